Source: an optimization exercise on an open RTL-to-GDS flow (aim: a short achievable clock period and few clock cycles). Production flows keep margins and buffers that such runs may drop. In this exercise RTL edits were held to simulation tests only and were not proved equivalent to the original. The runs stand in the order in which they began. Some may have run side by side, so a run need not build on the results above it, and the first need not be the original design. The series may have gaps, and a smaller design here may also do less where the tests do not look. Power and IR drop assume default switching activity.

`flow/run.sh`:
```
#!/bin/bash
# synth_recipe.tcl (not shown) runs the flow's synth.tcl, then flattens the netlist and writes it again
# the make line also repeats each setting of config.mk as NAME=value (left out here)
make -C /OpenROAD-flow-scripts/flow DESIGN_CONFIG=/design/flow/config.mk WORK_HOME=/design/flow/orfs CLKGATE_MAP_FILE= SYNTH_SCRIPT=/design/flow/synth_recipe.tcl finish
```
`flow/config.mk`:
```
export PLATFORM = sky130hd
export DESIGN_NAME = mips_multi
export DESIGN_NICKNAME = mips_multi
export VERILOG_FILES = /design/flow/design.v
export SDC_FILE = /design/flow/constraint.sdc
export NUM_CORES = 4
export LEC_CHECK = 0
export CAP_MARGIN = 20
export CORE_MARGIN = 2
export CORE_UTILIZATION = 40
export SLEW_MARGIN = 20
```
`flow/constraint.sdc`:
```
create_clock -name core_clock -period 8.0 [get_ports {clk}]
set_input_delay 1.6000 -clock core_clock [delete_from_list [all_inputs] [get_ports {clk}]]
set_output_delay 1.6000 -clock core_clock [all_outputs]
set_load 0.01 [all_outputs]
```
`flow/design.v`:
```
module mips_multi #(
  parameter int unsigned ADDR_W   = 32,
  parameter logic [31:0] RESET_PC = 32'h0000_0000
) (
  input  logic              clk,
  input  logic              rst,
  output logic              mem_req,
  output logic              mem_we,
  output logic [ADDR_W-1:0] mem_addr,
  output logic [31:0]       mem_wdata,
  input  logic [31:0]       mem_rdata,
  input  logic              mem_ready,
  output logic              halted,
  output logic [31:0]       retired
);
  localparam logic [2:0] S_FETCH  = 3'd0;
  localparam logic [2:0] S_DECODE = 3'd1;
  localparam logic [2:0] S_EXEC   = 3'd2;
  localparam logic [2:0] S_MEM    = 3'd3;
  localparam logic [2:0] S_WB     = 3'd4;
  localparam logic [2:0] S_HALT   = 3'd5;
  logic [2:0]  r_state;
  logic [31:0] r_pc;
  logic [31:0] r_ir;
  logic [31:0] r_a;
  logic [31:0] r_b;
  logic [31:0] r_imm;
  logic [31:0] r_target;
  logic [31:0] r_alu;
  logic [31:0] r_mdr;
  logic [31:0] r_retired;
  logic [31:0] r_regs [32];
  logic [5:0]  w_op;
  logic [4:0]  w_rs;
  logic [4:0]  w_rt;
  logic [4:0]  w_rd;
  logic [5:0]  w_funct;
  logic [31:0] w_simm;
  logic [31:0] w_rs_val;
  logic [31:0] w_rt_val;
  assign w_op     = r_ir[31:26];
  assign w_rs     = r_ir[25:21];
  assign w_rt     = r_ir[20:16];
  assign w_rd     = r_ir[15:11];
  assign w_funct  = r_ir[5:0];
  assign w_simm   = {{16{r_ir[15]}}, r_ir[15:0]};
  assign w_rs_val = (w_rs == 5'd0) ? 32'd0 : r_regs[w_rs];
  assign w_rt_val = (w_rt == 5'd0) ? 32'd0 : r_regs[w_rt];
  logic w_is_r, w_is_lw, w_is_sw, w_is_beq, w_is_addi, w_is_j, w_is_jal, w_is_halt;
  logic w_is_jr, w_r_alu_ok;
  assign w_is_r     = (w_op == 6'h00);
  assign w_is_lw    = (w_op == 6'h23);
  assign w_is_sw    = (w_op == 6'h2B);
  assign w_is_beq   = (w_op == 6'h04);
  assign w_is_addi  = (w_op == 6'h08);
  assign w_is_j     = (w_op == 6'h02);
  assign w_is_jal   = (w_op == 6'h03);
  assign w_is_halt  = (w_op == 6'h3F);
  assign w_is_jr    = w_is_r && (w_funct == 6'h08);
  assign w_r_alu_ok = w_is_r && ((w_funct == 6'h20) || (w_funct == 6'h22) ||
                                 (w_funct == 6'h24) || (w_funct == 6'h25) ||
                                 (w_funct == 6'h2A));
  logic [31:0] w_alu;
  always_comb begin
    w_alu = r_a + r_imm;
    if (w_is_r) begin
      case (w_funct)
        6'h20:   w_alu = r_a + r_b;
        6'h22:   w_alu = r_a - r_b;
        6'h24:   w_alu = r_a & r_b;
        6'h25:   w_alu = r_a | r_b;
        6'h2A:   w_alu = ($signed(r_a) < $signed(r_b)) ? 32'd1 : 32'd0;
        default: w_alu = 32'd0;
      endcase
    end
  end
  always_comb begin
    mem_req   = 1'b0;
    mem_we    = 1'b0;
    mem_addr  = '0;
    mem_wdata = 32'd0;
    if (!rst) begin
      case (r_state)
        S_FETCH: begin
          mem_req  = 1'b1;
          mem_addr = r_pc[ADDR_W-1:0];
        end
        S_MEM: begin
          mem_req   = 1'b1;
          mem_we    = w_is_sw;
          mem_addr  = r_alu[ADDR_W-1:0];
          mem_wdata = w_is_sw ? r_b : 32'd0;
        end
        default: ;
      endcase
    end
  end
  logic w_hs;
  logic w_retire;
  assign w_hs = mem_req && mem_ready;
  always_comb begin
    w_retire = 1'b0;
    case (r_state)
      S_DECODE: w_retire = !w_is_halt && !(w_r_alu_ok || w_is_lw || w_is_sw ||
                                           w_is_beq || w_is_addi);
      S_EXEC:   w_retire = w_is_beq;
      S_MEM:    w_retire = w_hs && w_is_sw;
      S_WB:     w_retire = 1'b1;
      default:  w_retire = 1'b0;
    endcase
  end
  logic [4:0]  w_wb_dst;
  logic [31:0] w_wb_val;
  assign w_wb_dst = w_is_r ? w_rd : w_rt;
  assign w_wb_val = w_is_lw ? r_mdr : r_alu;
  assign halted  = (r_state == S_HALT);
  assign retired = r_retired;
  always_ff @(posedge clk) begin
    if (rst) begin
      r_state   <= S_FETCH;
      r_pc      <= RESET_PC;
      r_ir      <= 32'd0;
      r_a       <= 32'd0;
      r_b       <= 32'd0;
      r_imm     <= 32'd0;
      r_target  <= 32'd0;
      r_alu     <= 32'd0;
      r_mdr     <= 32'd0;
      r_retired <= 32'd0;
      for (int i = 0; i < 32; i++) r_regs[i] <= 32'd0;
    end else begin
      if (w_retire) r_retired <= r_retired + 32'd1;
      case (r_state)
        S_FETCH: begin
          if (w_hs) begin
            r_ir    <= mem_rdata;
            r_pc    <= r_pc + 32'd4;
            r_state <= S_DECODE;
          end
        end
        S_DECODE: begin
          r_a      <= w_rs_val;
          r_b      <= w_rt_val;
          r_imm    <= w_simm;
          r_target <= r_pc + {w_simm[29:0], 2'b00};
          if (w_is_halt) begin
            r_state <= S_HALT;
          end else if (w_is_j || w_is_jal) begin
            r_pc <= {r_pc[31:28], r_ir[25:0], 2'b00};
            if (w_is_jal) r_regs[31] <= r_pc;
            r_state <= S_FETCH;
          end else if (w_is_jr) begin
            r_pc    <= w_rs_val;
            r_state <= S_FETCH;
          end else if (w_r_alu_ok || w_is_lw || w_is_sw || w_is_beq || w_is_addi) begin
            r_state <= S_EXEC;
          end else begin
            r_state <= S_FETCH;
          end
        end
        S_EXEC: begin
          r_alu <= w_alu;
          if (w_is_beq) begin
            if (r_a == r_b) r_pc <= r_target;
            r_state <= S_FETCH;
          end else if (w_is_lw || w_is_sw) begin
            r_state <= S_MEM;
          end else begin
            r_state <= S_WB;
          end
        end
        S_MEM: begin
          if (w_hs) begin
            if (w_is_sw) begin
              r_state <= S_FETCH;
            end else begin
              r_mdr   <= mem_rdata;
              r_state <= S_WB;
            end
          end
        end
        S_WB: begin
          if (w_wb_dst != 5'd0) r_regs[w_wb_dst] <= w_wb_val;
          r_state <= S_FETCH;
        end
        S_HALT:  r_state <= S_HALT;
        default: r_state <= S_FETCH;
      endcase
    end
  end
endmodule
```
==> results of run 1 <==
synthesized netlist by cell type, drive strengths merged, types with 35 or more instances:
library cell,count
a211oi,50
a21o,46
a21oi,342
a22o,35
buf,119
clkbuf,416
dfxtp,285
edfxtp,1024
ha,173
inv,114
mux2i,106
mux4,640
nand2,498
nand2b,50
nand3,51
nor2,1280
nor3,104
o21ai,157
xnor2,74
critical path: stages:
cell             delay, ns
buf_8                 0.18
nor3_4                0.79
buf_4                 0.50
a22o_1                0.21
clkdlybuf4s50_1       0.54
per-stage QoR:
stage | worst slack [ns] | hold slack [ns]
after global routing | 2.34 | 0.476
after floorplan | 3.62 | 0.431
final | 2.42 | 0.460
after CTS | 2.48 | 0.454
after global placement | 2.49 | 0.438
after detailed placement | 2.49 | 0.446
worst paths after layout:
kind,from,endpoint,slack (ns),cells after the start
worst max-delay path,rst,mem_addr[26],2.42,5
worst min-delay path,r_target[9],r_target[9],0.46,2
worst max register to register,r_state[2],r_pc[15],3.64,14
worst min register to register,r_target[9],r_target[9],0.46,2
logic make-up after synthesis:
| kind of cell | count (synthesis) | synth area share, % |
|---|---|---|
| mux | 747 | 21.5 |
| buf+inv | 650 | 3.50 |
| fa+ha+maj | 177 | 3.11 |
| xor+xnor | 107 | 1.30 |
| simple gates | 2152 | 12.4 |
| compound gates | 861 | 7.59 |
| other cells | 1 | 0.00520 |
| flops | 1309 | 50.6 |
power groups by stage:
stage | logic, mW | clock network (mW) | registers, mW
final | 2.06 | 6.82 | 7.78
after global routing | 2.14 | 7.11 | 7.80
after CTS | 2.01 | 6.86 | 7.77
after detailed placement | 2.01 | 0 | 7.91
after global placement | 2.00 | 0 | 7.90
after floorplan | 1.30 | 0 | 7.78
routing by layer:
metal	global-route usage [%]	share of wire (%)	up-vias
li1	-	-	22200
met1	37.9	37	27400
met2	44.7	46	3433
met3	7.13	12	557
met4	12.4	5.0	18
met5	0	0.046	-
final cells by class:
type | instances | area share [%]
diodes | 5 | 0.0154
clock buffers | 194 | 4.92
clock inverters | 68 | 0.932
inverters | 115 | 0.532
multi-input cells | 4076 | 41.7
flip-flops and latches | 1309 | 45.0
well taps | 2355 | 3.63
repair buffers | 277 | 3.21
flip-flops by register name (all words and copies together) (netlist names), named ones only:
name / flops
r_a: 32
r_alu: 32
r_b: 32
r_imm: 16
r_ir: 32
r_mdr: 32
r_pc: 32
r_regs: 1024
r_retired: 32
r_state: 3
r_target: 32
placed cells by master (no fill, tap or decap), types with 21 or more instances in the layout:
| master | count |
|---|---|
| a21oi_1 | 341 |
| a22o_1 | 35 |
| clkdlybuf4s50_1 | 132 |
| conb_1 | 32 |
| o21ai_0 | 151 |
| o22ai_1 | 23 |
| xnor2_1 | 74 |
| dfxtp_1 | 273 |
| edfxtp_1 | 1024 |
| or3_1 | 27 |
| a21o_1 | 46 |
| nand3_1 | 47 |
| buf_4 | 131 |
| ha_1 | 173 |
| mux4_2 | 640 |
| nand2b_2 | 23 |
| clkinv_1 | 21 |
| a22oi_1 | 23 |
| a31oi_1 | 22 |
| clkbuf_16 | 151 |
| clkbuf_1 | 36 |
| nor3_1 | 100 |
| mux2i_4 | 24 |
| nand2_2 | 28 |
| mux2i_1 | 72 |
| nor2_1 | 1274 |
| inv_1 | 112 |
| and3_1 | 26 |
| xor2_1 | 33 |
| nand2_1 | 469 |
| a211oi_1 | 49 |
==> impl_metrics.env, run 1 <==
export IMPL_setup_viol=0
export IMPL_grt_max_degree=106
export IMPL_cts_htree_levels=4
export IMPL_postCtsSetupBuffers=0
export IMPL_fin_area_sq_um=81100
export IMPL_sw_frac_of_total_pct=26.5
export IMPL_cts_buffers_inserted=144
export IMPL_clkTransAtPathRegs_ns=0.06
export IMPL_grt_pass1_vias=51000
export IMPL_synth_edf_count=1024
export IMPL_ys_top_cells_by_area="edfxtp_1, mux4_2, dfxtp_1, nor2_1, ha_1"
export IMPL_slew_headroom_pct=18.3
export IMPL_num_io_pins=134
export IMPL_arrival_ns=3.98
export IMPL_status="no timing/DRC/antenna violations"
export IMPL_maxCapViolCount=0
export IMPL_synth_top_cell_by_area="edfxtp_1"
export IMPL_max_slew_worst_pin_slew_ns=1.19
export IMPL_power_total_mw=16.7
export IMPL_drv_slew=0
export IMPL_ir_drop_mv=0.168
export IMPL_fin_tns_setup_ns=0
export IMPL_clock_skew_ns=0.0358
export IMPL_comb_power_share_pct=12.4
export IMPL_synth_ff_type="edfxtp_1"
export IMPL_ff_latch_area_sq_um=36500
export IMPL_p_leak_nw=26.0
export IMPL_antenna_found_initial=22
export IMPL_insertion_delay_ns=0.81
export IMPL_final_min_clock_period_ns=5.58
export IMPL_synth_avg_cell_area_sq_um=12.0
export IMPL_drt_total_wl_mm=267
export IMPL_ys_types=98
export IMPL_hold_violations=0
export IMPL_clkPwrFrac_pct=40.9
export IMPL_drt_pass1_iterations=8
export IMPL_start_kind="primary input"
export IMPL_cts_tree="done"
export IMPL_cts_hold_buf=0
export IMPL_die_h_um=429
export IMPL_utilization_pct=45.3
export IMPL_wl_per_cell_um=31.8
export IMPL_crit_fanout=70
export IMPL_fin_cells=8399
export IMPL_grt_ovfl_total=0
export IMPL_core_area_sq_um=179000
export IMPL_fmax_mhz=179
export IMPL_synthCells=6004
export IMPL_synth_top_area_share_pct=42.7
export IMPL_drc=0
export IMPL_multi_input_area_sq_um=33800
export IMPL_io_buffers=133
export IMPL_required_ns=6.40
export IMPL_num_fill_cells=16200
export IMPL_die_x_um=429
export IMPL_fin_crit_sh_pct=69.8
export IMPL_dr_first_iter_drc_count=7944
export IMPL_gp_congestion=0.946
export IMPL_p_sw_mw=4.41
export IMPL_end_kind="output port"
export IMPL_cellPowerDensity_nw_per_um2=205
export IMPL_areaGrowthSynthToFinish_pct=12.5
export IMPL_async_flop_share_pct=0
export IMPL_grt_pass1_wl_mm=379
export IMPL_start_util_pct=40.3
export IMPL_clk_path_buf_depth=3
export IMPL_clock_sinks=1309
export IMPL_dpl_cell_area_sq_um=76200
export IMPL_synth_warnings=1
export IMPL_hold_class="flip-flop to flip-flop"
export IMPL_ys_ff_latch=1309
export IMPL_nets=6135
export IMPL_rows=155
export IMPL_yosysSeqAreaShare_pct=50.6
export IMPL_detail_route_vias_per_cell=6.37
export IMPL_netlist_area_sq_um=72100
export IMPL_num_vias=53500
export IMPL_die_area_sq_um=184000
export IMPL_rsz0062_at_grt="false"
export IMPL_p_seq_share_pct=46.7
export IMPL_cts_root_buf="clkbuf_16"
export IMPL_intPower_mw=12.2
export IMPL_dp_hpwl_mm=181
export IMPL_drive_gt1_share_pct=18.9
export IMPL_cts_resized=0
export IMPL_place_inst=8128
export IMPL_worstSetupPathType="primary input to output port"
export IMPL_grt_usage_pct=28.6
export IMPL_ant_nets=0
Testbench counts, summed over its fixed seeds: cycles 171,797.
==> run 2, diff against run 1 <==
==> flow/design.v (replaced) <==
module mips_multi #(
  parameter int unsigned ADDR_W   = 32,
  parameter logic [31:0] RESET_PC = 32'h0000_0000
) (
  input  logic              clk,
  input  logic              rst,
  output logic              mem_req,
  output logic              mem_we,
  output logic [ADDR_W-1:0] mem_addr,
  output logic [31:0]       mem_wdata,
  input  logic [31:0]       mem_rdata,
  input  logic              mem_ready,
  output logic              halted,
  output logic [31:0]       retired
);
  logic [31:0] r_regs [32];
  logic        f_need;      
  logic        f_pend;      
  logic [31:0] r_fpc;
  logic        x_valid;
  logic        x_halt;
  logic        x_wr;        
  logic [4:0]  x_rd;
  logic [4:0]  x_rs;
  logic [4:0]  x_rt;
  logic        x_mem;       
  logic        x_ld;
  logic        x_sw;
  logic        x_beq;
  logic        x_jr;
  logic        x_jmp;       
  logic        x_link;      
  logic        x_useimm;    
  logic        x_sub;
  logic        x_and;
  logic        x_or;
  logic        x_slt;
  logic [31:0] x_a;
  logic [31:0] x_b;
  logic [31:0] x_imm;
  logic [31:0] x_pc4;
  logic [31:0] x_bt;
  logic [25:0] x_tgt;
  logic        m_valid;
  logic        m_we;
  logic [4:0]  m_rt;        
  logic [31:0] m_addr;
  logic [31:0] m_wdata;
  logic        r_halted;
  logic [31:0] r_retired;
  logic [31:0] w_op2;
  logic [31:0] w_sum;
  logic        w_lt;
  logic [31:0] w_res;
  logic        w_eq;
  logic [31:0] w_npc;
  assign w_op2 = x_useimm ? x_imm : (x_sub ? ~x_b : x_b);
  assign w_sum = x_a + w_op2 + {31'd0, x_sub};
  assign w_lt  = (x_a[31] != x_b[31]) ? x_a[31] : w_sum[31];
  always_comb begin
    if (x_link)      w_res = x_pc4;
    else if (x_and)  w_res = x_a & x_b;
    else if (x_or)   w_res = x_a | x_b;
    else if (x_slt)  w_res = {31'd0, w_lt};
    else             w_res = w_sum;
  end
  assign w_eq = (x_a == x_b);
  always_comb begin
    if (x_jr)                w_npc = x_a;
    else if (x_jmp)          w_npc = {x_pc4[31:28], x_tgt, 2'b00};
    else if (x_beq && w_eq)  w_npc = x_bt;
    else                     w_npc = x_pc4;
  end
  logic w_use_m;      
  logic w_x_go;       
  logic w_use_f;      
  logic [31:0] w_fa;  
  assign w_use_m = m_valid && !f_pend;
  assign w_x_go  = x_valid && !m_valid && !x_halt;
  assign w_use_f = f_pend || (!m_valid && (f_need || w_x_go));
  assign w_fa    = x_valid ? w_npc : r_fpc;
  always_comb begin
    mem_req   = 1'b0;
    mem_we    = 1'b0;
    mem_addr  = w_fa[ADDR_W-1:0];
    mem_wdata = m_wdata;
    if (w_use_m) begin
      mem_we   = m_we;
      mem_addr = m_addr[ADDR_W-1:0];
    end
    if (!rst) mem_req = w_use_m || w_use_f;
  end
  logic w_m_done;
  logic w_f_done;
  assign w_m_done = w_use_m && mem_ready;
  assign w_f_done = w_use_f && mem_ready;
  assign halted  = r_halted || (x_valid && x_halt && !m_valid);
  assign retired = r_retired;
  logic [31:0] w_ir;
  logic [5:0]  w_op;
  logic [5:0]  w_fn;
  logic [4:0]  w_rs;
  logic [4:0]  w_rt;
  logic [4:0]  w_rdf;
  logic [31:0] w_simm;
  logic        w_is_r, w_r_alu;
  logic [31:0] w_rs_val;
  logic [31:0] w_rt_val;
  assign w_ir   = mem_rdata;
  assign w_op   = w_ir[31:26];
  assign w_fn   = w_ir[5:0];
  assign w_rs   = w_ir[25:21];
  assign w_rt   = w_ir[20:16];
  assign w_rdf  = w_ir[15:11];
  assign w_simm = {{16{w_ir[15]}}, w_ir[15:0]};
  assign w_is_r = (w_op == 6'h00);
  assign w_r_alu = w_is_r && ((w_fn == 6'h20) || (w_fn == 6'h22) || (w_fn == 6'h24) ||
                              (w_fn == 6'h25) || (w_fn == 6'h2A));
  logic w_xw;
  assign w_xw = w_x_go && x_wr;
  assign w_rs_val = (w_rs == 5'd0) ? 32'd0 :
                    (w_xw && (x_rd == w_rs)) ? w_res : r_regs[w_rs];
  assign w_rt_val = (w_rt == 5'd0) ? 32'd0 :
                    (w_xw && (x_rd == w_rt)) ? w_res : r_regs[w_rt];
  logic [4:0] w_dst;
  logic       w_wr;
  always_comb begin
    w_dst = 5'd0;
    if (w_r_alu)            w_dst = w_rdf;
    else if (w_op == 6'h08) w_dst = w_rt;
    else if (w_op == 6'h03) w_dst = 5'd31;
    w_wr = (w_dst != 5'd0);
  end
  logic        w_rf_we;
  logic [4:0]  w_rf_wa;
  logic [31:0] w_rf_wd;
  assign w_rf_we = w_xw || (w_m_done && !m_we && (m_rt != 5'd0));
  assign w_rf_wa = w_use_m ? m_rt : x_rd;
  assign w_rf_wd = w_use_m ? mem_rdata : w_res;
  always_ff @(posedge clk) begin
    if (rst) begin
      for (int i = 0; i < 32; i++) r_regs[i] <= 32'd0;
    end else if (w_rf_we) begin
      r_regs[w_rf_wa] <= w_rf_wd;
    end
  end
  always_ff @(posedge clk) begin
    if (rst) begin
      f_need    <= 1'b1;
      f_pend    <= 1'b0;
      r_fpc     <= RESET_PC;
      x_valid   <= 1'b0;
      x_halt    <= 1'b0;
      x_wr      <= 1'b0;
      x_rd      <= 5'd0;
      x_rs      <= 5'd0;
      x_rt      <= 5'd0;
      x_mem     <= 1'b0;
      x_ld      <= 1'b0;
      x_sw      <= 1'b0;
      x_beq     <= 1'b0;
      x_jr      <= 1'b0;
      x_jmp     <= 1'b0;
      x_link    <= 1'b0;
      x_useimm  <= 1'b0;
      x_sub     <= 1'b0;
      x_and     <= 1'b0;
      x_or      <= 1'b0;
      x_slt     <= 1'b0;
      x_a       <= 32'd0;
      x_b       <= 32'd0;
      x_imm     <= 32'd0;
      x_pc4     <= 32'd0;
      x_bt      <= 32'd0;
      x_tgt     <= 26'd0;
      m_valid   <= 1'b0;
      m_we      <= 1'b0;
      m_rt      <= 5'd0;
      m_addr    <= 32'd0;
      m_wdata   <= 32'd0;
      r_halted  <= 1'b0;
      r_retired <= 32'd0;
    end else begin
      f_pend <= w_use_f && !mem_ready;
      if (w_x_go) begin
        r_retired <= r_retired + 32'd1;
        x_valid   <= 1'b0;
        r_fpc     <= w_npc;
        f_need    <= 1'b1;
        if (x_mem) begin
          m_valid <= 1'b1;
          m_we    <= x_sw;
          m_rt    <= x_ld ? x_rt : 5'd0;
          m_addr  <= x_a + x_imm;
          m_wdata <= x_b;
        end
      end
      if (x_valid && x_halt && !m_valid) r_halted <= 1'b1;
      if (w_m_done) begin
        m_valid <= 1'b0;
        if (!m_we && m_rt != 5'd0) begin
          if (x_rs == m_rt) x_a <= mem_rdata;
          if (x_rt == m_rt) x_b <= mem_rdata;
        end
      end
      if (w_use_f) begin
        x_valid  <= mem_ready;
        if (mem_ready) f_need <= 1'b0;
        x_halt   <= (w_op == 6'h3F);
        x_wr     <= w_wr;
        x_rd     <= w_dst;
        x_rs     <= w_rs;
        x_rt     <= w_rt;
        x_mem    <= (w_op == 6'h23) || (w_op == 6'h2B);
        x_ld     <= (w_op == 6'h23);
        x_sw     <= (w_op == 6'h2B);
        x_beq    <= (w_op == 6'h04);
        x_jr     <= w_is_r && (w_fn == 6'h08);
        x_jmp    <= (w_op == 6'h02) || (w_op == 6'h03);
        x_link   <= (w_op == 6'h03);
        x_useimm <= !w_is_r;
        x_sub    <= w_is_r && ((w_fn == 6'h22) || (w_fn == 6'h2A));
        x_and    <= w_is_r && (w_fn == 6'h24);
        x_or     <= w_is_r && (w_fn == 6'h25);
        x_slt    <= w_is_r && (w_fn == 6'h2A);
        x_a      <= w_rs_val;
        x_b      <= w_rt_val;
        x_imm    <= w_simm;
        x_pc4    <= w_fa + 32'd4;
        x_bt     <= w_fa + 32'd4 + {w_simm[29:0], 2'b00};
        x_tgt    <= w_ir[25:0];
      end
    end
  end
endmodule
==> run 2 against run 1 <==
Maximum frequency shrank 25%. Final cell count grew 16%. Via count grew 16%. Critical path depth grew 6. Synthesized cell count grew 20%. Still clean on timing, DRC and antenna. Setup slack lost 1.9 ns. Flip-flop and latch count grew 25. Design area grew 4.9%. Largest cell class unchanged. Largest power group unchanged.
==> impl_metrics.env, run 2 <==
export IMPL_start_util_pct=40.2
export IMPL_postCtsSetupBuffers=0
export IMPL_nets=7291
export IMPL_drt_pass1_iterations=8
export IMPL_r2r_slack_ns=0.78
export IMPL_power_total_mw=19.0
export IMPL_ys_top_cells_by_count="nor2_1, edfxtp_1, clkbuf_1"
export IMPL_layout_commonest_cell="nor2_1"
export IMPL_cts_tree="done"
export IMPL_end_kind="output port"
export IMPL_synth_ff_type="edfxtp_1"
export IMPL_clk_path_buf_depth=3
export IMPL_grt_ovfl_total=0
export IMPL_rsz0062_at_grt="false"
export IMPL_netlist_area_sq_um=75200
export IMPL_rr_endpoint="x_bt[31]"
export IMPL_synth_most_common_cell="nor2_1"
export IMPL_detail_route_vias_per_cell=6.43
export IMPL_cts_buffers_inserted=152
export IMPL_grt_usage_pct=30.8
export IMPL_drv_slew=0
export IMPL_ys_types=92
export IMPL_maxCapViolCount=0
export IMPL_utilization_pct=45.4
export IMPL_worst_hold_startpoint="m_addr[21]"
export IMPL_clock_sinks=1334
export IMPL_synthSimpleGateAreaFrac_pct=13.5
export IMPL_grt_max_degree=99
export IMPL_ff_latch_area_sq_um=37000
export IMPL_crit_fanout=11
export IMPL_required_ns=6.40
export IMPL_drive_gt1_share_pct=14.5
export IMPL_fin_crit_sh_pct=93.0
export IMPL_drt_total_wl_mm=302
export IMPL_synth_warnings=1
export IMPL_cellPowerDensity_nw_per_um2=224
export IMPL_drc=0
export IMPL_worstHoldPathCells=2
export IMPL_die_h_um=438
export IMPL_max_slew_worst_pin_slew_ns=1.35
export IMPL_antenna_found_initial=11
export IMPL_worstSetupPathType="flip-flop to output port"
export IMPL_rr_startpoint="x_a[1]"
export IMPL_dr_first_iter_drc_count=8653
export IMPL_worst_r2r_path_depth=21
export IMPL_async_flop_share_pct=0
export IMPL_dpl_cell_area_sq_um=80000
export IMPL_grt_pass1_vias=60100
export IMPL_ys_top_cells_by_area="edfxtp_1, mux4_2, dfxtp_1, nor2_1, mux2i_1"
export IMPL_synth_edf_count=1024
export IMPL_die_area_sq_um=191000
export IMPL_cts_htree_levels=4
export IMPL_start_kind="flip-flop"
export IMPL_largest_reg_flops=1024
export IMPL_final_min_clock_period_ns=7.44
export IMPL_synth_top_area_share_pct=40.9
export IMPL_arrival_ns=5.84
export IMPL_wl_per_cell_um=31.2
export IMPL_fin_tns_setup_ns=0
export IMPL_setup_viol=0
export IMPL_ir_drop_mv=0.165
export IMPL_final_cell_mix="nor2_1, edfxtp_1, nand2_1"
export IMPL_status="no timing/DRC/antenna violations"
export IMPL_dp_hpwl_mm=192
export IMPL_synthCells=7189
export IMPL_p_leak_nw=30.9
export IMPL_die_x_um=438
export IMPL_clkTransAtPathRegs_ns=0.06
export IMPL_multi_input_area_sq_um=36000
export IMPL_num_fill_cells=17300
export IMPL_ys_ff_latch=1334
export IMPL_muxShareOfSynthArea_pct=15.7
export IMPL_cts_root_buf="clkbuf_16"
export IMPL_cts_resized=0
export IMPL_num_io_pins=134
export IMPL_hold_violations=0
export IMPL_num_vias=62300
export IMPL_whs_endpoint="m_addr[21]"
export IMPL_hold_class="flip-flop to flip-flop"
export IMPL_synth_xor_area_share_pct=2.03
export IMPL_ant_nets=0
export IMPL_areaGrowthSynthToFinish_pct=13.1
export IMPL_gp_congestion=0.983
export IMPL_whs_ns=0.451
export IMPL_insertion_delay_ns=0.84
export IMPL_synth_top_cell_by_area="edfxtp_1"
export IMPL_clock_skew_ns=0.0532
export IMPL_fmax_mhz=134
export IMPL_yosysSeqAreaShare_pct=49.1
export IMPL_synth_compound_area_share_pct=13.1
export IMPL_fin_area_sq_um=85100
export IMPL_core_area_sq_um=187000
export IMPL_grt_pass1_wl_mm=430
export IMPL_cts_hold_buf=0
export IMPL_synthAdderAreaFrac_pct=2.74
export IMPL_rows=159
export IMPL_slew_headroom_pct=9.23
export IMPL_io_buffers=133
export IMPL_synth_avg_cell_area_sq_um=10.5
export IMPL_synth_comb_area_leader="multiplexers"
run 2: cell count changes in the layout (fill, tap and decap cells not counted), moves of 68 or more:
| cell | delta |
|---|---|
| mux4_2 | -342 |
| mux2i_1 | +296 |
| o21ai_0 | +237 |
| nor2_1 | +193 |
| mux2_2 | +114 |
| a221oi_1 | +112 |
| a22oi_1 | +103 |
| buf_4 | +97 |
| o211ai_1 | +68 |
run 2: worst max path at each step:
stage	slack [ns]	endpoint	cells after the start	start
after floorplan	2.66	x_bt[31]	24	x_a[3]
after global placement	0.95	x_bt[31]	21	x_a[26]
after detailed placement	0.85	x_bt[31]	21	x_a[1]
after CTS	0.58	mem_addr[28]	11	x_a[1]
after global routing	0.23	x_bt[31]	21	x_a[1]
final	0.56	mem_addr[28]	11	x_a[1]
run 2: area by class of cell:
class,count,area share (%)
multi-input combinational,5107,42.3
antenna,3,0.00882
timing repair buffer,387,4.38
clock inverter,67,0.830
clock buffer,197,4.84
tap,2495,3.67
sequential,1334,43.4
inverter,112,0.494
run 2: per-stage QoR:
stage,setup slack (ns),instances
after floorplan,2.66,7189
after global placement,0.945,9421
after detailed placement,0.847,9426
after CTS,0.584,9690
after global routing,0.226,9699
final,0.563,9702
run 2: layer usage:
layer / part of all wire, % / GRT usage, % / vias up
li1: - / - / 26300
met1: 38 / 39.9 / 30900
met2: 45 / 47.8 / 4138
met3: 12 / 7.57 / 951
met4: 6.0 / 16.1 / 14
met5: 0.032 / 0 / -
run 2: critical path: stages, from the launching register on:
cell and delay (ns):
dfxtp_1 0.50, inv_1 0.15, ha_1 0.33, nor4_1 0.54, nand4_1 0.70, buf_4 0.42
nor4_2 0.82, mux2i_1 0.17, mux2i_1 0.22, mux2i_1 0.19, o21ai_0 0.36, clkdlybuf4s50_1 0.60
run 2: power breakdown:
group	internal, mW	switching, mW
registers	7.73	0.253
clock network	3.93	3.06
logic	1.33	2.71
run 2: cells by family (layout without fill, tap and decap cells):
group | after synthesis | after routing
muxes | 793 | 793
AOI/OAI and AO/OA | 1533 | 1533
and+or+nand+nor | 2447 | 2447
other | 0 | 3
DFF | 1334 | 1334
buffers and inverters | 748 | 763
adders and majority gates | 162 | 162
xor gates and xnor gates | 172 | 172
Testbench counts for the RTL of run 2, summed over its fixed seeds: cycles 58,591.
==> run 3, diff against run 2 <==
==> flow/design.v (replaced) <==
module mips_multi #(
  parameter int unsigned ADDR_W   = 32,
  parameter logic [31:0] RESET_PC = 32'h0000_0000
) (
  input  logic              clk,
  input  logic              rst,
  output logic              mem_req,
  output logic              mem_we,
  output logic [ADDR_W-1:0] mem_addr,
  output logic [31:0]       mem_wdata,
  input  logic [31:0]       mem_rdata,
  input  logic              mem_ready,
  output logic              halted,
  output logic [31:0]       retired
);
  localparam bit IC_EN = 1'b1;               
  localparam int IC_IW = 6;                  
  localparam int IC_N  = 1 << IC_IW;
  localparam int IC_TW = 30 - IC_IW;         
  logic [31:0] r_regs [32];
  logic        f_need;      
  logic        f_pend;      
  logic [31:0] r_fpc;
  logic        x_valid;
  logic        x_halt;
  logic        x_wr;        
  logic [4:0]  x_rd;        
  logic [4:0]  x_rs;        
  logic [4:0]  x_rt;
  logic [4:0]  x_rd_ld;     
  logic        x_mem;       
  logic        x_ld;
  logic        x_sw;
  logic        x_link;      
  logic        x_sub;
  logic        x_and;
  logic        x_or;
  logic        x_slt;
  logic [31:0] x_a;
  logic [31:0] x_b;
  logic [31:0] x_op2;       
  logic [31:0] x_imm;
  logic [31:0] x_pc;        
  logic [31:0] x_pc4;
  logic [31:0] x_pc8;
  logic [31:0] x_npc;       
  logic        x_nseq;      
  logic        m_valid;
  logic        m_we;
  logic [4:0]  m_rt;        
  logic [31:0] m_addr;
  logic [31:0] m_wdata;
  logic              ic_v   [IC_N];
  logic [IC_TW-1:0]  ic_tag [IC_N];
  logic [31:0]       ic_dat [IC_N];
  logic              fl_v;
  logic [31:0]       fl_a;
  logic [31:0]       fl_d;
  logic              pb_v;
  logic [31:0]       pb_a;
  logic [31:0]       pb_d;
  logic        r_halted;
  logic [31:0] r_retired;
  logic [31:0] w_sum;
  logic        w_lt;
  logic [31:0] w_res;
  assign w_sum = x_a + x_op2 + {31'd0, x_sub};
  assign w_lt  = (x_a[31] != x_b[31]) ? x_a[31] : w_sum[31];
  always_comb begin
    if (x_link)      w_res = x_pc4;
    else if (x_and)  w_res = x_a & x_b;
    else if (x_or)   w_res = x_a | x_b;
    else if (x_slt)  w_res = {31'd0, w_lt};
    else             w_res = w_sum;
  end
  logic w_use_m;      
  logic w_dep;        
  logic w_x_run;      
  logic w_x_go;       
  logic w_use_f;      
  logic w_pb_try;     
  logic [31:0] w_fa;  
  assign w_use_m  = m_valid && !f_pend;
  assign w_dep    = m_valid && (m_rt != 5'd0) &&
                    ((m_rt == x_rs) || (m_rt == x_rt) || (m_rt == x_rd));
  assign w_x_run  = x_valid && !x_halt && !w_dep;
  assign w_x_go   = w_x_run && (!m_valid || (!f_pend && (!x_mem || mem_ready)));
  assign w_use_f  = f_pend || (!m_valid && (f_need || w_x_go));
  assign w_pb_try = pb_v && w_use_m && w_x_go && (pb_a == x_pc4);
  assign w_fa     = x_valid ? x_npc : r_fpc;
  always_comb begin
    mem_req   = 1'b0;
    mem_we    = w_use_m && m_we;
    mem_addr  = w_use_m ? m_addr[ADDR_W-1:0] : w_fa[ADDR_W-1:0];
    mem_wdata = m_wdata;
    if (!rst) mem_req = w_use_m || w_use_f;
  end
  logic w_m_done;
  logic w_f_done;
  logic w_m_ld;
  assign w_m_done = w_use_m && mem_ready;
  assign w_f_done = w_use_f && mem_ready;
  assign w_m_ld   = w_m_done && !m_we && (m_rt != 5'd0);
  assign halted  = r_halted || (x_valid && x_halt && !m_valid);
  assign retired = r_retired;
  logic [31:0] w_ir;
  logic [5:0]  w_op;
  logic [5:0]  w_fn;
  logic [4:0]  w_rs;
  logic [4:0]  w_rt;
  logic [4:0]  w_rdf;
  logic [31:0] w_simm;
  logic        w_is_r, w_r_alu;
  logic        w_is_jr, w_is_jmp, w_is_beq;
  logic [31:0] w_rs_val;
  logic [31:0] w_rt_val;
  assign w_ir   = (IC_EN && w_use_m) ? pb_d : mem_rdata;
  assign w_op   = w_ir[31:26];
  assign w_fn   = w_ir[5:0];
  assign w_rs   = w_ir[25:21];
  assign w_rt   = w_ir[20:16];
  assign w_rdf  = w_ir[15:11];
  assign w_simm = {{16{w_ir[15]}}, w_ir[15:0]};
  assign w_is_r = (w_op == 6'h00);
  assign w_r_alu = w_is_r && ((w_fn == 6'h20) || (w_fn == 6'h22) || (w_fn == 6'h24) ||
                              (w_fn == 6'h25) || (w_fn == 6'h2A));
  assign w_is_jr  = w_is_r && (w_fn == 6'h08);
  assign w_is_jmp = (w_op == 6'h02) || (w_op == 6'h03);
  assign w_is_beq = (w_op == 6'h04);
  logic w_xw;
  assign w_xw = w_x_run && x_wr;
  assign w_rs_val = (w_rs == 5'd0) ? 32'd0 :
                    (w_xw && (x_rd == w_rs)) ? w_res :
                    (w_m_ld && (m_rt == w_rs)) ? mem_rdata : r_regs[w_rs];
  assign w_rt_val = (w_rt == 5'd0) ? 32'd0 :
                    (w_xw && (x_rd == w_rt)) ? w_res :
                    (w_m_ld && (m_rt == w_rt)) ? mem_rdata : r_regs[w_rt];
  logic [31:0] w_fa4, w_bt, w_jt, w_npc;
  logic        w_eq, w_nseq;
  assign w_fa4  = w_fa + 32'd4;
  assign w_bt   = w_fa4 + {w_simm[29:0], 2'b00};
  assign w_jt   = {w_fa4[31:28], w_ir[25:0], 2'b00};
  assign w_eq   = (w_rs_val == w_rt_val);
  always_comb begin
    if (w_is_jr)                 w_npc = w_rs_val;
    else if (w_is_jmp)           w_npc = w_jt;
    else if (w_is_beq && w_eq)   w_npc = w_bt;
    else                         w_npc = w_fa4;
  end
  assign w_nseq = w_is_jr || w_is_jmp || (w_is_beq && w_eq);
  logic [4:0] w_dst;
  logic       w_wr;
  logic       w_use_rs, w_use_rt;
  always_comb begin
    w_dst = 5'd0;
    if (w_r_alu)            w_dst = w_rdf;
    else if (w_op == 6'h08) w_dst = w_rt;
    else if (w_op == 6'h03) w_dst = 5'd31;
    w_wr = (w_dst != 5'd0);
    w_use_rs = (w_is_r && (w_r_alu || w_is_jr)) || (w_op == 6'h08) ||
               (w_op == 6'h23) || (w_op == 6'h2B) || w_is_beq;
    w_use_rt = w_r_alu || (w_op == 6'h2B) || w_is_beq;
  end
  logic w_fsub;
  assign w_fsub = w_is_r && ((w_fn == 6'h22) || (w_fn == 6'h2A));
  always_ff @(posedge clk) begin
    if (rst) begin
      for (int i = 0; i < 32; i++) r_regs[i] <= 32'd0;
    end else begin
      for (int i = 1; i < 32; i++) begin
        if (w_m_ld && (m_rt == 5'(i)))      r_regs[i] <= mem_rdata;
        else if (w_xw && (x_rd == 5'(i)))   r_regs[i] <= w_res;
      end
    end
  end
  logic [IC_IW-1:0] w_lk_i;
  logic             w_lk_hit;
  assign w_lk_i   = x_pc8[IC_IW+1:2];
  assign w_lk_hit = ic_v[w_lk_i] && (ic_tag[w_lk_i] == x_pc8[31:IC_IW+2]);
  always_ff @(posedge clk) begin
    if (rst) begin
      for (int i = 0; i < IC_N; i++) ic_v[i] <= 1'b0;
      fl_v <= 1'b0;
      pb_v <= 1'b0;
    end else begin
      fl_v <= w_f_done;
      if (fl_v) ic_v[fl_a[IC_IW+1:2]] <= 1'b1;
      pb_v <= IC_EN && w_x_go && x_mem && w_lk_hit;
    end
  end
  always_ff @(posedge clk) begin
    fl_a <= w_fa;
    fl_d <= mem_rdata;
    if (fl_v) begin
      ic_tag[fl_a[IC_IW+1:2]] <= fl_a[31:IC_IW+2];
      ic_dat[fl_a[IC_IW+1:2]] <= fl_d;
    end
    pb_a <= x_pc8;
    pb_d <= ic_dat[w_lk_i];
  end
  logic w_f_load;    
  assign w_f_load = w_use_f || w_pb_try;
  always_ff @(posedge clk) begin
    if (rst) begin
      f_need    <= 1'b1;
      f_pend    <= 1'b0;
      r_fpc     <= RESET_PC;
      x_valid   <= 1'b0;
      x_halt    <= 1'b0;
      x_wr      <= 1'b0;
      x_rd      <= 5'd0;
      x_rs      <= 5'd0;
      x_rt      <= 5'd0;
      x_rd_ld   <= 5'd0;
      x_mem     <= 1'b0;
      x_ld      <= 1'b0;
      x_sw      <= 1'b0;
      x_link    <= 1'b0;
      x_sub     <= 1'b0;
      x_and     <= 1'b0;
      x_or      <= 1'b0;
      x_slt     <= 1'b0;
      x_a       <= 32'd0;
      x_b       <= 32'd0;
      x_op2     <= 32'd0;
      x_imm     <= 32'd0;
      x_pc      <= 32'd0;
      x_pc4     <= 32'd0;
      x_pc8     <= 32'd0;
      x_npc     <= 32'd0;
      x_nseq    <= 1'b0;
      m_valid   <= 1'b0;
      m_we      <= 1'b0;
      m_rt      <= 5'd0;
      m_addr    <= 32'd0;
      m_wdata   <= 32'd0;
      r_halted  <= 1'b0;
      r_retired <= 32'd0;
    end else begin
      f_pend <= w_use_f && !mem_ready;
      if (w_m_done) begin
        m_valid <= 1'b0;
        if (x_valid && w_dep) begin
          x_valid <= 1'b0;
          r_fpc   <= x_pc;
          f_need  <= 1'b1;
        end
      end
      if (w_x_go) begin
        r_retired <= r_retired + 32'd1;
        x_valid   <= 1'b0;
        r_fpc     <= x_npc;
        f_need    <= 1'b1;
        if (x_mem) begin
          m_valid <= 1'b1;
          m_we    <= x_sw;
          m_rt    <= x_ld ? x_rd_ld : 5'd0;
          m_addr  <= x_a + x_imm;
          m_wdata <= x_b;
        end
      end
      if (x_valid && x_halt && !m_valid) r_halted <= 1'b1;
      if (w_f_load) begin
        x_valid  <= w_use_f ? mem_ready : !x_nseq;
        if (w_use_f ? mem_ready : !x_nseq) f_need <= 1'b0;
        x_halt   <= (w_op == 6'h3F);
        x_wr     <= w_wr;
        x_rd     <= w_dst;
        x_rs     <= w_use_rs ? w_rs : 5'd0;
        x_rt     <= w_use_rt ? w_rt : 5'd0;
        x_rd_ld  <= w_rt;
        x_mem    <= (w_op == 6'h23) || (w_op == 6'h2B);
        x_ld     <= (w_op == 6'h23);
        x_sw     <= (w_op == 6'h2B);
        x_link   <= (w_op == 6'h03);
        x_sub    <= w_fsub;
        x_and    <= w_is_r && (w_fn == 6'h24);
        x_or     <= w_is_r && (w_fn == 6'h25);
        x_slt    <= w_is_r && (w_fn == 6'h2A);
        x_a      <= w_rs_val;
        x_b      <= w_rt_val;
        x_op2    <= !w_is_r ? w_simm : (w_fsub ? ~w_rt_val : w_rt_val);
        x_imm    <= w_simm;
        x_pc     <= w_fa;
        x_pc4    <= w_fa4;
        x_pc8    <= w_fa4 + 32'd4;
        x_npc    <= w_npc;
        x_nseq   <= w_nseq;
      end
    end
  end
endmodule
--- a/flow/config.mk
+++ b/flow/config.mk
@@ -6,6 +6,8 @@
 export NUM_CORES = 4
 export LEC_CHECK = 0
+export ABC_CLOCK_PERIOD_IN_PS = 3500
 export CAP_MARGIN = 20
 export CORE_MARGIN = 2
 export CORE_UTILIZATION = 40
+export SETUP_SLACK_MARGIN = 4.4
 export SLEW_MARGIN = 20
==> run 3 against run 2 <==
The flow now stops in global routing (5_1_grt). Synthesized cell count up 120%. Synthesized area rose to 2.9 times the previous value.
==> impl_metrics.env, run 3 <==
export IMPL_status="did not finish"
export IMPL_lastStage="global routing (5_1_grt)"
export IMPL_error_line="[ERROR GRT-0232] Routing congestion too high. Check the congestion heatmap in the GUI."
export IMPL_cts_root_buf="clkbuf_16"
export IMPL_synth_most_common_cell="edfxtp_1"
export IMPL_ys_top_cells_by_area="edfxtp_1, dfxtp_1, mux4_2, a22oi_1, a21oi_1"
export IMPL_ys_ff_latch=5179
export IMPL_die_h_um=747
export IMPL_synth_top_area_share_pct=48.8
export IMPL_io_buffers=133
export IMPL_synth_avg_cell_area_sq_um=13.8
export IMPL_gp_congestion=1.10
export IMPL_netlist_area_sq_um=221000
export IMPL_start_util_pct=40.2
export IMPL_synthCells=16000
export IMPL_cts_buffers_inserted=560
export IMPL_yosysSeqAreaShare_pct=63.3
export IMPL_dp_hpwl_mm=709
export IMPL_num_io_pins=134
export IMPL_clock_sinks=5179
export IMPL_place_inst=22900
export IMPL_clk_path_buf_depth=4
export IMPL_ys_types=105
export IMPL_ys_top_cells_by_count="edfxtp_1, dfxtp_1, nand2_1"
export IMPL_synth_edf_count=3584
export IMPL_cts_htree_levels=6
export IMPL_async_flop_share_pct=0
export IMPL_grt_max_degree=190
export IMPL_synth_top_cell_by_area="edfxtp_1"
export IMPL_synth_warnings=2
export IMPL_die_x_um=747
export IMPL_synth_ff_type="edfxtp_1"
export IMPL_grt_usage_pct=42.1
export IMPL_rows=272
export IMPL_grt_ovfl_total=1
-- run 3: cell types whose count changed after synthesis, moves of 199 or more --
cell      delta
a21oi_1    +924
a22oi_1   +1284
clkbuf_1   +481
dfxtp_1   +1285
edfxtp_1  +2560
mux2i_1    -254
mux4_2     +884
nand2_1    +980
nor2_1     -314
o21ai_0    -199
-- run 3: power groups by stage --
stage	Sequential, mW	Combinational (mW)	Clock [mW]
CTS	29.3	6.53	26.4
detailed placement	29.9	5.49	0
global placement	29.9	5.49	0
floorplan	29.6	3.41	0
-- run 3: through the flow --
stage | instance area, sq um | worst slack, ns | util (%)
3_5_place_dp | 237000 | 0.280 | 43.2
4_1_cts | 270000 | 2.36 | 49.2
3_3_place_gp | 237000 | -0.336 | 43.1
2_1_floorplan | 223000 | 2.47 | -
-- run 3: layer usage --
metal | overflow | global-route usage [%]
met5 | 0 | 6.24
met4 | 0 | 29.9
met3 | 0 | 21.5
met2 | 0 | 56.3
met1 | 1 | 51.4
-- run 3: cell families after synthesis --
logic type,share of synthesized area [%]
flops,63.3
compound gates,12.7
mux,12.9
xor+xnor,1.16
buf+inv,2.69
fa+ha+maj,0.581
simple gates,6.70
-- run 3: repair_timing --
item                                     CTS
pin swaps                                431
endpoints found under the setup margin  1670
resized for setup                       1702
gates cloned                              75
hold buffers                               0
setup buffers                            693
-- run 3: worst max-delay path by stage --
stage,end,cells past startpoint
CTS,x_npc[28],24
detailed placement,x_npc[28],20
global placement,x_npc[28],21
floorplan,x_npc[30],21
Testbench counts for the RTL of run 3, summed over its fixed seeds: cycles 52,681.
==> run 4, diff against run 3 <==
--- a/flow/design.v
+++ b/flow/design.v
@@ -14,8 +14,23 @@
   output logic [31:0]       retired
 );
-  localparam bit IC_EN = 1'b1;               
+  localparam logic IC_EN = 1'b1;             
   localparam int IC_IW = 6;                  
   localparam int IC_N  = 1 << IC_IW;
   localparam int IC_TW = 30 - IC_IW;         
+  function automatic logic [31:0] fadd(input logic [31:0] a, input logic [31:0] b,
+                                       input logic cin);
+    logic [31:0] p0, g, p;
+    p0 = a ^ b;
+    g  = a & b;
+    g[0] = g[0] | (p0[0] & cin);
+    p  = p0;
+    for (int k = 0; k < 5; k++) begin
+      for (int i = 31; i >= (1 << k); i--) begin
+        g[i] = g[i] | (p[i] & g[i - (1 << k)]);
+        p[i] = p[i] & p[i - (1 << k)];
+      end
+    end
+    fadd = p0 ^ {g[30:0], cin};
+  endfunction
   logic [31:0] r_regs [32];
   logic        f_need;      
@@ -65,5 +80,5 @@
   logic        w_lt;
   logic [31:0] w_res;
-  assign w_sum = x_a + x_op2 + {31'd0, x_sub};
+  assign w_sum = fadd(x_a, x_op2, x_sub);
   assign w_lt  = (x_a[31] != x_b[31]) ? x_a[31] : w_sum[31];
   always_comb begin
@@ -89,10 +104,11 @@
   assign w_pb_try = pb_v && w_use_m && w_x_go && (pb_a == x_pc4);
   assign w_fa     = x_valid ? x_npc : r_fpc;
+  logic o_req, o_selm, o_selx, o_we, o_halted;
   always_comb begin
     mem_req   = 1'b0;
-    mem_we    = w_use_m && m_we;
-    mem_addr  = w_use_m ? m_addr[ADDR_W-1:0] : w_fa[ADDR_W-1:0];
+    mem_we    = o_we;
+    mem_addr  = o_selm ? m_addr[ADDR_W-1:0] : (o_selx ? x_npc[ADDR_W-1:0] : r_fpc[ADDR_W-1:0]);
     mem_wdata = m_wdata;
-    if (!rst) mem_req = w_use_m || w_use_f;
+    if (!rst) mem_req = o_req;
   end
   logic w_m_done;
@@ -102,5 +118,5 @@
   assign w_f_done = w_use_f && mem_ready;
   assign w_m_ld   = w_m_done && !m_we && (m_rt != 5'd0);
-  assign halted  = r_halted || (x_valid && x_halt && !m_valid);
+  assign halted  = o_halted;
   assign retired = r_retired;
   logic [31:0] w_ir;
@@ -138,6 +154,6 @@
   logic [31:0] w_fa4, w_bt, w_jt, w_npc;
   logic        w_eq, w_nseq;
-  assign w_fa4  = w_fa + 32'd4;
-  assign w_bt   = w_fa4 + {w_simm[29:0], 2'b00};
+  assign w_fa4  = fadd(w_fa, 32'd4, 1'b0);
+  assign w_bt   = fadd(w_fa4, {w_simm[29:0], 2'b00}, 1'b0);
   assign w_jt   = {w_fa4[31:28], w_ir[25:0], 2'b00};
   assign w_eq   = (w_rs_val == w_rt_val);
@@ -201,4 +217,49 @@
   logic w_f_load;    
   assign w_f_load = w_use_f || w_pb_try;
+  logic n_f_pend, n_m_valid, n_m_we, n_x_valid, n_f_need, n_x_halt, n_halted;
+  always_comb begin
+    n_f_pend  = w_use_f && !mem_ready;
+    n_m_valid = m_valid;
+    n_m_we    = m_we;
+    n_x_valid = x_valid;
+    n_f_need  = f_need;
+    n_x_halt  = x_halt;
+    if (w_m_done) begin
+      n_m_valid = 1'b0;
+      if (x_valid && w_dep) begin
+        n_x_valid = 1'b0;
+        n_f_need  = 1'b1;
+      end
+    end
+    if (w_x_go) begin
+      n_x_valid = 1'b0;
+      n_f_need  = 1'b1;
+      if (x_mem) begin
+        n_m_valid = 1'b1;
+        n_m_we    = x_sw;
+      end
+    end
+    if (w_f_load) begin
+      n_x_valid = w_use_f ? mem_ready : !x_nseq;
+      if (w_use_f ? mem_ready : !x_nseq) n_f_need = 1'b0;
+      n_x_halt  = (w_op == 6'h3F);
+    end
+    n_halted = r_halted || (x_valid && x_halt && !m_valid);
+  end
+  always_ff @(posedge clk) begin
+    if (rst) begin
+      o_req    <= 1'b1;
+      o_selm   <= 1'b0;
+      o_selx   <= 1'b0;
+      o_we     <= 1'b0;
+      o_halted <= 1'b0;
+    end else begin
+      o_req    <= n_m_valid || n_f_pend || n_f_need || (n_x_valid && !n_x_halt);
+      o_selm   <= n_m_valid && !n_f_pend;
+      o_selx   <= n_x_valid && !(n_m_valid && !n_f_pend);
+      o_we     <= n_m_valid && !n_f_pend && n_m_we;
+      o_halted <= n_halted || (n_x_valid && n_x_halt && !n_m_valid);
+    end
+  end
   always_ff @(posedge clk) begin
     if (rst) begin
@@ -256,5 +317,5 @@
           m_we    <= x_sw;
           m_rt    <= x_ld ? x_rd_ld : 5'd0;
-          m_addr  <= x_a + x_imm;
+          m_addr  <= fadd(x_a, x_imm, 1'b0);
           m_wdata <= x_b;
         end
@@ -284,5 +345,5 @@
         x_pc     <= w_fa;
         x_pc4    <= w_fa4;
-        x_pc8    <= w_fa4 + 32'd4;
+        x_pc8    <= fadd(w_fa4, 32'd4, 1'b0);
         x_npc    <= w_npc;
         x_nseq   <= w_nseq;
--- a/flow/config.mk
+++ b/flow/config.mk
@@ -9,5 +9,7 @@
 export CAP_MARGIN = 20
 export CORE_MARGIN = 2
-export CORE_UTILIZATION = 40
+export CORE_UTILIZATION = 35
+export GPL_ROUTABILITY_DRIVEN = 1
 export SETUP_SLACK_MARGIN = 4.4
 export SLEW_MARGIN = 20
+export TNS_END_PERCENT = 20
==> run 4 against run 3 <==
The run again fails in global routing (5_1_grt). Synthesized area is 0.80% higher. Synthesized cell count is 1.4% higher.
==> impl_metrics.env, run 4 <==
export IMPL_status="did not finish"
export IMPL_lastStage="global routing (5_1_grt)"
export IMPL_error_line="[ERROR GRT-0232] Routing congestion too high. Check the congestion heatmap in the GUI."
export IMPL_die_x_um=801
export IMPL_ys_ff_latch=5184
export IMPL_grt_max_degree=178
export IMPL_start_util_pct=35.2
export IMPL_synth_top_cell_by_area="edfxtp_1"
export IMPL_cts_htree_levels=6
export IMPL_cts_root_buf="clkbuf_16"
export IMPL_synth_avg_cell_area_sq_um=13.7
export IMPL_die_h_um=801
export IMPL_num_io_pins=134
export IMPL_gp_congestion=1.09
export IMPL_yosysSeqAreaShare_pct=62.8
export IMPL_io_buffers=133
export IMPL_synth_most_common_cell="edfxtp_1"
export IMPL_grt_ovfl_total=7
export IMPL_synth_edf_count=3584
export IMPL_netlist_area_sq_um=222000
export IMPL_async_flop_share_pct=0
export IMPL_synth_warnings=2
export IMPL_synthCells=16200
export IMPL_ys_top_cells_by_count="edfxtp_1, dfxtp_1, nand2_1"
export IMPL_rows=292
export IMPL_dp_hpwl_mm=743
export IMPL_clk_path_buf_depth=4
export IMPL_grt_usage_pct=38.0
export IMPL_synth_ff_type="edfxtp_1"
export IMPL_synth_top_area_share_pct=48.4
export IMPL_cts_hold_buf=0
export IMPL_clock_sinks=5184
export IMPL_ys_top_cells_by_area="edfxtp_1, dfxtp_1, mux4_2, a22oi_1, a21oi_1"
export IMPL_ys_types=112
export IMPL_cts_buffers_inserted=563
run 4: what timing repair did:
action,CTS
cloned,73
gates resized for setup,1247
endpoints found under the setup margin,1962
setup buffers,519
pin swaps,280
run 4: cells by family after synthesis:
| kind of cell | Yosys count | share of synthesized area, % |
|---|---|---|
| AOI/OAI and AO/OA | 4130 | 12.7 |
| xor gates and xnor gates | 295 | 1.16 |
| adders and majority gates | 100 | 0.576 |
| buffers and inverters | 1481 | 2.68 |
| DFF | 5184 | 62.8 |
| muxes | 1422 | 13.1 |
| and+or+nand+nor | 3580 | 6.90 |
run 4: per-stage QoR:
stage          power, mW  instance area, sq um  setup TNS, ns  instances  setup slack, ns
3_3_place_gp        38.8                239000         -22.16      24300           -0.904
2_1_floorplan       35.3                224000              0      16200             2.32
3_5_place_dp        38.8                240000              0      24300            0.229
4_1_cts             65.7                270000              0      25900             2.27
run 4: how the worst min path moves through the flow:
stage / startpoint / endpoint / slack, ns / depth (start not counted)
2_1_floorplan: x_pc8[2] / pb_a[2] / 0.33 / 0
3_3_place_gp: x_pc8[14] / pb_a[14] / 0.37 / 0
3_5_place_dp: x_pc8[14] / pb_a[14] / 0.37 / 0
4_1_cts: x_pc8[25] / pb_a[25] / 0.38 / 0
run 4: power by group through the flow:
stage | sequential (mW) | clock, mW | combinational, mW
2_1_floorplan | 30.2 | 0 | 5.04
3_3_place_gp | 30.7 | 0 | 8.09
3_5_place_dp | 30.7 | 0 | 8.10
4_1_cts | 30.2 | 26.5 | 8.99
run 4: per-layer routing:
layer | GRT overflow | track usage, %
met1 | 0 | 45.3
met2 | 0 | 53.7
met3 | 0 | 17.0
met4 | 0 | 28.1
met5 | 7 | 2.19
Testbench counts for the RTL of run 4, summed over its fixed seeds: cycles 52,681.
==> run 5, diff against run 4 <==
--- a/flow/design.v
+++ b/flow/design.v
@@ -14,5 +14,5 @@
   output logic [31:0]       retired
 );
-  localparam logic IC_EN = 1'b1;             
+  localparam logic IC_EN = 1'b0;             
   localparam int IC_IW = 6;                  
   localparam int IC_N  = 1 << IC_IW;
@@ -146,10 +146,17 @@
   logic w_xw;
   assign w_xw = w_x_run && x_wr;
-  assign w_rs_val = (w_rs == 5'd0) ? 32'd0 :
-                    (w_xw && (x_rd == w_rs)) ? w_res :
-                    (w_m_ld && (m_rt == w_rs)) ? mem_rdata : r_regs[w_rs];
-  assign w_rt_val = (w_rt == 5'd0) ? 32'd0 :
-                    (w_xw && (x_rd == w_rt)) ? w_res :
-                    (w_m_ld && (m_rt == w_rt)) ? mem_rdata : r_regs[w_rt];
+  logic [31:0] w_rs_rf, w_rt_rf;
+  always_comb begin
+    w_rs_rf = 32'd0;
+    w_rt_rf = 32'd0;
+    for (int i = 1; i < 32; i++) begin
+      w_rs_rf = w_rs_rf | ({32{w_rs == 5'(i)}} & r_regs[i]);
+      w_rt_rf = w_rt_rf | ({32{w_rt == 5'(i)}} & r_regs[i]);
+    end
+  end
+  assign w_rs_val = (w_xw && (x_rd == w_rs)) ? w_res :
+                    (w_m_ld && (m_rt == w_rs)) ? mem_rdata : w_rs_rf;
+  assign w_rt_val = (w_xw && (x_rd == w_rt)) ? w_res :
+                    (w_m_ld && (m_rt == w_rt)) ? mem_rdata : w_rt_rf;
   logic [31:0] w_fa4, w_bt, w_jt, w_npc;
   logic        w_eq, w_nseq;
==> flow/config.mk (replaced) <==
export PLATFORM = sky130hd
export DESIGN_NAME = mips_multi
export DESIGN_NICKNAME = mips_multi
export VERILOG_FILES = /design/flow/design.v
export SDC_FILE = /design/flow/constraint.sdc
export NUM_CORES = 4
export LEC_CHECK = 0
export CAP_MARGIN = 20
export CORE_MARGIN = 2
export CORE_UTILIZATION = 40
export SETUP_SLACK_MARGIN = 4.4
export SLEW_MARGIN = 20
==> run 5 against run 4 <==
The run again fails in global routing (5_1_grt). Synthesized area is 65% lower. Synthesized cell count is 37% lower.
==> impl_metrics.env, run 5 <==
export IMPL_grt_max_degree=178
export IMPL_gp_congestion=1.12
export IMPL_grt_usage_pct=64.1
export IMPL_async_flop_share_pct=0
export IMPL_dpl_cell_area_sq_um=84700
export IMPL_io_buffers=133
export IMPL_synth_warnings=2
export IMPL_clock_sinks=1372
export IMPL_dp_hpwl_mm=404
export IMPL_preCtsSetupSlack_ns=0.535
export IMPL_rows=161
export IMPL_cts_hold_buf=0
export IMPL_cts_htree_levels=4
export IMPL_ys_ff_latch=1372
export IMPL_synth_ff_type="dfxtp_1"
export IMPL_die_x_um=443
export IMPL_error_line="[ERROR GRT-0232] Routing congestion too high. Check the congestion heatmap in the GUI."
export IMPL_yosysSeqAreaShare_pct=35.6
export IMPL_die_h_um=443
export IMPL_synthCells=10100
export IMPL_grt_ovfl_total=2
export IMPL_lastStage="global routing (5_1_grt)"
export IMPL_status="did not finish"
export IMPL_ys_types=93
export IMPL_cts_root_buf="clkbuf_16"
export IMPL_synth_avg_cell_area_sq_um=7.61
export IMPL_ys_top_cells_by_count="a22oi_1, nand2_1, dfxtp_1"
export IMPL_num_io_pins=134
export IMPL_netlist_area_sq_um=77200
export IMPL_synth_top_cell_by_area="dfxtp_1"
export IMPL_cts_buffers_inserted=165
export IMPL_place_inst=12300
export IMPL_synth_top_area_share_pct=35.6
export IMPL_start_util_pct=40.2
export IMPL_clk_path_buf_depth=3
export IMPL_synth_edf_count=0
export IMPL_synth_most_common_cell="a22oi_1"
export IMPL_ys_top_cells_by_area="dfxtp_1, a22oi_1, a21oi_1, nand2_1, clkbuf_1"
==> run 5: cell types whose count changed after synthesis, moves of 103 or more <==
| cell | before | now |
|---|---|---|
| buf_1 | 179 | 69 |
| nand2_1 | 1528 | 1425 |
| edfxtp_1 | 3584 | 0 |
| nor2_1 | 1183 | 872 |
| and3_1 | 40 | 328 |
| o22ai_1 | 143 | 25 |
| buf_2 | 149 | 44 |
| dfxtp_1 | 1600 | 1372 |
| mux4_2 | 1185 | 1 |
| a22oi_1 | 1349 | 1493 |
==> run 5: logic make-up after synthesis <==
| logic type | after synthesis | share of synthesized area (%) |
|---|---|---|
| fa+ha+maj | 98 | 1.63 |
| buf+inv | 1128 | 5.58 |
| flops | 1372 | 35.6 |
| mux | 165 | 2.21 |
| simple gates | 3516 | 20.7 |
| compound gates | 3646 | 31.8 |
| xor+xnor | 219 | 2.49 |
==> run 5: how the worst max path moves through the flow <==
stage / depth (start not counted) / to / startpoint
floorplan: 18 / x_npc[28] / mem_rdata[24]
global placement: 18 / x_npc[28] / mem_rdata[21]
detailed placement: 16 / x_npc[28] / mem_rdata[23]
CTS: 18 / x_npc[28] / mem_rdata[17]
==> run 5: power groups by stage <==
stage,clock (mW),sequential (mW),combinational (mW)
after CTS,8.13,7.08,2.48
after detailed placement,0,7.22,2.05
after global placement,0,7.22,2.04
after floorplan,0,7.15,1.20
==> run 5: repair_timing <==
item,in CTS
cloned,43
resized for setup,966
setup endpoints to repair,1268
setup buffers,553
pin swaps,276
==> run 5: metal layers <==
metal | global-route usage [%] | overflow
met5 | 15.9 | 0
met4 | 61.3 | 2
met3 | 43.6 | 0
met2 | 81.1 | 0
met1 | 68.0 | 0
Testbench counts for the RTL of run 5, summed over its fixed seeds: cycles 58,692.
==> run 6, diff against run 5 <==
--- a/flow/design.v
+++ b/flow/design.v
@@ -14,5 +14,5 @@
   output logic [31:0]       retired
 );
-  localparam logic IC_EN = 1'b0;             
+  localparam logic IC_EN = 1'b1;             
   localparam int IC_IW = 6;                  
   localparam int IC_N  = 1 << IC_IW;
@@ -37,4 +37,8 @@
   logic        f_pend;      
   logic [31:0] r_fpc;
+  logic [31:0] r_fpc4;      
+  logic        r_sq;        
+  logic [31:0] r_fix;       
+  logic [31:0] r_fix4;
   logic        x_valid;
   logic        x_halt;
@@ -59,5 +63,9 @@
   logic [31:0] x_pc4;
   logic [31:0] x_pc8;
-  logic [31:0] x_npc;       
+  logic [31:0] x_nb;        
+  logic [31:0] x_nb4;       
+  logic [31:0] x_bt;        
+  logic        x_takeb;     
+  logic        x_beq;
   logic        x_nseq;      
   logic        m_valid;
@@ -75,4 +83,5 @@
   logic [31:0]       pb_a;
   logic [31:0]       pb_d;
+  logic        r_irsel;     
   logic        r_halted;
   logic [31:0] r_retired;
@@ -103,10 +112,20 @@
   assign w_use_f  = f_pend || (!m_valid && (f_need || w_x_go));
   assign w_pb_try = pb_v && w_use_m && w_x_go && (pb_a == x_pc4);
-  assign w_fa     = x_valid ? x_npc : r_fpc;
-  logic o_req, o_selm, o_selx, o_we, o_halted;
+  logic        w_xeq, w_mis;
+  logic [31:0] w_cnpc, w_cnpc4;
+  assign w_xeq   = (x_a == x_b);
+  assign w_mis   = x_beq && (w_xeq != x_takeb);
+  assign w_cnpc  = w_xeq ? x_bt : x_pc4;
+  assign w_cnpc4 = w_xeq ? fadd(x_bt, 32'd4, 1'b0) : x_pc8;
+  logic [31:0] w_xnpc, w_xnpc4;
+  assign w_xnpc   = x_takeb ? x_bt : x_nb;
+  assign w_xnpc4  = x_takeb ? fadd(x_bt, 32'd4, 1'b0) : x_nb4;
+  assign w_fa     = x_valid ? w_xnpc : r_fpc;
+  logic o_req, o_selm, o_selt, o_seln, o_self, o_we, o_halted;
   always_comb begin
     mem_req   = 1'b0;
     mem_we    = o_we;
-    mem_addr  = o_selm ? m_addr[ADDR_W-1:0] : (o_selx ? x_npc[ADDR_W-1:0] : r_fpc[ADDR_W-1:0]);
+    mem_addr  = ({ADDR_W{o_selm}} & m_addr[ADDR_W-1:0]) | ({ADDR_W{o_selt}} & x_bt[ADDR_W-1:0]) |
+                ({ADDR_W{o_seln}} & x_nb[ADDR_W-1:0]) | ({ADDR_W{o_self}} & r_fpc[ADDR_W-1:0]);
     mem_wdata = m_wdata;
     if (!rst) mem_req = o_req;
@@ -131,5 +150,5 @@
   logic [31:0] w_rs_val;
   logic [31:0] w_rt_val;
-  assign w_ir   = (IC_EN && w_use_m) ? pb_d : mem_rdata;
+  assign w_ir   = r_irsel ? pb_d : mem_rdata;
   assign w_op   = w_ir[31:26];
   assign w_fn   = w_ir[5:0];
@@ -159,17 +178,24 @@
   assign w_rt_val = (w_xw && (x_rd == w_rt)) ? w_res :
                     (w_m_ld && (m_rt == w_rt)) ? mem_rdata : w_rt_rf;
-  logic [31:0] w_fa4, w_bt, w_jt, w_npc;
-  logic        w_eq, w_nseq;
-  assign w_fa4  = fadd(w_fa, 32'd4, 1'b0);
+  logic [31:0] w_fa4, w_fa8, w_bt, w_jt, w_nb, w_nb4;
+  logic        w_takeb, w_nseq;
+  assign w_fa4  = x_valid ? w_xnpc4 : r_fpc4;
+  assign w_fa8  = fadd(w_fa4, 32'd4, 1'b0);
   assign w_bt   = fadd(w_fa4, {w_simm[29:0], 2'b00}, 1'b0);
   assign w_jt   = {w_fa4[31:28], w_ir[25:0], 2'b00};
-  assign w_eq   = (w_rs_val == w_rt_val);
   always_comb begin
-    if (w_is_jr)                 w_npc = w_rs_val;
-    else if (w_is_jmp)           w_npc = w_jt;
-    else if (w_is_beq && w_eq)   w_npc = w_bt;
-    else                         w_npc = w_fa4;
+    if (w_is_jr) begin
+      w_nb  = w_rs_val;
+      w_nb4 = fadd(w_rs_val, 32'd4, 1'b0);
+    end else if (w_is_jmp) begin
+      w_nb  = w_jt;
+      w_nb4 = fadd(w_jt, 32'd4, 1'b0);
+    end else begin
+      w_nb  = w_fa4;
+      w_nb4 = w_fa8;
+    end
   end
-  assign w_nseq = w_is_jr || w_is_jmp || (w_is_beq && w_eq);
+  assign w_takeb = w_is_beq && (w_ir[15] || (w_rs == w_rt));
+  assign w_nseq  = w_is_jr || w_is_jmp || w_takeb;
   logic [4:0] w_dst;
   logic       w_wr;
@@ -206,8 +232,10 @@
       fl_v <= 1'b0;
       pb_v <= 1'b0;
+      r_irsel <= 1'b0;
     end else begin
       fl_v <= w_f_done;
       if (fl_v) ic_v[fl_a[IC_IW+1:2]] <= 1'b1;
       pb_v <= IC_EN && w_x_go && x_mem && w_lk_hit;
+      r_irsel <= IC_EN && w_x_go && x_mem && w_lk_hit && n_m_valid && !n_f_pend;
     end
   end
@@ -223,6 +251,10 @@
   end
   logic w_f_load;    
+  logic w_sq;        
+  logic w_f_ok;      
   assign w_f_load = w_use_f || w_pb_try;
-  logic n_f_pend, n_m_valid, n_m_we, n_x_valid, n_f_need, n_x_halt, n_halted;
+  assign w_sq     = (w_x_go && w_mis) || (f_pend && r_sq);
+  assign w_f_ok   = (w_use_f ? mem_ready : !x_nseq) && !w_sq;
+  logic n_f_pend, n_m_valid, n_m_we, n_x_valid, n_f_need, n_x_halt, n_halted, n_takeb;
   always_comb begin
     n_f_pend  = w_use_f && !mem_ready;
@@ -232,4 +264,5 @@
     n_f_need  = f_need;
     n_x_halt  = x_halt;
+    n_takeb   = x_takeb;
     if (w_m_done) begin
       n_m_valid = 1'b0;
@@ -248,7 +281,8 @@
     end
     if (w_f_load) begin
-      n_x_valid = w_use_f ? mem_ready : !x_nseq;
-      if (w_use_f ? mem_ready : !x_nseq) n_f_need = 1'b0;
+      n_x_valid = w_f_ok;
+      if (w_f_ok) n_f_need = 1'b0;
       n_x_halt  = (w_op == 6'h3F);
+      n_takeb   = w_takeb;
     end
     n_halted = r_halted || (x_valid && x_halt && !m_valid);
@@ -258,5 +292,7 @@
       o_req    <= 1'b1;
       o_selm   <= 1'b0;
-      o_selx   <= 1'b0;
+      o_selt   <= 1'b0;
+      o_seln   <= 1'b0;
+      o_self   <= 1'b1;
       o_we     <= 1'b0;
       o_halted <= 1'b0;
@@ -264,5 +300,7 @@
       o_req    <= n_m_valid || n_f_pend || n_f_need || (n_x_valid && !n_x_halt);
       o_selm   <= n_m_valid && !n_f_pend;
-      o_selx   <= n_x_valid && !(n_m_valid && !n_f_pend);
+      o_selt   <= n_x_valid && !(n_m_valid && !n_f_pend) && n_takeb;
+      o_seln   <= n_x_valid && !(n_m_valid && !n_f_pend) && !n_takeb;
+      o_self   <= !n_x_valid && !(n_m_valid && !n_f_pend);
       o_we     <= n_m_valid && !n_f_pend && n_m_we;
       o_halted <= n_halted || (n_x_valid && n_x_halt && !n_m_valid);
@@ -274,4 +312,5 @@
       f_pend    <= 1'b0;
       r_fpc     <= RESET_PC;
+      r_fpc4    <= RESET_PC + 32'd4;
       x_valid   <= 1'b0;
       x_halt    <= 1'b0;
@@ -296,5 +335,12 @@
       x_pc4     <= 32'd0;
       x_pc8     <= 32'd0;
-      x_npc     <= 32'd0;
+      x_nb      <= 32'd0;
+      x_nb4     <= 32'd0;
+      x_bt      <= 32'd0;
+      x_takeb   <= 1'b0;
+      x_beq     <= 1'b0;
+      r_sq      <= 1'b0;
+      r_fix     <= 32'd0;
+      r_fix4    <= 32'd0;
       x_nseq    <= 1'b0;
       m_valid   <= 1'b0;
@@ -312,4 +358,5 @@
           x_valid <= 1'b0;
           r_fpc   <= x_pc;
+          r_fpc4  <= x_pc4;
           f_need  <= 1'b1;
         end
@@ -318,6 +365,20 @@
         r_retired <= r_retired + 32'd1;
         x_valid   <= 1'b0;
-        r_fpc     <= x_npc;
         f_need    <= 1'b1;
+        if (w_use_f && !mem_ready) begin
+          r_fpc   <= w_xnpc;
+          r_fpc4  <= w_xnpc4;
+          if (w_mis) begin
+            r_sq   <= 1'b1;
+            r_fix  <= w_cnpc;
+            r_fix4 <= w_cnpc4;
+          end
+        end else if (w_mis) begin
+          r_fpc   <= w_cnpc;
+          r_fpc4  <= w_cnpc4;
+        end else begin
+          r_fpc   <= w_xnpc;
+          r_fpc4  <= w_xnpc4;
+        end
         if (x_mem) begin
           m_valid <= 1'b1;
@@ -329,7 +390,13 @@
       end
       if (x_valid && x_halt && !m_valid) r_halted <= 1'b1;
+      if (f_pend && r_sq && mem_ready) begin
+        r_sq   <= 1'b0;
+        r_fpc  <= r_fix;
+        r_fpc4 <= r_fix4;
+      end
       if (w_f_load) begin
-        x_valid  <= w_use_f ? mem_ready : !x_nseq;
-        if (w_use_f ? mem_ready : !x_nseq) f_need <= 1'b0;
+        x_valid  <= w_f_ok;
+        if (w_f_ok) f_need <= 1'b0;
+        x_beq    <= w_is_beq;
         x_halt   <= (w_op == 6'h3F);
         x_wr     <= w_wr;
@@ -352,6 +419,9 @@
         x_pc     <= w_fa;
         x_pc4    <= w_fa4;
-        x_pc8    <= fadd(w_fa4, 32'd4, 1'b0);
-        x_npc    <= w_npc;
+        x_pc8    <= w_fa8;
+        x_nb     <= w_nb;
+        x_nb4    <= w_nb4;
+        x_bt     <= w_bt;
+        x_takeb  <= w_takeb;
         x_nseq   <= w_nseq;
       end
--- a/flow/config.mk
+++ b/flow/config.mk
@@ -8,5 +8,5 @@
 export CAP_MARGIN = 20
 export CORE_MARGIN = 2
-export CORE_UTILIZATION = 40
+export CORE_UTILIZATION = 30
 export SETUP_SLACK_MARGIN = 4.4
 export SLEW_MARGIN = 20
==> run 6 against run 5 <==
The flow again stops in global routing (5_1_grt). Synthesized area grew to 3.0 times the previous value. Synthesized cell count is 69% higher.
==> impl_metrics.env, run 6 <==
export IMPL_status="did not finish"
export IMPL_lastStage="global routing (5_1_grt)"
export IMPL_error_line="[ERROR GRT-0232] Routing congestion too high. Check the congestion heatmap in the GUI."
export IMPL_cts_htree_levels=6
export IMPL_cts_buffers_inserted=560
export IMPL_synth_ff_type="edfxtp_1"
export IMPL_synth_most_common_cell="edfxtp_1"
export IMPL_synth_top_cell_by_area="edfxtp_1"
export IMPL_rows=321
export IMPL_cts_hold_buf=0
export IMPL_gp_congestion=1.10
export IMPL_yosysSeqAreaShare_pct=62.1
export IMPL_dp_hpwl_mm=692
export IMPL_clock_sinks=5347
export IMPL_async_flop_share_pct=0
export IMPL_die_x_um=880
export IMPL_grt_usage_pct=31.1
export IMPL_cts_root_buf="clkbuf_16"
export IMPL_synth_avg_cell_area_sq_um=13.4
export IMPL_synth_warnings=2
export IMPL_synth_top_area_share_pct=46.8
export IMPL_grt_max_degree=184
export IMPL_start_util_pct=30.1
export IMPL_num_io_pins=134
export IMPL_io_buffers=133
export IMPL_die_h_um=880
export IMPL_ys_types=119
export IMPL_dpl_cell_area_sq_um=248000
export IMPL_synth_edf_count=3584
export IMPL_clk_path_buf_depth=4
export IMPL_ys_ff_latch=5347
export IMPL_grt_ovfl_total=7
export IMPL_netlist_area_sq_um=230000
export IMPL_ys_top_cells_by_count="edfxtp_1, dfxtp_1, nand2_1"
export IMPL_ys_top_cells_by_area="edfxtp_1, dfxtp_1, mux4_2, a22oi_1, a21oi_1"
export IMPL_synthCells=17100
==> run 6: cell count changes after synthesis, sizes merged, moves of 132 or more <==
cell	before	now
edfxtp	0	3584
a22o	37	199
buf	116	324
nor2	872	1273
a221oi	56	236
a21oi	1181	1356
mux4	1	1192
dfxtp	1372	1763
and3	329	41
clkbuf	951	1186
a22oi	1493	1361
nand2	1425	1583
==> run 6: worst max path at each step <==
stage	end	slack, ns	startpoint	cells past startpoint
4_1_cts	x_nb4[29]	3.59	r_irsel	20
2_1_floorplan	x_bt[24]	3.19	mem_rdata[0]	19
3_3_place_gp	x_nb4[29]	0.34	mem_rdata[22]	15
3_5_place_dp	x_nb4[27]	0.37	mem_rdata[22]	15
==> run 6: kinds of logic after synthesis <==
kind of cell | count (synthesis) | synth area share (%)
XOR/XNOR | 305 | 1.16
adder cells (fa/ha/maj) | 166 | 0.915
flip-flops | 5347 | 62.1
AND/OR/NAND/NOR | 3791 | 7.19
buffers and inverters | 1677 | 2.87
AO/OA/AOI/OAI | 4515 | 13.4
multiplexers | 1340 | 12.3
==> run 6: repair_timing <==
item	4_1_cts
pin swaps	572
setup buffers	828
setup endpoints to repair	1887
cloned	94
gates resized for setup	1814
==> run 6: per-layer routing <==
layer / track usage, % / overflow
met3: 17.1 / 3
met5: 7.43 / 0
met2: 42.0 / 2
met4: 22.1 / 2
met1: 36.5 / 0
==> run 6: power groups by stage <==
stage	registers [mW]	clock network, mW	logic, mW
floorplan	31.1	0	4.61
global placement	31.6	0	6.89
detailed placement	31.7	0	6.91
CTS	31.0	26.8	8.25
==> run 6: per-stage QoR <==
| stage | setup slack [ns] | std cells | hold WS (ns) |
|---|---|---|---|
| 3_5_place_dp | 0.371 | 26700 | 0.426 |
| 3_3_place_gp | 0.345 | 26700 | 0.415 |
| 4_1_cts | 3.59 | 28600 | 0.448 |
| 2_1_floorplan | 3.19 | 17100 | 0.329 |
Testbench counts for the RTL of run 6, summed over its fixed seeds: cycles 53,905.
==> run 7, diff against run 6 <==
--- a/flow/design.v
+++ b/flow/design.v
@@ -68,4 +68,5 @@
   logic        x_takeb;     
   logic        x_beq;
+  logic        x_jr;
   logic        x_nseq;      
   logic        m_valid;
@@ -120,5 +121,6 @@
   logic [31:0] w_xnpc, w_xnpc4;
   assign w_xnpc   = x_takeb ? x_bt : x_nb;
-  assign w_xnpc4  = x_takeb ? fadd(x_bt, 32'd4, 1'b0) : x_nb4;
+  assign w_xnpc4  = x_takeb ? fadd(x_bt, 32'd4, 1'b0) :
+                    x_jr    ? fadd(x_nb, 32'd4, 1'b0) : x_nb4;
   assign w_fa     = x_valid ? w_xnpc : r_fpc;
   logic o_req, o_selm, o_selt, o_seln, o_self, o_we, o_halted;
@@ -187,5 +189,5 @@
     if (w_is_jr) begin
       w_nb  = w_rs_val;
-      w_nb4 = fadd(w_rs_val, 32'd4, 1'b0);
+      w_nb4 = w_fa8;            
     end else if (w_is_jmp) begin
       w_nb  = w_jt;
@@ -340,4 +342,5 @@
       x_takeb   <= 1'b0;
       x_beq     <= 1'b0;
+      x_jr      <= 1'b0;
       r_sq      <= 1'b0;
       r_fix     <= 32'd0;
@@ -399,4 +402,5 @@
         if (w_f_ok) f_need <= 1'b0;
         x_beq    <= w_is_beq;
+        x_jr     <= w_is_jr;
         x_halt   <= (w_op == 6'h3F);
         x_wr     <= w_wr;
--- a/flow/config.mk
+++ b/flow/config.mk
@@ -7,6 +7,10 @@
 export LEC_CHECK = 0
 export CAP_MARGIN = 20
+export CELL_PAD_IN_SITES_DETAIL_PLACEMENT = 1
+export CELL_PAD_IN_SITES_GLOBAL_PLACEMENT = 1
 export CORE_MARGIN = 2
 export CORE_UTILIZATION = 30
+export PLACE_DENSITY = 0.45
 export SETUP_SLACK_MARGIN = 4.4
 export SLEW_MARGIN = 20
+export TNS_END_PERCENT = 30
==> run 7 against run 6 <==
The layout now fails its checks (slew limit). Synthesized area rose by 0.36%. Synthesized cell count rose by 0.82%.
==> impl_metrics.env, run 7 <==
export IMPL_status="failed layout checks"
export IMPL_so_faults="slew limit"
export IMPL_insertion_delay_ns=1.20
export IMPL_yosysSeqAreaShare_pct=61.9
export IMPL_maxCapViolCount=0
export IMPL_start_util_pct=30.1
export IMPL_multi_input_area_sq_um=92700
export IMPL_critPathSlowestCell="nor3_4"
export IMPL_ys_ff_latch=5350
export IMPL_ys_top_cells_by_area="edfxtp_1, dfxtp_1, mux4_2, a22oi_1, a21oi_1"
export IMPL_path_buf_inv=7
export IMPL_slew_headroom_pct=-2.38
export IMPL_synth_avg_cell_area_sq_um=13.4
export IMPL_grt_pass1_wl_mm=1790
export IMPL_num_vias=189000
export IMPL_antenna_found_initial=154
export IMPL_grt_usage_pct=34.2
export IMPL_ant_nets=0
export IMPL_clock_sinks=5350
export IMPL_cts_root_buf="clkbuf_16"
export IMPL_grt_max_degree=206
export IMPL_max_slew_worst_pin_slew_ns=1.54
export IMPL_gp_congestion=0.981
export IMPL_p_sw_mw=20.9
export IMPL_drv_slew=53
export IMPL_grt_pass1_vias=179000
export IMPL_p_seq_share_pct=43.4
export IMPL_drc=0
export IMPL_fin_crit_sh_pct=54.7
export IMPL_arrival_ns=5.46
export IMPL_rsz0062_at_grt="true"
export IMPL_clkTransAtPathRegs_ns=0.06
export IMPL_netlist_area_sq_um=231000
export IMPL_wl_per_cell_um=47.5
export IMPL_grt_ovfl_total=0
export IMPL_comb_power_share_pct=16.5
export IMPL_die_h_um=882
export IMPL_layout_commonest_cell="edfxtp_1"
export IMPL_clk_path_buf_depth=4
export IMPL_ff_latch_area_sq_um=143000
export IMPL_p_leak_nw=97.6
export IMPL_num_io_pins=134
export IMPL_setup_viol=0
export IMPL_synth_top_cell_by_area="edfxtp_1"
export IMPL_nets=18800
export IMPL_synth_top_area_share_pct=46.6
export IMPL_clock_skew_ns=0.0778
export IMPL_drive_gt1_share_pct=32.3
export IMPL_dr_first_iter_drc_count=28500
export IMPL_clkPwrFrac_pct=40.2
export IMPL_sw_frac_of_total_pct=28.9
export IMPL_areaGrowthSynthToFinish_pct=29.0
export IMPL_whs_ns=0.373
export IMPL_intPower_mw=51.5
export IMPL_hold_class="flip-flop to flip-flop"
export IMPL_synth_warnings=2
export IMPL_path_delay_family="simple AND/OR/NAND/NOR gates"
export IMPL_final_min_clock_period_ns=4.38
export IMPL_core_area_sq_um=768000
export IMPL_synthCells=17300
export IMPL_ys_types=104
export IMPL_cts_tree="done"
export IMPL_num_fill_cells=77900
export IMPL_crit_path_frequent_cell="buf_12"
export IMPL_dp_hpwl_mm=806
export IMPL_detail_route_vias_per_cell=6.42
export IMPL_worstSetupPathType="flip-flop to flip-flop"
export IMPL_synth_ff_type="edfxtp_1"
export IMPL_synth_edf_count=3584
export IMPL_die_x_um=882
export IMPL_drt_pass1_iterations=9
export IMPL_hold_violations=0
export IMPL_ir_drop_mv=0.240
export IMPL_fin_tns_setup_ns=0
export IMPL_fmax_mhz=228
export IMPL_crit_fanout=11
export IMPL_synth_most_common_cell="edfxtp_1"
export IMPL_async_flop_share_pct=0
export IMPL_die_area_sq_um=777000
export IMPL_final_cell_mix="edfxtp_1, dfxtp_1, a22oi_1"
export IMPL_ys_top_cells_by_count="edfxtp_1, dfxtp_1, nand2_1"
export IMPL_required_ns=9.08
export IMPL_cts_buffers_inserted=637
export IMPL_path_cells="buf_12 > buf_12 > buf_12 > buf_8 > or3b_4 > buf_12 > a221oi_4 > buf_8 > buf_6 > a221oi_2 > nand4_1 > nor3_4 > nor3_4 > a21o_1 > a221oi_2 > a21oi_1"
export IMPL_slowest_delay_ns=0.85
export IMPL_io_buffers=133
export IMPL_end_kind="flip-flop"
export IMPL_start_kind="flip-flop"
export IMPL_rows=322
export IMPL_cts_htree_levels=6
export IMPL_largest_reg_flops=2048
export IMPL_cellPowerDensity_nw_per_um2=243
export IMPL_utilization_pct=38.8
export IMPL_drt_total_wl_mm=1400
==> run 7: cell types whose count changed after synthesis, sizes merged, moves of 47 or more <==
cell | before | now
a211oi | 241 | 194
a21oi | 1356 | 1416
a22oi | 1361 | 1463
clkbuf | 1186 | 1288
nor2 | 1273 | 1081
nor3 | 178 | 266
o221ai | 28 | 98
o22ai | 135 | 79
xor2 | 128 | 67
==> run 7: per-layer routing <==
layer	vias up	track usage, %	routed length [um]
met5	-	0.111	774
met2	12500	50.0	589000
met1	101000	45.6	560000
met3	3835	9.57	144000
li1	71000	-	-
met4	58	19.6	103000
==> run 7: timing repair <==
item | CTS | global route
hold buffers | 0 | 0
resized for setup | 1933 | 1124
cloned | 117 | 45
setup buffers | 801 | 348
endpoints found under the setup margin | 2127 | 2070
pin swaps | 590 | 580
==> run 7: final timing paths <==
check	from	to	slack, ns	cells past startpoint
min	x_pc8[16]	pb_a[16]	0.37	0
max	r_irsel	x_nb[11]	3.62	16
min reg2reg	x_pc8[16]	pb_a[16]	0.37	0
max reg2reg	r_irsel	x_nb[11]	3.62	16
==> run 7: logic make-up (layout without fill, tap and decap cells) <==
kind of cell | count (synthesis) | after routing | share of synthesized area, %
compound gates | 4591 | 4593 | 13.6
xor+xnor | 262 | 262 | 0.993
fa+ha+maj | 166 | 166 | 0.912
buf+inv | 1764 | 3595 | 2.94
flops | 5350 | 5350 | 61.9
mux | 1348 | 1350 | 12.3
other cells | 0 | 102 | 0
simple gates | 3800 | 3805 | 7.33
==> run 7: stage by stage <==
step / power [mW] / cells / instance area (sq um) / setup slack, ns
global placement: 41.2 / 26800 / 249000 / 0.765
CTS: 71.9 / 28900 / 289000 / 3.81
detailed placement: 41.2 / 26800 / 250000 / 0.754
finish: 72.4 / 29400 / 298000 / 3.62
floorplan: 36.7 / 17300 / 234000 / 3.58
global route: 74.1 / 29400 / 298000 / 3.57
==> run 7: final cells by class <==
| class | instances | area share (%) |
|---|---|---|
| sequential | 5350 | 48.1 |
| multi-input combinational | 10200 | 31.1 |
| timing repair buffer | 2256 | 9.35 |
| clock buffer | 898 | 6.02 |
| tap | 10200 | 4.28 |
| clock inverter | 267 | 0.814 |
| inverter | 174 | 0.236 |
| antenna | 102 | 0.0856 |
==> run 7: power groups by stage <==
stage	registers, mW	logic, mW	clock network (mW)
after floorplan	31.3	5.46	0
after global placement	32.0	9.21	0
after detailed placement	32.0	9.21	0
after CTS	31.4	11.0	29.5
after global routing	31.5	12.2	30.5
final	31.4	11.9	29.1
Testbench counts for the RTL of run 7, summed over its fixed seeds: cycles 53,905.

-- what the ideal ports hide --
In the flow no input, the clock included, has a driving cell. The finished layouts below were timed again as built, in two steps. Step 1: set_driving_cell puts a clkbuf_16 on clk and a buf_2 on each other input, an assumption about the parent block. Step 2 adds t to the input delays and takes it off the output delays; t is the mean of the earliest and latest rising clock arrival at the registers after step 1. Input paths then give back, and output paths get back, about the clock's delay inside the block. a / b / c = no drivers / after step 1 / after step 2; a / b = the first two.
run | t, ns | slack for setup (ns) | slew at the worst register clock pin (ns)
run 1 | 0.869 | 2.418 / 2.378 / 2.344 | 0.07 / 0.07
run 2 | 0.899 | 0.563 / 0.474 / 0.777 | 0.07 / 0.07
run 7 | 1.291 | 3.621 / 3.621 / 2.450 | 0.07 / 0.07
The setup slack of run 7, which loses most, moves by 0.000 ns with the drivers and by -1.171 ns with both steps.
